This design comes from an exercise in tuning for small area on the open sky130 flow, not from production work. Only simulation tests tie the RTL to the original design; equivalence was not proved. Runs are listed by start time; runs that overlapped did not see each other's results, and the first one shown may already differ from the original design. The series may have gaps, and a smaller design here may also do less where the tests do not look. Power is estimated from default activity; no workload was simulated.

--- flow/config.mk ---
export PLATFORM = sky130hd
export DESIGN_NAME = decodeStage
export DESIGN_NICKNAME = decodeStage
export VERILOG_FILES = /design/flow/design.v
export SDC_FILE = /design/flow/constraint.sdc
export NUM_CORES = 4
export LEC_CHECK = 0
export CAP_MARGIN = 20
export CORE_MARGIN = 2
export CORE_UTILIZATION = 25
export PLACE_DENSITY = 0.35
export SLEW_MARGIN = 20
--- flow/constraint.sdc ---
create_clock -name core_clock -period 10.0 [get_ports {CLK}]
set_input_delay 2.0000 -clock core_clock [delete_from_list [all_inputs] [get_ports {CLK}]]
set_output_delay 2.0000 -clock core_clock [all_outputs]
set_load 0.01 [all_outputs]
--- flow/design.v ---
package decodePkg;
    typedef logic [4:0]  regIdx_t;
    typedef logic [31:0] word_t;
    typedef enum logic [3:0] {
        aluNop = 4'd0,
        aluAdd = 4'd1,
        aluSub = 4'd2,
        aluAnd = 4'd3,
        aluOr  = 4'd4,
        aluSlt = 4'd5,
        aluSll = 4'd6,
        aluLui = 4'd7
    } aluOp_t;
    typedef enum logic [5:0] {
        opSpecial = 6'h00,
        opJ       = 6'h02,
        opJal     = 6'h03,
        opBeq     = 6'h04,
        opBne     = 6'h05,
        opAddiu   = 6'h09,
        opOri     = 6'h0d,
        opLui     = 6'h0f,
        opLw      = 6'h23,
        opSw      = 6'h2b
    } opcode_t;
    typedef enum logic [5:0] {
        fnSll     = 6'h00,
        fnJr      = 6'h08,
        fnSyscall = 6'h0c,
        fnAddu    = 6'h21,
        fnSubu    = 6'h23,
        fnAnd     = 6'h24,
        fnOr      = 6'h25,
        fnSlt     = 6'h2a
    } funct_t;
    typedef struct packed {
        word_t pc;
        word_t instr;
    } fetchEntry_t;
    typedef struct packed {
        logic   regDst;
        logic   link;
        logic   jump;
        logic   jumpReg;
        logic   branch;
        logic   branchNe;
        logic   signExt;
        logic   memRead;
        logic   memWrite;
        logic   regWrite;
        logic   sys;
        aluOp_t aluOp;
    } decodeCtrl_t;
    typedef struct packed {
        regIdx_t dest;
        word_t   data;
        logic    valid;
    } bypass_t;
    typedef struct packed {
        word_t   instr;
        word_t   pc;
        word_t   opA;
        word_t   opB;
        regIdx_t regA;
        regIdx_t regB;
        regIdx_t destReg;
        word_t   memWriteData;
        logic    regWrite;
        aluOp_t  aluOp;
        logic    memRead;
        logic    memWrite;
        logic    [4:0] shamt;
        logic    sys;
    } exePacket_t;
endpackage
`timescale 1ns/1ps
module instrQueue (
    input  logic        CLK,
    input  logic        RESET,
    input  logic        flush,
    input  logic [63:0] enqData,
    input  logic        enqValid,
    output logic        enqReady,
    output logic [63:0] deqData,
    output logic        deqValid,
    input  logic        deqReady
);
    logic [63:0] entries [0:7];
    logic [3:0]  rdPtr;
    logic [3:0]  wrPtr;
    logic        doEnq;
    logic        doDeq;
    assign enqReady = (wrPtr != {~rdPtr[3], rdPtr[2:0]});
    assign deqValid = (wrPtr != rdPtr);
    assign doEnq    = enqValid && enqReady;
    assign doDeq    = deqValid && deqReady;
    always_comb begin
        deqData = '0;
        for (int i = 0; i < 8; i++)
            deqData = deqData | ({64{rdPtr[2:0] == 3'(i)}} & entries[i]);
    end
    always_ff @(posedge CLK or negedge RESET) begin
        if (!RESET) begin
            rdPtr <= '0;
            wrPtr <= '0;
        end else if (flush) begin
            rdPtr <= '0;
            wrPtr <= '0;
        end else begin
            if (doEnq)
                wrPtr <= wrPtr + 1'b1;
            if (doDeq)
                rdPtr <= rdPtr + 1'b1;
        end
    end
    always_ff @(posedge CLK) begin
        for (int i = 0; i < 8; i++)
            if (doEnq && wrPtr[2:0] == 3'(i))
                entries[i] <= enqData;
    end
endmodule
`timescale 1ns/1ps
module instrDecoder (
    input  logic [31:0] instr,
    output logic        rType,
    output logic        jump,
    output logic        jumpReg,
    output logic        link,
    output logic        branch,
    output logic        branchNe,
    output logic        lui,
    output logic        signExt,
    output logic        memRead,
    output logic        memWrite,
    output logic        regWrite,
    output logic        sys,
    output logic [3:0]  aluOp
);
    logic [5:0] op;
    logic [5:0] fn;
    assign op = instr[31:26];
    assign fn = instr[5:0];
    always_comb begin
        rType    = 1'b0;
        jump     = 1'b0;
        jumpReg  = 1'b0;
        link     = 1'b0;
        branch   = 1'b0;
        branchNe = 1'b0;
        lui      = 1'b0;
        signExt  = 1'b0;
        memRead  = 1'b0;
        memWrite = 1'b0;
        regWrite = 1'b0;
        sys      = 1'b0;
        aluOp    = 4'd0;
        case (op)
            6'h00: begin
                case (fn)
                    6'h00: begin rType = 1'b1; regWrite = 1'b1; aluOp = 4'd6; end
                    6'h08: begin rType = 1'b1; jump = 1'b1; jumpReg = 1'b1; end
                    6'h0c: begin rType = 1'b1; sys = 1'b1; end
                    6'h21: begin rType = 1'b1; regWrite = 1'b1; aluOp = 4'd1; end
                    6'h23: begin rType = 1'b1; regWrite = 1'b1; aluOp = 4'd2; end
                    6'h24: begin rType = 1'b1; regWrite = 1'b1; aluOp = 4'd3; end
                    6'h25: begin rType = 1'b1; regWrite = 1'b1; aluOp = 4'd4; end
                    6'h2a: begin rType = 1'b1; regWrite = 1'b1; aluOp = 4'd5; end
                    default: ;
                endcase
            end
            6'h02: jump = 1'b1;
            6'h03: begin jump = 1'b1; link = 1'b1; regWrite = 1'b1; aluOp = 4'd1; end
            6'h04: begin branch = 1'b1; signExt = 1'b1; aluOp = 4'd2; end
            6'h05: begin branch = 1'b1; branchNe = 1'b1; signExt = 1'b1; aluOp = 4'd2; end
            6'h09: begin signExt = 1'b1; regWrite = 1'b1; aluOp = 4'd1; end
            6'h0d: begin regWrite = 1'b1; aluOp = 4'd4; end
            6'h0f: begin lui = 1'b1; regWrite = 1'b1; aluOp = 4'd7; end
            6'h23: begin signExt = 1'b1; memRead = 1'b1; regWrite = 1'b1; aluOp = 4'd1; end
            6'h2b: begin signExt = 1'b1; memWrite = 1'b1; aluOp = 4'd1; end
            default: ;
        endcase
    end
endmodule
`timescale 1ns/1ps
module regFile (
    input  logic        CLK,
    input  logic        RESET,
    input  logic [4:0]  wbDest,
    input  logic [31:0] wbData,
    input  logic        wbValid,
    output logic [31:0] written,
    output logic [31:0][31:0] regs
);
    assign regs[0]    = '0;
    assign written[0] = 1'b0;
    for (genvar i = 1; i < 32; i++) begin : g_reg
        logic        we;
        logic        wr;
        logic [31:0] data;
        assign we = wbValid && (wbDest == 5'(i));
        always_ff @(posedge CLK or negedge RESET) begin
            if (!RESET)
                wr <= 1'b0;
            else if (we)
                wr <= 1'b1;
        end
        always_ff @(posedge CLK) begin
            if (we)
                data <= wbData;
        end
        assign written[i] = wr;
        assign regs[i]    = data;
    end
endmodule
`timescale 1ns/1ps
module operandBypass (
    input  logic [4:0]  readReg,
    input  logic [31:0] written,
    input  logic [31:0][31:0] regs,
    input  logic [4:0]  exeDest,
    input  logic [31:0] exeData,
    input  logic        exeValid,
    input  logic [4:0]  memDest,
    input  logic [31:0] memData,
    input  logic        memValid,
    input  logic [4:0]  wbDest,
    input  logic [31:0] wbData,
    input  logic        wbValid,
    output logic [31:0] value
);
    logic nz, hitE, hitM, hitW, selE, selM, selW, selR;
    assign nz   = (readReg != 5'd0);
    assign hitE = exeValid && (exeDest == readReg);
    assign hitM = memValid && (memDest == readReg);
    assign hitW = wbValid && (wbDest == readReg);
    assign selE = nz && hitE;
    assign selM = nz && !hitE && hitM;
    assign selW = nz && !hitE && !hitM && hitW;
    assign selR = !hitE && !hitM && !hitW;
    always_comb begin
        value = ({32{selE}} & exeData) | ({32{selM}} & memData) | ({32{selW}} & wbData);
        for (int i = 1; i < 32; i++)
            value = value | ({32{selR && written[i] && readReg == 5'(i)}} & regs[i]);
    end
endmodule
`timescale 1ns/1ps
module branchUnit (
    input  logic [31:0] instr,
    input  logic [31:0] pc,
    input  logic [31:0] rsValue,
    input  logic [31:0] rtValue,
    input  logic        jump,
    input  logic        jumpReg,
    input  logic        branch,
    input  logic        branchNe,
    output logic [31:0] target,
    output logic        taken
);
    logic [29:0] pcPlus4;
    logic [29:0] branchTarget;
    logic        regsEqual;
    assign pcPlus4      = pc[31:2] + 30'd1;
    assign branchTarget = pc[31:2] + {{14{instr[15]}}, instr[15:0]} + 30'd1;
    assign regsEqual    = (rsValue == rtValue);
    always_comb begin
        if (jumpReg)
            target = rsValue;
        else if (jump)
            target = {pcPlus4[29:26], instr[25:0], 2'b00};
        else
            target = {branchTarget, pc[1:0]};
    end
    assign taken = jump || (branch && (branchNe ^ regsEqual));
endmodule
`timescale 1ns/1ps
module decodeStage (
    input  logic        CLK,
    input  logic        RESET,
    input  logic [31:0] fetchPc,
    input  logic [31:0] fetchInstr,
    input  logic        fetchValid,
    output logic        fetchReady,
    input  logic [4:0]  wbDest,
    input  logic [31:0] wbData,
    input  logic        wbValid,
    input  logic [4:0]  exeBypDest,
    input  logic [31:0] exeBypData,
    input  logic        exeBypValid,
    input  logic [4:0]  memBypDest,
    input  logic [31:0] memBypData,
    input  logic        memBypValid,
    output logic [31:0] exeInstr,
    output logic [31:0] exePc,
    output logic [31:0] exeOpA,
    output logic [31:0] exeOpB,
    output logic [4:0]  exeRegA,
    output logic [4:0]  exeRegB,
    output logic [4:0]  exeDestReg,
    output logic [31:0] exeMemWriteData,
    output logic        exeRegWrite,
    output logic [3:0]  exeAluOp,
    output logic        exeMemRead,
    output logic        exeMemWrite,
    output logic [4:0]  exeShamt,
    output logic        exeSys,
    output logic        exeValid,
    input  logic        exeReady,
    output logic [31:0] altPc,
    output logic        altPcValid,
    output logic        wantFreeze
);
    logic [63:0] head;
    logic        headValid;
    logic        accept;
    logic [4:0]  rs;
    logic [4:0]  rt;
    logic [31:0] rsVal;
    logic [31:0] rtVal;
    logic [31:0] written;
    logic [31:0][31:0] regs;
    logic [31:0] outVs;
    logic [31:0] outVt;
    logic        issued;
    logic rType, jump, jumpReg, link, branch, branchNe, lui, signExt;
    logic memRead, memWrite, regWrite, sys;
    logic [3:0] aluOp;
    logic [4:0] destReg;
    logic       taken;
    instrQueue queue (
        .CLK      (CLK),
        .RESET    (RESET),
        .flush    (altPcValid),
        .enqData  ({fetchPc, fetchInstr}),
        .enqValid (fetchValid),
        .enqReady (fetchReady),
        .deqData  (head),
        .deqValid (headValid),
        .deqReady (accept)
    );
    assign rs = head[25:21];
    assign rt = head[20:16];
    regFile regs_i (
        .CLK     (CLK),
        .RESET   (RESET),
        .wbDest  (wbDest),
        .wbData  (wbData),
        .wbValid (wbValid),
        .written (written),
        .regs    (regs)
    );
    operandBypass rsBypass (
        .readReg  (rs),
        .written  (written),
        .regs     (regs),
        .exeDest  (exeBypDest),
        .exeData  (exeBypData),
        .exeValid (exeBypValid),
        .memDest  (memBypDest),
        .memData  (memBypData),
        .memValid (memBypValid),
        .wbDest   (wbDest),
        .wbData   (wbData),
        .wbValid  (wbValid),
        .value    (rsVal)
    );
    operandBypass rtBypass (
        .readReg  (rt),
        .written  (written),
        .regs     (regs),
        .exeDest  (exeBypDest),
        .exeData  (exeBypData),
        .exeValid (exeBypValid),
        .memDest  (memBypDest),
        .memData  (memBypData),
        .memValid (memBypValid),
        .wbDest   (wbDest),
        .wbData   (wbData),
        .wbValid  (wbValid),
        .value    (rtVal)
    );
    assign accept = headValid && (!exeValid || exeReady) && !altPcValid;
    always_ff @(posedge CLK or negedge RESET) begin
        if (!RESET) begin
            exeValid <= 1'b0;
            issued   <= 1'b0;
        end else begin
            issued <= accept;
            if (accept)
                exeValid <= 1'b1;
            else if (exeReady)
                exeValid <= 1'b0;
        end
    end
    always_ff @(posedge CLK) begin
        if (accept) begin
            exeInstr <= head[31:0];
            exePc    <= head[63:32];
            outVs    <= rsVal;
            outVt    <= rtVal;
        end
    end
    instrDecoder decoder (
        .instr    (exeInstr),
        .rType    (rType),
        .jump     (jump),
        .jumpReg  (jumpReg),
        .link     (link),
        .branch   (branch),
        .branchNe (branchNe),
        .lui      (lui),
        .signExt  (signExt),
        .memRead  (memRead),
        .memWrite (memWrite),
        .regWrite (regWrite),
        .sys      (sys),
        .aluOp    (aluOp)
    );
    assign destReg = rType ? exeInstr[15:11] : (link ? 5'd31 : exeInstr[20:16]);
    assign exeOpA = link ? 32'd0 : outVs;
    always_comb begin
        if (link)
            exeOpB = {exePc[31:3] + 29'd1, exePc[2:0]};
        else if (rType || branch)
            exeOpB = outVt;
        else if (lui)
            exeOpB = {exeInstr[15:0], 16'h0000};
        else if (signExt)
            exeOpB = {{16{exeInstr[15]}}, exeInstr[15:0]};
        else
            exeOpB = {16'h0000, exeInstr[15:0]};
    end
    assign exeRegA         = link ? 5'd0 : exeInstr[25:21];
    assign exeRegB         = (rType || branch) ? exeInstr[20:16] : 5'd0;
    assign exeDestReg      = destReg;
    assign exeMemWriteData = outVt;
    assign exeRegWrite     = regWrite && (destReg != 5'd0);
    assign exeAluOp        = aluOp;
    assign exeMemRead      = memRead;
    assign exeMemWrite     = memWrite;
    assign exeShamt        = exeInstr[10:6];
    assign exeSys          = sys;
    branchUnit branch_i (
        .instr    (exeInstr),
        .pc       (exePc),
        .rsValue  (outVs),
        .rtValue  (outVt),
        .jump     (jump),
        .jumpReg  (jumpReg),
        .branch   (branch),
        .branchNe (branchNe),
        .target   (altPc),
        .taken    (taken)
    );
    assign altPcValid = issued && taken;
    assign wantFreeze = exeValid && sys;
endmodule
--- flow/run.sh ---
#!/bin/bash
# synth_recipe.tcl (not shown) runs the flow's synth.tcl, then flattens the netlist and writes it again
# the make line also repeats each setting of config.mk as NAME=value (left out here)
make -C /OpenROAD-flow-scripts/flow DESIGN_CONFIG=/design/flow/config.mk WORK_HOME=/design/flow/orfs CLKGATE_MAP_FILE= SYNTH_SCRIPT=/design/flow/synth_recipe.tcl finish
==> run summary, run 1 <==
Crit. End Element output port; initial antenna violation count 47; Final min period between 7 and 8 ns; largest net degree at the start of global routing 65; # resized after CTS 0; Clock Sinks about 1700; XOR/XNOR Fraction of Synth Area 0.0138; Synth Area per Inst about 15 sq um; Final setup viols 0; peak supply drop 184 uV; Switch Pwr between 10 and 15 mW; Worst Tran Pin Value 1.26 ns; Post-synth EDFFs 1632; Seq/Total Area, Yosys 0.701; clock buffer depth 4; power share of the sequential group 0.344; Max Slew Vio Count 0; top cell type by total area after synthesis edfxtp_1; hold path depth 1; Synth top area share 0.687; Fin. Hold Viols 0; switching share of power 0.420; Hold Buf Count CTS 0; commonest non-fill, non-tap cell in the layout edfxtp_1; Synth area leaders edfxtp_1, a22oi_1, a22o_1, a221oi_1, a222oi_1; Synth Cell Area around 70000 sq um; Final nets 5442; Top-Level Pins 406; share of cells above drive strength 1 0.133; Final Util 0.309; Fillers 28154; clock share of power 0.253; Yosys cell types 79; Worst-path clk slew 0.06 ns; reg-to-reg critical path startpoint queue.rdPtr[1]; global-route wire length before repair 546 mm; fmax 130 MHz; DP HPWL between 200 and 300 mm; Final period util 0.771; crit path kind flip-flop to output port; Int Power approximately 17 mW; CP startpoint kind flip-flop; Max-cap violations 0; Compound-Gate Fraction of Synth Area 0.175; Post-Syn Instances 4714; synthesis warning total 7; met2 usage in global routing 0.413; setup TNS 0 ns; most frequent cells in the layout edfxtp_1, a22oi_1, clkdlybuf4s50_1, a22o_1, a221oi_1; Core Area 284000 sq um; R2R cell count 15; number of remaining DRC errors 0; DR WL/cell 46.6 um; setup bufs post-CTS 0; Detailed Route WL between 400 and 500 mm; routing usage on met1 0.390; largest family of logic cells by synthesized area compound AO/OA/AOI/OAI gates; area share of fa/ha/maj cells after synthesis 0.00765; normalized max-slew margin 0.158; Num CTS Buffers 198; drt initial violations 10544; die area 290000 sq um; DR vias/cell 6.22; via count around 57000; Area Growth Syn to Fin 23.3%; PD cells 330 nW/um^2; clock root buffer clkbuf_16; die width 538 um; Total Routing Usage GR 0.284; grt total ovfl 0; asr flop ratio synth 0.0245; Combinational Power Share 0.403; met3 usage 0.0689; critical path required time 8.00 ns; post-synthesis simple-gate area fraction 0.0752; reg2reg end outVs[20]; row cnt 196; Data arrival, critical path 5.71 ns; worst reg-to-reg setup slack 2.70 ns; WHS 0.499 ns; worst-path fanout max 6; RSZ-0062 raised after global routing false; LEAKAGE around 28 nW; Post-Syn Nets 4939; PortBufs 404; H-tree depth 4; Hold WC Path Type flip-flop to flip-flop; antenna viol nets, final 0; Initial Util 0.251; Yosys reg bits 1673; hold wc startpoint regs_i.g_reg[13].wr; vias in the first global route 54132; Hold Path End regs_i.g_reg[13].wr; gp weighted congestion 0.888; height of the die about 540 um; Setup Skew 0.127 ns; multiplexer share of the synthesized area 0.00496; CTS tree built; Pre-antenna DRT Iters 10; GRT busiest layer met2; worst-skew pair later-pin latency between 0.9 and 1 ns; Synth Flop Type edfxtp_1; status timing/DRC/antenna clean
-- cell families after synthesis --
| group | count (synthesis) |
|---|---|
| compound gates | 1520 |
| xor+xnor | 112 |
| other cells | 1 |
| flops | 1673 |
| simple gates | 946 |
| fa+ha+maj | 43 |
| mux | 35 |
| buf+inv | 384 |
-- through the flow --
| step | instances | worst slack, ns | total power [mW] | area [sq um] |
|---|---|---|---|---|
| after floorplan | 4714 | 1.53 | 14.5 | 71300 |
| after global placement | 8778 | 2.87 | 21.5 | 81400 |
| after detailed placement | 8778 | 2.89 | 21.5 | 81500 |
| after CTS | 9136 | 2.05 | 28.8 | 87900 |
| after global routing | 9142 | 1.88 | 29.6 | 87900 |
| final | 9157 | 2.29 | 29.0 | 87900 |
-- worst max-delay path: stages, from the launching register on --
cell and delay [ns]:
edfxtp_1 0.53, inv_1 0.14, ha_1 0.18, inv_1 0.06, fa_1 0.42, a211o_1 0.29
a21oi_1 0.18, o21ai_0 0.16, a21oi_1 0.30, o21ai_1 0.31, a2111oi_0 0.53, a211oi_1 0.13
o31ai_1 0.30, xor2_1 0.11, o21ai_0 0.46, clkdlybuf4s50_1 0.68
-- sequential cells by signal, summed over array words and instances (netlist names) --
| signal | flops |
|---|---|
| outVt | 32 |
| queue.entries | 512 |
| regs_i.g.wr | 31 |
| regs_i.g.data | 992 |
| exeInstr | 32 |
| queue.wrPtr | 4 |
| exePc | 32 |
| queue.rdPtr | 4 |
| exeValid | 1 |
| issued | 1 |
| outVs | 32 |
-- cell usage after synthesis, types with 8 or more instances --
master and instances:
a32o_1 8, o21a_1 9, a21o_1 8, a22o_1 331, a221o_1 42, nand2_1 159
edfxtp_1 1632, ha_1 42, nor4_1 50, a21boi_0 13, nand2b_1 12, a21oi_1 77
xor2_1 66, nor4b_1 27, or3_1 33, inv_1 33, dfrtp_1 41, or4_1 26
and2_1 57, a222oi_1 162, nor2_1 108, and3_1 47, nand3_1 93, a211oi_1 9
or2_2 31, nor2b_1 13, a22oi_1 431, nor3_1 35, buf_1 31, clkbuf_1 233
nand4_1 199, mux2i_1 32, o211ai_1 29, buf_2 73, xnor2_1 46, and4_1 35
o21ai_0 55, a221oi_1 288, buf_4 8, o221ai_1 20
-- metal layers --
| layer | vias up | wire [um] | part of all wire |
|---|---|---|---|
| li1 | 21266 | - | - |
| met1 | 29971 | 177000 | 0.41 |
| met2 | 4577 | 180000 | 0.42 |
| met3 | 1091 | 43600 | 0.10 |
| met4 | 24 | 26300 | 0.062 |
| met5 | - | 155 | 0.00036 |
-- cell type report --
type / count / area [sq um] / area share
Multi-Input combinational cell: 2657 / 20600 / 0.235
Sequential cell: 1673 / 50000 / 0.569
Clock buffer: 234 / 5090 / 0.0579
Antenna cell: 20 / 50.0 / 0.000569
Clock inverter: 124 / 1320 / 0.0150
Timing Repair Buffer: 651 / 5950 / 0.0677
Tap cell: 3762 / 4710 / 0.0535
Inverter: 36 / 138 / 0.00157
-- worst max-delay path by stage --
| stage | from | endpoint | slack [ns] |
|---|---|---|---|
| 3_5_place_dp | exeBypDest[2] | outVs[20] | 2.89 |
| 6_report | exePc[2] | altPc[30] | 2.29 |
| 4_1_cts | exePc[2] | altPc[30] | 2.05 |
| 3_3_place_gp | queue.rdPtr[0] | outVs[20] | 2.87 |
| 2_1_floorplan | exeReady | issued | 1.53 |
| 5_1_grt | exePc[2] | altPc[30] | 1.88 |
-- power groups by stage --
stage	Clock [mW]	Sequential [mW]	Combinational [mW]
4_1_cts	7.43	9.96	11.4
3_3_place_gp	0	10.1	11.4
3_5_place_dp	0	10.1	11.4
6_report	7.33	9.98	11.7
5_1_grt	7.67	9.97	11.9
2_1_floorplan	0	9.42	5.09
==> inputs of run 2 (changes only) <==
==> flow/design.v (replaced) <==
package decodePkg;
    typedef logic [4:0]  regIdx_t;
    typedef logic [31:0] word_t;
    typedef enum logic [3:0] {
        aluNop = 4'd0,
        aluAdd = 4'd1,
        aluSub = 4'd2,
        aluAnd = 4'd3,
        aluOr  = 4'd4,
        aluSlt = 4'd5,
        aluSll = 4'd6,
        aluLui = 4'd7
    } aluOp_t;
    typedef enum logic [5:0] {
        opSpecial = 6'h00,
        opJ       = 6'h02,
        opJal     = 6'h03,
        opBeq     = 6'h04,
        opBne     = 6'h05,
        opAddiu   = 6'h09,
        opOri     = 6'h0d,
        opLui     = 6'h0f,
        opLw      = 6'h23,
        opSw      = 6'h2b
    } opcode_t;
    typedef enum logic [5:0] {
        fnSll     = 6'h00,
        fnJr      = 6'h08,
        fnSyscall = 6'h0c,
        fnAddu    = 6'h21,
        fnSubu    = 6'h23,
        fnAnd     = 6'h24,
        fnOr      = 6'h25,
        fnSlt     = 6'h2a
    } funct_t;
    typedef struct packed {
        word_t pc;
        word_t instr;
    } fetchEntry_t;
    typedef struct packed {
        logic   regDst;
        logic   link;
        logic   jump;
        logic   jumpReg;
        logic   branch;
        logic   branchNe;
        logic   signExt;
        logic   memRead;
        logic   memWrite;
        logic   regWrite;
        logic   sys;
        aluOp_t aluOp;
    } decodeCtrl_t;
    typedef struct packed {
        regIdx_t dest;
        word_t   data;
        logic    valid;
    } bypass_t;
    typedef struct packed {
        word_t   instr;
        word_t   pc;
        word_t   opA;
        word_t   opB;
        regIdx_t regA;
        regIdx_t regB;
        regIdx_t destReg;
        word_t   memWriteData;
        logic    regWrite;
        aluOp_t  aluOp;
        logic    memRead;
        logic    memWrite;
        logic    [4:0] shamt;
        logic    sys;
    } exePacket_t;
endpackage
`timescale 1ns/1ps
`timescale 1ns/1ps
`timescale 1ns/1ps
`timescale 1ns/1ps
module aoi222 (
    input  logic a0, b0, a1, b1, a2, b2,
    output logic y
);
    assign y = ~((a0 & b0) | (a1 & b1) | (a2 & b2));
endmodule
module readBit34 (
    input  logic [33:0] sel,
    input  logic [33:0] src,
    output logic        value
);
    logic [11:0] t;
    for (genvar j = 0; j < 11; j++) begin : g_t
        aoi222 c (.a0(sel[3*j]), .b0(src[3*j]), .a1(sel[3*j+1]), .b1(src[3*j+1]),
                  .a2(sel[3*j+2]), .b2(src[3*j+2]), .y(t[j]));
    end
    assign t[11] = ~(sel[33] & src[33]);
    assign value = ~(t[0] & t[1] & t[2] & t[3]) | ~(t[4] & t[5] & t[6] & t[7])
                 | ~(t[8] & t[9] & t[10] & t[11]);
endmodule
module readBit8 (
    input  logic [7:0] sel,
    input  logic [7:0] src,
    output logic       value
);
    logic [2:0] t;
    aoi222 c0 (.a0(sel[0]), .b0(src[0]), .a1(sel[1]), .b1(src[1]), .a2(sel[2]), .b2(src[2]), .y(t[0]));
    aoi222 c1 (.a0(sel[3]), .b0(src[3]), .a1(sel[4]), .b1(src[4]), .a2(sel[5]), .b2(src[5]), .y(t[1]));
    assign t[2] = ~((sel[6] & src[6]) | (sel[7] & src[7]));
    assign value = ~(t[0] & t[1] & t[2]);
endmodule
module carrySelect9 (
    input  logic       c,
    input  logic [8:0] s0,
    input  logic [8:0] s1,
    output logic [8:0] s
);
    assign s = c ? s1 : s0;
endmodule
`timescale 1ns/1ps
`timescale 1ns/1ps
module decodeStage (
    input  logic        CLK,
    input  logic        RESET,
    input  logic [31:0] fetchPc,
    input  logic [31:0] fetchInstr,
    input  logic        fetchValid,
    output logic        fetchReady,
    input  logic [4:0]  wbDest,
    input  logic [31:0] wbData,
    input  logic        wbValid,
    input  logic [4:0]  exeBypDest,
    input  logic [31:0] exeBypData,
    input  logic        exeBypValid,
    input  logic [4:0]  memBypDest,
    input  logic [31:0] memBypData,
    input  logic        memBypValid,
    output logic [31:0] exeInstr,
    output logic [31:0] exePc,
    output logic [31:0] exeOpA,
    output logic [31:0] exeOpB,
    output logic [4:0]  exeRegA,
    output logic [4:0]  exeRegB,
    output logic [4:0]  exeDestReg,
    output logic [31:0] exeMemWriteData,
    output logic        exeRegWrite,
    output logic [3:0]  exeAluOp,
    output logic        exeMemRead,
    output logic        exeMemWrite,
    output logic [4:0]  exeShamt,
    output logic        exeSys,
    output logic        exeValid,
    input  logic        exeReady,
    output logic [31:0] altPc,
    output logic        altPcValid,
    output logic        wantFreeze
);
    logic [63:0] qEntry [0:7];
    logic [3:0]  rdPtr;
    logic [3:0]  wrPtr;
    logic [7:0]  rdSel;
    logic [63:0] head;
    logic        headValid;
    logic        doEnq;
    logic        accept;
    assign fetchReady = (wrPtr != {~rdPtr[3], rdPtr[2:0]});
    assign headValid  = (wrPtr != rdPtr);
    assign doEnq      = fetchValid && fetchReady;
    always_ff @(posedge CLK or negedge RESET) begin
        if (!RESET) begin
            rdPtr <= '0;
            wrPtr <= '0;
        end else if (altPcValid) begin
            rdPtr <= '0;
            wrPtr <= '0;
        end else begin
            if (doEnq)
                wrPtr <= wrPtr + 1'b1;
            if (accept)
                rdPtr <= rdPtr + 1'b1;
        end
    end
    for (genvar i = 0; i < 8; i++) begin : g_q
        always_ff @(posedge CLK) begin
            if (doEnq && wrPtr[2:0] == 3'(i))
                qEntry[i] <= {fetchPc, fetchInstr};
        end
        assign rdSel[i] = (rdPtr[2:0] == 3'(i));
    end
    for (genvar b = 0; b < 64; b++) begin : g_head
        logic [7:0] src;
        for (genvar i = 0; i < 8; i++) begin : g_src
            assign src[i] = qEntry[i][b];
        end
        readBit8 rb (.sel(rdSel), .src(src), .value(head[b]));
    end
    logic [31:0] rfData [1:31];
    logic [31:1] rfWritten;
    for (genvar i = 1; i < 32; i++) begin : g_rf
        logic we;
        assign we = wbValid && (wbDest == 5'(i));
        always_ff @(posedge CLK or negedge RESET) begin
            if (!RESET)
                rfWritten[i] <= 1'b0;
            else if (we)
                rfWritten[i] <= 1'b1;
        end
        always_ff @(posedge CLK) begin
            if (we)
                rfData[i] <= wbData;
        end
    end
    logic [4:0]  rs;
    logic [4:0]  rt;
    logic [33:0] rsSel;
    logic [33:0] rtSel;
    logic [31:0] rsVal;
    logic [31:0] rtVal;
    logic headJal;
    assign headJal = (head[31:26] == 6'h03);
    assign rs = head[25:21];
    assign rt = head[20:16];
    function automatic logic [33:0] readSelect(
        input logic [4:0] r, input logic off, input logic [31:1] written,
        input logic eV, input logic [4:0] eD,
        input logic mV, input logic [4:0] mD,
        input logic wV, input logic [4:0] wD);
        logic nz, hitE, hitM, hitW;
        logic [33:0] s;
        nz   = (r != 5'd0) && !off;
        hitE = eV && (eD == r);
        hitM = mV && (mD == r);
        hitW = wV && (wD == r);
        s[0] = nz && hitE;
        s[1] = nz && !hitE && hitM;
        s[2] = nz && !hitE && !hitM && hitW;
        for (int i = 1; i < 32; i++)
            s[i+2] = !off && !hitE && !hitM && !hitW && written[i] && (r == 5'(i));
        readSelect = s;
    endfunction
    assign rsSel = readSelect(rs, headJal, rfWritten, exeBypValid, exeBypDest, memBypValid, memBypDest,
                              wbValid, wbDest);
    assign rtSel = readSelect(rt, 1'b0, rfWritten, exeBypValid, exeBypDest, memBypValid, memBypDest,
                              wbValid, wbDest);
    for (genvar b = 0; b < 32; b++) begin : g_rd
        logic [33:0] src;
        assign src[0] = exeBypData[b];
        assign src[1] = memBypData[b];
        assign src[2] = wbData[b];
        for (genvar i = 1; i < 32; i++) begin : g_src
            assign src[i+2] = rfData[i][b];
        end
        readBit34 ra (.sel(rsSel), .src(src), .value(rsVal[b]));
        readBit34 rb (.sel(rtSel), .src(src), .value(rtVal[b]));
    end
    logic [31:0] outVs;
    logic [31:0] outVt;
    logic        outLink;
    logic        issued;
    assign accept = headValid && (!exeValid || exeReady) && !altPcValid;
    always_ff @(posedge CLK or negedge RESET) begin
        if (!RESET) begin
            exeValid <= 1'b0;
            issued   <= 1'b0;
        end else begin
            issued <= accept;
            if (accept)
                exeValid <= 1'b1;
            else if (exeReady)
                exeValid <= 1'b0;
        end
    end
    always_ff @(posedge CLK) begin
        if (accept) begin
            exeInstr <= head[31:0];
            exePc    <= head[63:32];
            outVs    <= rsVal;
            outVt    <= rtVal;
            outLink  <= headJal;
        end
    end
    logic [5:0] op;
    logic [5:0] fn;
    logic rType, jump, jumpReg, branch, branchNe, lui, signExt;
    logic memRead, memWrite, regWrite, sys;
    logic [3:0] aluOp;
    logic [4:0] destReg;
    logic [29:0] brSum;
    logic link;
    assign link = outLink;
    assign op = exeInstr[31:26];
    assign fn = exeInstr[5:0];
    always_comb begin
        rType    = 1'b0;
        jump     = 1'b0;
        jumpReg  = 1'b0;
        branch   = 1'b0;
        branchNe = 1'b0;
        lui      = 1'b0;
        signExt  = 1'b0;
        memRead  = 1'b0;
        memWrite = 1'b0;
        regWrite = 1'b0;
        sys      = 1'b0;
        aluOp    = 4'd0;
        case (op)
            6'h00: begin
                case (fn)
                    6'h00: begin rType = 1'b1; regWrite = 1'b1; aluOp = 4'd6; end
                    6'h08: begin rType = 1'b1; jump = 1'b1; jumpReg = 1'b1; end
                    6'h0c: begin rType = 1'b1; sys = 1'b1; end
                    6'h21: begin rType = 1'b1; regWrite = 1'b1; aluOp = 4'd1; end
                    6'h23: begin rType = 1'b1; regWrite = 1'b1; aluOp = 4'd2; end
                    6'h24: begin rType = 1'b1; regWrite = 1'b1; aluOp = 4'd3; end
                    6'h25: begin rType = 1'b1; regWrite = 1'b1; aluOp = 4'd4; end
                    6'h2a: begin rType = 1'b1; regWrite = 1'b1; aluOp = 4'd5; end
                    default: ;
                endcase
            end
            6'h02: jump = 1'b1;
            6'h03: begin jump = 1'b1; regWrite = 1'b1; aluOp = 4'd1; end
            6'h04: begin branch = 1'b1; signExt = 1'b1; aluOp = 4'd2; end
            6'h05: begin branch = 1'b1; branchNe = 1'b1; signExt = 1'b1; aluOp = 4'd2; end
            6'h09: begin signExt = 1'b1; regWrite = 1'b1; aluOp = 4'd1; end
            6'h0d: begin regWrite = 1'b1; aluOp = 4'd4; end
            6'h0f: begin lui = 1'b1; regWrite = 1'b1; aluOp = 4'd7; end
            6'h23: begin signExt = 1'b1; memRead = 1'b1; regWrite = 1'b1; aluOp = 4'd1; end
            6'h2b: begin signExt = 1'b1; memWrite = 1'b1; aluOp = 4'd1; end
            default: ;
        endcase
    end
    assign destReg = rType ? exeInstr[15:11] : (link ? 5'd31 : exeInstr[20:16]);
    assign exeOpA = outVs;
    always_comb begin
        if (link)
            exeOpB = {brSum, exePc[1:0]};
        else if (rType || branch)
            exeOpB = outVt;
        else if (lui)
            exeOpB = {exeInstr[15:0], 16'h0000};
        else if (signExt)
            exeOpB = {{16{exeInstr[15]}}, exeInstr[15:0]};
        else
            exeOpB = {16'h0000, exeInstr[15:0]};
    end
    assign exeRegA         = link ? 5'd0 : exeInstr[25:21];
    assign exeRegB         = (rType || branch) ? exeInstr[20:16] : 5'd0;
    assign exeDestReg      = destReg;
    assign exeMemWriteData = outVt;
    assign exeRegWrite     = regWrite && (destReg != 5'd0);
    assign exeAluOp        = aluOp;
    assign exeMemRead      = memRead;
    assign exeMemWrite     = memWrite;
    assign exeShamt        = exeInstr[10:6];
    assign exeSys          = sys;
    logic [15:0] addB;
    logic        addSign;
    logic [15:0] pcLo;
    logic [13:0] pcHi;
    assign addB    = link ? 16'd1 : exeInstr[15:0];
    assign addSign = !link && exeInstr[15];
    assign pcLo    = exePc[17:2];
    assign pcHi    = exePc[31:18];
    logic [8:0]  cLo;
    logic [8:0]  cMid0;
    logic [8:0]  cMid1;
    logic [7:0]  sMid0;
    logic [7:0]  sMid1;
    logic [15:0] sLo;
    logic        c16;
    assign cLo[0]   = 1'b1;
    assign cMid0[0] = 1'b0;
    assign cMid1[0] = 1'b1;
    for (genvar i = 0; i < 8; i++) begin : g_lo
        assign sLo[i]     = pcLo[i] ^ addB[i] ^ cLo[i];
        assign cLo[i+1]   = (pcLo[i] & addB[i]) | (cLo[i] & (pcLo[i] ^ addB[i]));
        assign sMid0[i]   = pcLo[i+8] ^ addB[i+8] ^ cMid0[i];
        assign cMid0[i+1] = (pcLo[i+8] & addB[i+8]) | (cMid0[i] & (pcLo[i+8] ^ addB[i+8]));
        assign sMid1[i]   = pcLo[i+8] ^ addB[i+8] ^ cMid1[i];
        assign cMid1[i+1] = (pcLo[i+8] & addB[i+8]) | (cMid1[i] & (pcLo[i+8] ^ addB[i+8]));
    end
    carrySelect9 midSel (
        .c  (cLo[8]),
        .s0 ({cMid0[8], sMid0}),
        .s1 ({cMid1[8], sMid1}),
        .s  ({c16, sLo[15:8]})
    );
    logic [14:0] hiOnes;
    logic [14:0] hiZeros;
    logic [13:0] sHi;
    assign hiOnes[0]  = 1'b1;
    assign hiZeros[0] = 1'b1;
    for (genvar i = 0; i < 14; i++) begin : g_hi
        assign hiOnes[i+1]  = hiOnes[i] & pcHi[i];
        assign hiZeros[i+1] = hiZeros[i] & !pcHi[i];
        always_comb begin
            if (c16 && !addSign)
                sHi[i] = pcHi[i] ^ hiOnes[i];
            else if (!c16 && addSign)
                sHi[i] = pcHi[i] ^ hiZeros[i];
            else
                sHi[i] = pcHi[i];
        end
    end
    assign brSum = {sHi, sLo};
    logic [3:0] jRegion;
    logic       lowOnes;
    assign lowOnes = (&exePc[17:2]) & hiOnes[10];
    assign jRegion = {exePc[31] ^ (lowOnes & (&exePc[30:28])),
                      exePc[30] ^ (lowOnes & (&exePc[29:28])),
                      exePc[29] ^ (lowOnes & exePc[28]),
                      exePc[28] ^ lowOnes};
    always_comb begin
        if (jumpReg)
            altPc = outVs;
        else if (jump)
            altPc = {jRegion, exeInstr[25:0], 2'b00};
        else
            altPc = {brSum, exePc[1:0]};
    end
    assign altPcValid = issued && (jump || (branch && (branchNe ^ (outVs == outVt))));
    assign wantFreeze = exeValid && sys;
endmodule
--- a/flow/config.mk
+++ b/flow/config.mk
@@ -7,6 +7,8 @@
 export LEC_CHECK = 0
 export CAP_MARGIN = 20
 export CORE_MARGIN = 2
-export CORE_UTILIZATION = 25
-export PLACE_DENSITY = 0.35
+export CORE_UTILIZATION = 55
+export PLACE_DENSITY = 0.65
 export SLEW_MARGIN = 20
+export SYNTH_HIERARCHICAL = 1
+export SYNTH_MINIMUM_KEEP_SIZE = 0
==> run 2 against run 1 <==
Final cell count fell by 32%. Non-clock buffer count fell by 89. Flip-flop and latch count rose by 1. Setup slack got worse by 1.3 ns. Synthesized cell count fell by 20%. Clock power fell by 14%. Cell area fell by 9.2%. Clock skew fell by 0.087 ns. Register-to-register slack improved by 0.47 ns. Power fell by 9.6%. Critical path depth rose by 6. Critical path type unchanged. Largest cell class unchanged. Largest power group unchanged. Highest routed layer unchanged.
==> run summary, run 2 <==
status timing/DRC/antenna clean; Yosys cell types 73; Final min period 9.03 ns; Post-Layout Cell Count 6230; max reg flops 992; top cell type by total area after synthesis edfxtp_1; Post-Syn Nets 4030; Initial Util 0.552; Clock Sinks 1674; Compound-Gate Fraction of Synth Area 0.159; Combinational Power Share 0.383; asr flop ratio synth 0.0245; number of remaining DRC errors 0; Crit. End Element output port; global-route wire length before repair approximately 350 mm; Final period util 0.903; cell with the most instances after synthesis edfxtp_1; Synth top area share 0.732; Synth Flop Type edfxtp_1; Pre-antenna DRT Iters 15; normalized max-slew margin 0.118; critical path required time approximately 8.0 ns; Int Power 16.0 mW; WHS 0.474 ns; CP startpoint kind flip-flop; initial antenna violation count 14; power share of the sequential group 0.377; setup TNS 0 ns; # resized after CTS 0; Core Area 121000 sq um; Fin. Hold Viols 0; Final setup viols 0; gp weighted congestion 1.01; Worst Tran Pin Value roughly 1.3 ns; antenna viol nets, final 0; Fillers 8549; Detailed Route WL 259 mm; share of cells above drive strength 1 0.113; largest net degree at the start of global routing 114; crit path kind flip-flop to output port; Max Slew Vio Count 0; via count 49178; Pwr Total 26.2 mW; row cnt 128; R2R cell count 14; vias in the first global route 45476; Hold WC Path Type flip-flop to flip-flop; LEAKAGE 26.3 nW; Num CTS Buffers ~170; most frequent cells after synthesis edfxtp_1, a222oi_1, nand3_1; Regs by FF count rfData x992, qEntry x512; worst reg-to-reg setup slack between 3 and 4 ns; H-tree depth 4; Area Growth Syn to Fin 19.2%; die width approximately 350 um; die area 125000 sq um; multiplexer share of the synthesized area 0.00383; PD cells 328 nW/um^2; hold wc startpoint rfWritten[10]; height of the die between 300 and 400 um; Data arrival, critical path 7.03 ns; area share of fa/ha/maj cells after synthesis 0.0137; grt total ovfl 0; fmax 111 MHz; XOR/XNOR Fraction of Synth Area 0.0105; Yosys reg bits 1674; Final WS setup 0.971 ns; PortBufs 404; Largest Register rfData; post-synthesis simple-gate area fraction 0.0566; CTS tree built; worst-path fanout max 29; Seq/Total Area, Yosys 0.747; Max-cap violations 0; pre-CTS setup slack 1.86 ns; setup bufs post-CTS 0; hold path depth 1; Top-Level Pins 406; Setup crit start outLink; largest family of logic cells by synthesized area compound AO/OA/AOI/OAI gates; placed cells a little under 6000; clock buffer depth 3; peak supply drop 278 uV; reg2reg end outVs[3]; Synth area leaders edfxtp_1, a222oi_1, dfrtp_1, nand4_1, nand3_1; Post-synth EDFFs 1633; DR vias/cell 7.89; clock share of power 0.240; synthesis warning total 9; most frequent cells in the layout edfxtp_1, a222oi_1, clkdlybuf4s50_1, clkbuf_16, buf_4; Synth Cell Area 67000 sq um; Post-Syn Instances ~3800; Synth Area per Inst 17.7 sq um; RSZ-0062 raised after global routing false; Hold Path End rfWritten[10]; worst-skew pair later-pin latency 0.82 ns; DP HPWL 158 mm; DR WL/cell 41.5 um; clock root buffer clkbuf_16; Hold Buf Count CTS 0; switching share of power 0.389; Final nets between 4000 and 5000; Total Routing Usage GR 0.403; Worst-path clk slew 0.06 ns; Setup Skew 0.0397 ns; commonest non-fill, non-tap cell in the layout edfxtp_1; drt initial violations 13017; reg-to-reg critical path startpoint rdPtr[2]; Switch Pwr between 10 and 15 mW
==> run 2: worst max-delay path, cell delays in order (launching register included) <==
cell and delay, ns:
edfxtp_1 0.99, nor2_1 0.09, ha_1 0.24, fa_1 0.38, fa_1 0.37, inv_1 0.08, fa_1 0.16, inv_1 0.06
fa_1 0.37, inv_1 0.09, fa_1 0.19, fa_1 0.16, inv_1 0.05, fa_1 0.36, inv_1 0.44, mux2_4 0.51
nand2_1 0.14, nor2_1 0.06, a21oi_1 0.10, o21ai_0 0.27, a222oi_1 0.48, clkdlybuf4s50_1 0.63
==> run 2: power groups by stage <==
stage	clock network [mW]	logic [mW]	registers (mW)
final	6.30	10.0	9.87
after global routing	6.59	10.2	9.86
after CTS	6.31	9.72	9.79
after detailed placement	0	9.68	9.93
after global placement	0	9.67	9.91
after floorplan	0	4.64	9.48
==> run 2: through the flow <==
step                      cell area (sq um)  utilization
after floorplan                       67000            -
after global placement                74300        0.612
after detailed placement              74300        0.612
after CTS                             79800        0.657
after global routing                  79800        0.657
final                                 79800        0.658
==> run 2: layout make-up <==
| type | instances | area, sq um | area share |
|---|---|---|---|
| clock inverters | 88 | 1010 | 0.0127 |
| clock buffers | 221 | 4500 | 0.0564 |
| flip-flops and latches | 1674 | 50100 | 0.627 |
| multi-input cells | 1986 | 16700 | 0.210 |
| well taps | 1625 | 2030 | 0.0255 |
| repair buffers | 562 | 5230 | 0.0655 |
| diodes | 14 | 35.0 | 0.000439 |
| inverters | 60 | 225 | 0.00282 |
==> run 2: cells by family (layout without fill, tap and decap cells) <==
group                    count (synthesis)  in the layout
multiplexers                            21             21
other                                    1             15
flip-flops                            1674           1674
adder cells (fa/ha/maj)                 61             61
AO/OA/AOI/OAI                         1125           1125
buffers and inverters                  127            931
XOR/XNOR                                80             80
AND/OR/NAND/NOR                        698            698
==> run 2: layer usage <==
layer	track usage	part of all wire
met1	0.569	0.35
met2	0.565	0.42
met3	0.148	0.18
met4	0.174	0.050
met5	0.00528	0.00030
==> run 2: modules after synthesis (local to each module, per instance) <==
module | cells | area, sq um | times used | flops+latches
decodeStage | 2561 | 55900 | 1 | 1674
carrySelect9 | 10 | 146 | 1 | 0
readBit34 | 4 | 28.8 | 64 | 0
readBit8 | 2 | 12.5 | 64 | 0
aoi222 | 1 | 10.0 | 832 | 0
==> run 2: worst max-delay path by stage <==
stage                       endpoint  slack [ns]  cells past startpoint
final                     exeOpB[22]        0.97                     21
after global routing      exeOpB[22]        0.63                     21
after CTS                 exeOpB[22]         1.0                     21
after detailed placement  exeOpB[22]        1.86                     21
after global placement    exeOpB[22]        1.94                     21
after floorplan               issued        1.52                      4
==> inputs of run 3 (changes only) <==
==> flow/flow/run.sh (new file) <==
#!/bin/bash
# The standard layout, with two changes: the port buffers use the smallest
# buffer cell, and clock tree synthesis adds no dummy loads.
set -euo pipefail
export BUFFER_PORTS_ARGS="-buffer_cell sky130_fd_sc_hd__buf_1"
export CTS_ARGS="-sink_clustering_enable -repair_clock_nets -dont_use_dummy_load"
bash standard.sh > standard.log 2>&1
==> flow/standard.sh (new file) <==
#!/bin/bash
# synth_recipe.tcl (not shown) runs the flow's synth.tcl, then flattens the netlist and writes it again
# the make line also repeats each setting of config.mk as NAME=value (left out here)
make -C /OpenROAD-flow-scripts/flow DESIGN_CONFIG=/design/flow/config.mk WORK_HOME=/design/flow/orfs CLKGATE_MAP_FILE= SYNTH_SCRIPT=/design/flow/synth_recipe.tcl "${@:-finish}"
removed: flow/run.sh
==> run 3 against run 2 <==
Wire length decreased by 3.1%. Cell area is 4.9% lower. Final cell count is 2.4% lower. Combinational power down 9%. Core utilization fell by 3.2 points. Setup slack improved by 0.34 ns. Clock skew is 0.040 ns higher. Sequential share of layout area up 3.2 points. First-iteration DRC count fell by 7.2%.
==> run summary, run 3 <==
largest family of logic cells by synthesized area compound AO/OA/AOI/OAI gates; PortBufs 404; Yosys reg bits 1674; Detailed Route WL 251 mm; most frequent cells after synthesis edfxtp_1, a222oi_1, nand3_1; Final setup viols 0; number of remaining DRC errors 0; normalized max-slew margin 0.196; clock root buffer clkbuf_16; worst-path fanout max 29; LEAKAGE 24.6 nW; Max Slew Vio Count 0; H-tree depth 4; height of the die 353 um; Setup Skew 0.0801 ns; initial antenna violation count 17; via count 48282; die area around 120000 sq um; XOR/XNOR Fraction of Synth Area 0.0105; Crit. End Element output port; row cnt 128; Num CTS Buffers 165; Compound-Gate Fraction of Synth Area 0.159; fmax 115 MHz; Initial Util 0.552; Worst Tran Pin Value approximately 1.2 ns; reg-to-reg critical path startpoint rdPtr[2]; Synth Cell Area 67000 sq um; setup bufs post-CTS 0; Post-Layout Inst Area ~76000 sq um; Final min period 8.69 ns; gp weighted congestion between 1 and 1.5; Max stage delay on crit path around 0.75 ns; Total Routing Usage GR 0.391; Post-synth EDFFs 1633; Fin. Hold Viols 0; Hold WC Path Type flip-flop to flip-flop; Regs by FF count rfData x992, qEntry x512; status timing/DRC/antenna clean; largest delay contributor family on the critical path adder cells; most frequent cells in the layout edfxtp_1, a222oi_1, buf_1, clkbuf_16, buf_4; Pwr Total around 24 mW; max reg flops just under 1000; Largest Register rfData; Final period util 0.869; crit path kind flip-flop to output port; share of cells above drive strength 1 0.101; Final Util 0.625; multiplexer share of the synthesized area 0.00383; area share of fa/ha/maj cells after synthesis 0.0137; asr flop ratio synth 0.0245; Max-cap violations 0; synthesis warning total 9; Data arrival, critical path 6.69 ns; Post-Syn Nets 4030; worst-skew pair later-pin latency 0.81 ns; Worst path most repeated cell fa_1; cell with the most instances after synthesis edfxtp_1; Seq/Total Area, Yosys 0.747; Synth area leaders edfxtp_1, a222oi_1, dfrtp_1, nand4_1, nand3_1; die width 353 um; Area Growth Syn to Fin 13.3%; commonest non-fill, non-tap cell in the layout edfxtp_1; Synth Area per Inst 17.7 sq um; top cell type by total area after synthesis edfxtp_1; CP startpoint kind flip-flop; post-synthesis simple-gate area fraction 0.0566; global-route wire length before repair 342 mm; Clock Sinks roughly 1700; DR WL/cell 41.2 um; Setup crit start outLink; antenna viol nets, final 0; Top-Level Pins 406; Yosys cell types 73; vias in the first global route 44998; # resized after CTS 0; grt total ovfl 0; drt initial violations roughly 12000; Synth Flop Type edfxtp_1; Buf/Inv on CP 5; setup TNS 0 ns; Final nets about 4700; DR vias/cell ~8; worst reg-to-reg setup slack 3.18 ns; Hold Buf Count CTS 0; largest net degree at the start of global routing 65; Worst-path clk slew about 0.060 ns; Post-Syn Instances between 3000 and 4000; peak supply drop 205 uV; RSZ-0062 raised after global routing false; Synth top area share 0.732; CP Cell Sequence buf_4 > nand2b_1 > ha_1 > inv_1 > fa_1 > fa_1 > fa_1 > fa_1 > fa_1 > fa_1 > inv_1 > fa_1 > inv_1 > mux2_4 > nand2_1 > nor2_1 > a21oi_1 > o21ai_0 > a222oi_1 > buf_1; WHS 0.476 ns; hold wc startpoint rfWritten[26]; Cell Area, Placed 71700 sq um; Worst path slowest cell edfxtp_1; PD cells 318 nW/um^2; Core Area 121000 sq um; DP HPWL 152 mm; CTS tree built; critical path required time 8.00 ns; clock buffer depth 3; Pre-antenna DRT Iters 13
==> run 3: metal layers <==
layer | track usage | part of all wire
met1 | 0.551 | 0.35
met2 | 0.554 | 0.42
met3 | 0.124 | 0.17
met4 | 0.191 | 0.058
met5 | 0.00792 | 0.00059
==> run 3: path summary, 6_finish.rpt <==
| kind | endpoint | cells past startpoint |
|---|---|---|
| min | rfWritten[26] | 1 |
| max reg2reg | outVs[3] | 15 |
| min in group asynchronous | wrPtr[2] | 2 |
| max | exeOpB[22] | 20 |
| max in group asynchronous | rfWritten[9] | 2 |
| min reg2reg | rfWritten[26] | 1 |
==> run 3: power breakdown <==
group / internal (mW) / leakage, nW / switching, mW
Combinational: 2.77 / 7.19 / 6.28
Clock: 2.88 / 2.03 / 2.37
Sequential: 8.82 / 15.4 / 1.05
==> run 3: Yosys stat by module, one instance, submodules excluded <==
module / cells / times used / flops+latches / cell area (sq um)
aoi222: 1 / 832 / 0 / 10.0
carrySelect9: 10 / 1 / 0 / 146
decodeStage: 2561 / 1 / 1674 / 55900
readBit34: 4 / 64 / 0 / 28.8
readBit8: 2 / 64 / 0 / 12.5
==> run 3: through the flow <==
step | setup WS, ns | cells
5_1_grt | 1.06 | 6077
2_1_floorplan | 1.52 | 3787
3_3_place_gp | 2.33 | 5907
4_1_cts | 1.41 | 6072
3_5_place_dp | 2.26 | 5907
6_report | 1.31 | 6078
==> run 3: logic make-up after synthesis <==
family          Yosys count
compound gates         1125
mux                      21
xor+xnor                 80
simple gates            698
fa+ha+maj                61
other cells               1
buf+inv                 127
flops                  1674
==> run 3: worst register-to-register path, stage by stage (launching register included) <==
cell	delay (ns)
dfrtp_1	0.84
inv_1	0.19
ha_4	0.28
buf_4	0.42
a222oi_1	0.46
nand3_1	0.64
xor2_1	0.37
nor4_1	0.31
a31oi_1	0.19
nand4b_1	0.33
nor3_1	0.17
and3_1	0.53
buf_4	0.40
a222oi_1	0.53
nand4_1	0.31
a2111o_1	0.52
==> run 3: area by class of cell <==
| cell class | instances | area (sq um) |
|---|---|---|
| Sequential cell | 1674 | 50100 |
| Fill cell | 8939 | 45500 |
| Multi-Input combinational cell | 1986 | 16700 |
| Clock buffer | 165 | 4130 |
| Timing Repair Buffer | 562 | 2700 |
| Tap cell | 1625 | 2030 |
| Inverter | 60 | 225 |
| Antenna cell | 6 | 15.0 |
==> inputs of run 4 (changes only) <==
==> flow/flow/run.sh (replaced) <==
#!/bin/bash
# The standard layout, with these changes: the port buffers use the smallest
# buffer cell; clock tree synthesis adds no dummy loads and builds its leaves
# from clkbuf_8 cells driving up to 15 flip-flops within 50 um; after global
# routing, gates off the critical paths are downsized (ORFS's power recovery
# on all paths with slack).
set -euo pipefail
export BUFFER_PORTS_ARGS="-buffer_cell sky130_fd_sc_hd__buf_1"
export CTS_ARGS="-sink_clustering_enable -repair_clock_nets -dont_use_dummy_load -buf_list sky130_fd_sc_hd__clkbuf_8 -sink_clustering_size 15 -sink_clustering_max_diameter 50"
export RECOVER_POWER=100
bash standard.sh > standard.log 2>&1
==> run 4 against run 3 <==
Now fails the layout checks on capacitance limit, slew limit. Non-clock buffer count unchanged. Sequential power up 0.4%. Highest routed layer unchanged. Worst hold slack better by 0.0019 ns. Cell area shrank 3.3%. Register-to-register slack worse by 2.7 ns.
==> run summary, run 4 <==
status finished with violations; SO Faults capacitance limit, slew limit; area share of fa/ha/maj cells after synthesis 0.0137; Num CTS Buffers 149; Regs by FF count rfData x992, qEntry x512; setup bufs post-CTS 0; largest family of logic cells by synthesized area compound AO/OA/AOI/OAI gates; Final setup viols 0; Synth Cell Area 67000 sq um; Final nets 4676; cell with the most instances after synthesis edfxtp_1; Final WS setup 0.452 ns; Compound-Gate Fraction of Synth Area 0.159; share of cells above drive strength 1 0.0731; height of the die 353 um; PortBufs 404; setup TNS 0 ns; Worst Tran Pin Value 4.48 ns; Fin. Hold Viols 0; CP startpoint kind flip-flop; worst-path fanout max 64; Pre-antenna DRT Iters 14; Post-Layout Cell Count 6065; crit path kind flip-flop to flip-flop; Clock Sinks 1674; asr flop ratio synth 0.0245; Max Slew Vio Count 2697; max reg flops 992; Max-cap violations 79; normalized max-slew margin -1.99; Data arrival, critical path 10.15 ns; Synth top area share 0.732; Initial Util 0.552; critical path required time 10.61 ns; PD cells 304 nW/um^2; Crit. End Element flip-flop; Post-synth EDFFs approximately 1600; vias in the first global route 44817; grt total ovfl 0; H-tree depth 4; largest net degree at the start of global routing 65; die area 125000 sq um; Cell Area, Placed approximately 72000 sq um; DR WL/cell 41.4 um; Top-Level Pins 406; worst-skew pair later-pin latency between 0.9 and 1 ns; peak supply drop 218 uV; Total Routing Usage GR 0.390; clock root buffer clkbuf_8; Met2 Wirelength 106 mm; drt initial violations 12236; commonest non-fill, non-tap cell in the layout edfxtp_1; pre-CTS setup slack 2.26 ns; LEAKAGE 23.3 nW; gp weighted congestion 1.02; top sig layer met5; Final min period around 9.5 ns; global-route wire length before repair 342 mm; Synth Flop Type edfxtp_1; FF+latch area 50100 sq um; Hold WC Path Type flip-flop to flip-flop; row cnt 128; die width 353 um; XOR/XNOR Fraction of Synth Area 0.0105; Detailed Route WL 251 mm; # resized after CTS 0; Synth area leaders edfxtp_1, a222oi_1, dfrtp_1, nand4_1, nand3_1; Area Growth Syn to Fin 9.52%; Fillers 9268; most frequent cells in the layout edfxtp_1, a222oi_1, buf_1, clkbuf_1, clkbuf_8; post-synthesis simple-gate area fraction 0.0566; via count 48289; Seq/Total Area, Yosys 0.747; clock buffer depth 3; RSZ-0062 raised after global routing false; fmax 105 MHz; Yosys cell types 73; Post-Layout Inst Area 73400 sq um; top cell type by total area after synthesis edfxtp_1; Post-Syn Nets 4030; Post-Syn Instances 3787; number of remaining DRC errors 0; Met3 Routed Length between 40 and 50 mm; synthesis warning total 9; Core Area about 120000 sq um; DP HPWL 152 mm; Final period util 0.955; CTS tree built; Met1 Wirelength about 87 mm; Synth Area per Inst 17.7 sq um; placed cells 5907; initial antenna violation count 17; Largest Register rfData; Worst-path clk slew 0.09 ns; antenna viol nets, final 0; area of the multi-input gates around 17000 sq um; Yosys reg bits ~1700; DR vias/cell about 8.0; Setup Skew 0.0786 ns; most frequent cells after synthesis edfxtp_1, a222oi_1, nand3_1; multiplexer share of the synthesized area 0.00383; Hold Buf Count CTS 0; Pwr Total 22.3 mW
[run 4: cell types whose count changed in the layout (fill, tap and decap cells not counted), sizes merged]
| cell | delta |
|---|---|
| diode | +3 |
| clkbuf | +145 |
| buf | -161 |
[run 4: modules after synthesis (local to each module, per instance)]
| module | times used | area (sq um) |
|---|---|---|
| readBit34 | 64 | 28.8 |
| carrySelect9 | 1 | 146 |
| decodeStage | 1 | 55900 |
| readBit8 | 64 | 12.5 |
| aoi222 | 832 | 10.0 |
[run 4: where the power goes]
| part | total [mW] | switching, mW | internal, mW |
|---|---|---|---|
| clock network | 3.47 | 2.14 | 1.33 |
| logic | 8.95 | 6.29 | 2.66 |
| registers | 9.91 | 1.05 | 8.87 |
[run 4: area by class of cell]
cell class                      instances  share of cell area
Antenna cell                            9            0.000307
Timing Repair Buffer                  562              0.0328
Inverter                               60             0.00307
Multi-Input combinational cell       1986               0.226
Clock buffer                          149              0.0279
Tap cell                             1625              0.0277
Sequential cell                      1674               0.682
[run 4: final timing paths]
kind,start,to,slack [ns],depth (start not counted)
max in group asynchronous,RESET,rfWritten[26],5.87,2
setup reg to reg,rdPtr[1],outVs[14],0.45,16
min in group asynchronous,RESET,exeValid,2.24,2
hold reg to reg,rfWritten[12],rfWritten[12],0.48,1
hold / removal,rfWritten[12],rfWritten[12],0.48,1
setup / recovery,rdPtr[1],outVs[14],0.45,16
[run 4: logic make-up after synthesis]
family / Yosys count
flip-flops: 1674
AO/OA/AOI/OAI: 1125
AND/OR/NAND/NOR: 698
buffers and inverters: 127
XOR/XNOR: 80
adder cells (fa/ha/maj): 61
multiplexers: 21
other: 1
[run 4: layer usage]
layer,track usage,vias up
li1,-,18778
met2,0.554,4917
met1,0.551,23919
met5,0,-
met4,0.187,2
met3,0.124,673
[run 4: metrics by stage]
stage / util / hold WS, ns
after floorplan: - / 0.446
after global placement: 0.591 / 0.457
after detailed placement: 0.591 / 0.460
after CTS: 0.608 / 0.477
after global routing: 0.604 / 0.492
final: 0.604 / 0.478
[run 4: critical path: stages, from the launching register on]
cell,delay (ns)
dfrtp_1,0.56
inv_1,0.15
ha_1,0.17
nor2b_2,0.13
clkbuf_1,3.14
a222oi_1,0.28
nand3_1,0.93
xor2_1,0.14
nor4_1,0.30
nand3_1,0.28
nand4b_1,0.39
nor2_1,0.23
and3_1,0.23
clkbuf_2,0.63
a222oi_1,0.69
nand4_1,0.46
a2111o_1,0.53
==> inputs of run 5 (changes only) <==
==> flow/flow/run.sh (replaced) <==
#!/bin/bash
# The standard layout, with these changes: the port buffers use the smallest
# buffer cell; clock tree synthesis adds no dummy loads and builds its leaves
# from clkbuf_8 cells driving up to 15 flip-flops within 50 um.
set -euo pipefail
export BUFFER_PORTS_ARGS="-buffer_cell sky130_fd_sc_hd__buf_1"
export CTS_ARGS="-sink_clustering_enable -repair_clock_nets -dont_use_dummy_load -buf_list sky130_fd_sc_hd__clkbuf_8 -sink_clustering_size 15 -sink_clustering_max_diameter 50"
bash standard.sh > standard.log 2>&1
==> run 5 against run 4 <==
The run now finishes clean. Count of clock-buffer cells in the layout is the same. Die area is the same. First-iteration DRC count shrank 1.5%. Critical endpoint is now exeOpB[22]. Largest power group unchanged.
==> run summary, run 5 <==
status timing/DRC/antenna clean; worst reg-to-reg setup slack 3.12 ns; largest delay contributor family on the critical path adder cells; Total Routing Usage GR 0.390; Regs by FF count rfData x992, qEntry x512; LEAKAGE about 24 nW; DP HPWL 152 mm; Worst path most repeated cell fa_1; reg-to-reg critical path startpoint rdPtr[2]; max reg flops 992; Largest Register rfData; initial antenna violation count 17; Fillers 9168; H-tree depth 4; via count slightly below 50000; most frequent cells in the layout edfxtp_1, a222oi_1, buf_1, buf_4, clkbuf_8; Top-Level Pins 406; setup TNS 0 ns; drt initial violations around 12000; PortBufs 404; worst-path fanout max 29; worst-skew pair later-pin latency 0.92 ns; antenna viol nets, final 0; Final period util 0.875; fmax 114 MHz; normalized max-slew margin 0.226; Post-synth EDFFs 1633; DR vias/cell about 8; Final nets 4676; Synth area leaders edfxtp_1, a222oi_1, dfrtp_1, nand4_1, nand3_1; Pre-antenna DRT Iters 15; Worst path slowest cell edfxtp_1; grt total ovfl 0; Post-Syn Instances approximately 3800; row cnt roughly 130; Core Area 121000 sq um; most frequent cells after synthesis edfxtp_1, a222oi_1, nand3_1; Hold Buf Count CTS 0; largest net degree at the start of global routing 65; RSZ-0062 raised after global routing false; reg2reg end outVs[2]; Max Slew Vio Count 0; Crit. End Element output port; CP startpoint kind flip-flop; # resized after CTS 0; DR WL/cell a little over 40 um; height of the die 353 um; top cell type by total area after synthesis edfxtp_1; Detailed Route WL roughly 250 mm; die area 125000 sq um; clock root buffer clkbuf_8; Synth Area per Inst 17.7 sq um; Yosys reg bits 1674; PD cells 303 nW/um^2; cell with the most instances after synthesis edfxtp_1; Final min period 8.75 ns; Buf/Inv on CP 5; asr flop ratio synth 0.0245; Initial Util 0.552; gp weighted congestion 1.02; Met2 Wirelength 106 mm; Area Growth Syn to Fin 10.2%; Fin. Hold Viols 0; Clock Sinks 1674; vias in the first global route 44817; number of remaining DRC errors 0; hold path depth 1; critical path required time ~8.0 ns; Data arrival, critical path 6.75 ns; Worst Tran Pin Value 1.16 ns; Synth top area share 0.732; Setup Skew 0.0878 ns; setup bufs post-CTS 0; Synth Flop Type edfxtp_1; CP Cell Sequence buf_4 > nand2b_1 > ha_1 > inv_1 > fa_1 > fa_1 > fa_1 > fa_1 > fa_1 > fa_1 > inv_1 > fa_1 > inv_1 > mux2_4 > nand2_1 > nor2_1 > a21oi_1 > o21ai_0 > a222oi_1 > buf_1; Hold Path End rfWritten[26]; area of the multi-input gates 16700 sq um; top sig layer met5; Met3 Routed Length about 43 mm; Worst-path clk slew around 0.07 ns; Max stage delay on crit path around 0.75 ns; Yosys cell types 73; Post-Syn Nets between 4000 and 5000; share of cells above drive strength 1 0.0973; CTS tree built; FF+latch area 50100 sq um; clock buffer depth 3; commonest non-fill, non-tap cell in the layout edfxtp_1; global-route wire length before repair 342 mm; crit path kind flip-flop to output port; R2R cell count 15; Num CTS Buffers 149; peak supply drop 220 uV; Max-cap violations 0; hold wc startpoint rfWritten[26]; Hold WC Path Type flip-flop to flip-flop; die width 353 um; WHS 0.479 ns; Synth Cell Area 67000 sq um; synthesis warning total 9; Final setup viols 0; Seq/Total Area, Yosys 0.747; Met1 Wirelength 87.3 mm
==> run 5: routing by layer <==
layer  up-vias  GRT usage
met1     23996      0.551
met4         2      0.187
met5         -          0
li1      18783          -
met2      4768      0.554
met3       675      0.124
==> run 5: where the power goes <==
group          internal [mW]  total (mW)  switching [mW]
clock network           1.33        3.47            2.14
logic                   2.77        9.07            6.29
registers               8.80        9.85            1.05
total                   12.9        22.4            9.48
==> run 5: modules after synthesis, one instance, submodules excluded <==
module | flip-flops and latches | cells
carrySelect9 | 0 | 10
decodeStage | 1674 | 2561
aoi222 | 0 | 1
readBit34 | 0 | 4
readBit8 | 0 | 2
==> run 5: how the worst max path moves through the flow <==
stage               depth (start not counted)          to     start  slack, ns
CTS                                        20  exeOpB[22]   outLink       1.28
global placement                           20  exeOpB[22]   outLink       2.33
detailed placement                         20  exeOpB[22]   outLink       2.26
global route                               20  exeOpB[22]   outLink       0.92
finish                                     20  exeOpB[22]   outLink       1.25
floorplan                                   4      issued  exeReady       1.52
==> run 5: layout make-up <==
| class | instances | share of cell area |
|---|---|---|
| Sequential cell | 1674 | 0.678 |
| Multi-Input combinational cell | 1986 | 0.227 |
| Timing Repair Buffer | 562 | 0.0366 |
| Clock buffer | 149 | 0.0278 |
| Tap cell | 1625 | 0.0275 |
| Inverter | 60 | 0.00305 |
| Antenna cell | 11 | 0.000373 |
==> run 5: kinds of logic after synthesis <==
group           synth area share
flops                      0.747
simple gates              0.0566
other cells            0.0000560
buf+inv                  0.00887
xor+xnor                  0.0105
compound gates             0.159
fa+ha+maj                 0.0137
mux                      0.00383
==> run 5: metrics by stage <==
step / instances / worst slack, ns / utilization / instance area (sq um) / power (mW)
finish: 6067 / 1.25 / 0.608 / 73800 / 22.4
global route: 6064 / 0.925 / 0.608 / 73800 / 22.8
detailed placement: 5907 / 2.26 / 0.591 / 71700 / 18.7
floorplan: 3787 / 1.52 / - / 67000 / 14.1
global placement: 5907 / 2.33 / 0.591 / 71700 / 18.6
CTS: 6056 / 1.28 / 0.608 / 73800 / 22.0
==> inputs of run 6 (changes only) <==
--- a/flow/config.mk
+++ b/flow/config.mk
@@ -8,7 +8,7 @@
 export CAP_MARGIN = 20
 export CORE_MARGIN = 2
 export CORE_UTILIZATION = 55
-export PLACE_DENSITY = 0.65
+export PLACE_DENSITY = 0.85
 export SLEW_MARGIN = 20
 export SYNTH_HIERARCHICAL = 1
 export SYNTH_MINIMUM_KEEP_SIZE = 0
==> run 6 against run 5 <==
Sequential share of layout area increased by 0.10 points. Largest cell class unchanged. Maximum frequency decreased by 4.0%. Cell area decreased by 0.15%. First-iteration DRC count increased by 32%. Combinational power increased by 2%. Sequential power about the same. Flip-flop and latch count unchanged. Via count increased by 4.8%. Critical path depth increased by 1. Clock power decreased by 5%. Final cell count increased by 0.16%.
==> run summary, run 6 <==
status timing/DRC/antenna clean; Pwr Total approximately 22 mW; drt initial violations 15906; Data arrival, critical path 7.11 ns; Max Slew Vio Count 0; largest net degree at the start of global routing 65; height of the die 353 um; Fin. Hold Viols 0; Post-Syn Instances 3787; worst-skew pair later-pin latency 0.93 ns; DP HPWL between 150 and 200 mm; number of remaining DRC errors 0; # resized after CTS 0; Num CTS Buffers 135; LEAKAGE between 20 and 25 nW; Post-synth EDFFs around 1600; Setup Skew 0.0897 ns; Final Util 0.607; gp weighted congestion 1.03; global-route wire length before repair between 300 and 400 mm; die area 125000 sq um; synthesis warning total 9; Hold Path End rfWritten[19]; Worst-path clk slew 0.09 ns; setup TNS 0 ns; antenna viol nets, final 0; clock root buffer clkbuf_8; clock buffer depth 3; Hold WC Path Type flip-flop to flip-flop; peak supply drop 274 uV; pre-CTS setup slack 2.02 ns; Total Routing Usage GR 0.384; Yosys reg bits 1674; max reg flops 992; Initial Util 0.552; initial antenna violation count 48; DR WL/cell 40.9 um; Area Growth Syn to Fin 10.0%; top cell type by total area after synthesis edfxtp_1; most frequent cells in the layout edfxtp_1, a222oi_1, buf_1, buf_4, nand3_1; worst-path fanout max 29; reg-to-reg critical path startpoint rdPtr[0]; Largest Register rfData; Worst Tran Pin Value 1.22 ns; hold wc startpoint rfWritten[19]; Seq/Total Area, Yosys 0.747; PD cells 304 nW/um^2; Final period util 0.911; Synth Cell Area ~67000 sq um; cell with the most instances after synthesis edfxtp_1; CP Cell Sequence nor2_1 > ha_1 > fa_1 > fa_1 > inv_1 > fa_1 > inv_1 > fa_1 > inv_1 > fa_1 > fa_1 > inv_1 > fa_1 > inv_1 > mux2_4 > nand2_1 > nor2_1 > a21oi_1 > o21ai_0 > a222oi_1 > buf_1; Top-Level Pins between 400 and 500; Buf/Inv on CP 6; Core Area 121000 sq um; WHS between 0.4 and 0.5 ns; most frequent cells after synthesis edfxtp_1, a222oi_1, nand3_1; worst reg-to-reg setup slack 3.43 ns; fmax 110 MHz; Regs by FF count rfData x992, qEntry x512; Final setup viols 0; Synth Flop Type edfxtp_1; CTS tree built; Synth top area share 0.732; crit path kind flip-flop to output port; critical path required time around 8 ns; Final WS setup 0.889 ns; Detailed Route WL 248 mm; Max-cap violations 0; CP startpoint kind flip-flop; Clock Sinks about 1700; Max stage delay on crit path 1.13 ns; Post-Layout Inst Area roughly 74000 sq um; Post-Layout Cell Count around 6100; setup bufs post-CTS 0; asr flop ratio synth 0.0245; share of cells above drive strength 1 0.0953; largest delay contributor family on the critical path adder cells; Yosys cell types 73; Cell Area, Placed 71700 sq um; placed cells 5905; Final min period 9.11 ns; Pre-antenna DRT Iters 17; via count 50545; Post-Syn Nets 4030; DR vias/cell between 8 and 9; Hold Buf Count CTS 0; grt total ovfl 0; vias in the first global route 47329; hold path depth 1; PortBufs 404; RSZ-0062 raised after global routing false; Worst path slowest cell edfxtp_1; reg2reg end outVt[8]; H-tree depth 4; Final nets ~4700; R2R cell count 16; normalized max-slew margin 0.188; Crit. End Element output port; commonest non-fill, non-tap cell in the layout edfxtp_1; die width 353 um; row cnt around 130; Synth area leaders edfxtp_1, a222oi_1, dfrtp_1, nand4_1, nand3_1; Worst path most repeated cell fa_1; Synth Area per Inst 17.7 sq um
==> run 6: changes by cell type in the layout (fill, tap and decap cells not counted), sizes merged <==
cell,delta
buf,-2
diode,+24
clkbuf,-12
==> run 6: layout make-up <==
cell class,count,area (sq um)
Antenna cell,35,87.6
Clock buffer,135,1860
Fill cell,8557,47700
Inverter,60,225
Multi-Input combinational cell,1986,16700
Sequential cell,1674,50100
Tap cell,1625,2030
Timing Repair Buffer,562,2750
==> run 6: modules after synthesis, one instance, submodules excluded <==
module,area [sq um],cells inside,copies in the design,flops+latches
decodeStage,55900,2561,1,1674
aoi222,10.0,1,832,0
readBit8,12.5,2,64,0
carrySelect9,146,10,1,0
readBit34,28.8,4,64,0
==> run 6: worst max-delay path by stage <==
stage	from	to	slack, ns	cells after the start
after CTS	outLink	exeOpB[21]	1.06	21
after global placement	outLink	exeOpB[21]	2.08	19
final	outLink	exeOpB[21]	0.89	21
after global routing	outLink	exeOpB[21]	0.72	20
after detailed placement	outLink	exeOpB[21]	2.02	21
after floorplan	exeReady	issued	1.52	4
==> run 6: power breakdown <==
group          total (mW)  leakage (nW)  switching, mW  internal (mW)
Combinational        9.24          7.20           6.46           2.78
Clock                3.29         0.971           2.09           1.21
Sequential           9.85          15.4           1.04           8.81
Total                22.4          23.6           9.59           12.8
==> run 6: kinds of logic (layout without fill, tap and decap cells) <==
family	Yosys count	after routing	share of synthesized area
other	1	36	0.0000560
adder cells (fa/ha/maj)	61	61	0.0137
multiplexers	21	21	0.00383
buffers and inverters	127	757	0.00887
XOR/XNOR	80	80	0.0105
flip-flops	1674	1674	0.747
AO/OA/AOI/OAI	1125	1125	0.159
AND/OR/NAND/NOR	698	698	0.0566
==> run 6: layer usage <==
metal / track usage / share of wire / up-vias
met4: 0.252 / 0.085 / 54
met2: 0.528 / 0.41 / 6651
met5: 0.0158 / 0.0022 / -
li1: - / - / 18779
met1: 0.478 / 0.29 / 23714
met3: 0.190 / 0.21 / 1347

afterwards: timing with drivers on the ports:
In the flow no input, the clock included, has a driving cell. The finished layouts below were timed again as built, in two steps.
Step 1 sets driving cells, clkbuf_16 on the clock port and buf_2 on the other inputs (assumed; they add their load-dependent delay and slew).
Step 2 adds t to the input delays and takes it off the output delays; t is the mean of the earliest and latest rising clock arrival at the registers after step 1. Input paths then give back, and output paths get back, about the clock's delay inside the block.
a / b / c = ideal / step 1 / step 2; a / b = the first two.
run | t (ns) | setup slack, ns | worst hold slack (ns) | worst setup path after step 2 | latest minus earliest clock arrival (ns)
run 1 | 0.989 | 2.290 / 2.195 / 2.685 | 0.499 / 0.499 / 0.499 | input to register | 0.127 / 0.127
run 2 | 0.876 | 0.971 / 0.890 / 1.766 | 0.474 / 0.474 / 0.474 | register to output | 0.042 / 0.042
run 3 | 0.851 | 1.311 / 1.228 / 2.079 | 0.476 / 0.476 / 0.476 | register to output | 0.082 / 0.082
run 4 | 0.951 | 0.452 / 0.452 / 0.452 | 0.478 / 0.478 / 0.478 | register to register | 0.103 / 0.103
run 5 | 0.943 | 1.255 / 1.182 / 2.124 | 0.479 / 0.479 / 0.479 | register to output | 0.109 / 0.109
run 6 | 0.958 | 0.889 / 0.813 / 1.771 | 0.480 / 0.480 / 0.480 | register to output | 0.090 / 0.091
